From an optimization exercise on the open Yosys and OpenROAD flow, aimed at small area; shortcuts taken in it are not production practice. Where RTL was checked, it was by simulation tests only, not by an equivalence proof against the original. The runs stand in the order in which they began. Some may have run side by side, so a run need not build on the results above it, and the first need not be the original design. Not every run is shown, and edits may drop behaviour that the tests do not exercise. The RTL of run 4 was laid out without a check of its function. Power is estimated from default activity; no workload was simulated.

==> flow/design.v <==
module wb_regfile #(
   parameter logic [31:0] SP_RESET = 32'h0000_0FFC
) (
   input  logic        clk,
   input  logic        reset,
   input  logic        w_reg_ctl,
   input  logic [1:0]  mem_to_reg,
   input  logic [31:0] mem_data,
   input  logic [31:0] alu_result,
   input  logic [31:0] pc_value,
   input  logic [4:0]  w_reg_addr,
   input  logic [4:0]  rs_addr,
   input  logic [4:0]  rt_addr,
   output logic [31:0] rs_data,
   output logic [31:0] rt_data,
   output logic [31:0] wb_data,
   output logic        wb_en,
   output logic [31:0] wb_count
);
   typedef enum logic [1:0] {
      SRC_ALU  = 2'd0,
      SRC_MEM  = 2'd1,
      SRC_PC   = 2'd2,
      SRC_RSVD = 2'd3
   } wb_src_e;
   localparam int unsigned SP_INDEX = 29;
   logic [31:0] regs_q [32];
   logic [31:0] regs_d [32];
   logic [31:0] wb_count_q;
   logic [31:0] wb_count_d;
   always_comb begin
      wb_data = alu_result;
      unique case (mem_to_reg)
         SRC_ALU:  wb_data = alu_result;
         SRC_MEM:  wb_data = mem_data;
         SRC_PC:   wb_data = pc_value;
         SRC_RSVD: wb_data = alu_result;
         default:  wb_data = alu_result;
      endcase
   end
   assign wb_en    = w_reg_ctl && (w_reg_addr != 5'd0);
   assign wb_count = wb_count_q;
   always_comb begin
      for (int i = 0; i < 32; i++) begin
         regs_d[i] = (wb_en && (w_reg_addr == 5'(i))) ? wb_data : regs_q[i];
      end
      regs_d[0]  = '0;
      wb_count_d = wb_count_q + (wb_en ? 32'd1 : 32'd0);
   end
   always_ff @(posedge clk) begin
      if (reset) begin
         for (int i = 0; i < 32; i++) begin
            regs_q[i] <= (i == SP_INDEX) ? SP_RESET : 32'd0;
         end
         wb_count_q <= '0;
      end else begin
         for (int i = 0; i < 32; i++) begin
            regs_q[i] <= regs_d[i];
         end
         wb_count_q <= wb_count_d;
      end
   end
   always_comb begin
      rs_data = regs_q[rs_addr];
      rt_data = regs_q[rt_addr];
      if (rs_addr == 5'd0) begin
         rs_data = '0;
      end else if (wb_en && (rs_addr == w_reg_addr)) begin
         rs_data = wb_data;
      end
      if (rt_addr == 5'd0) begin
         rt_data = '0;
      end else if (wb_en && (rt_addr == w_reg_addr)) begin
         rt_data = wb_data;
      end
   end
endmodule
==> flow/run.sh <==
#!/bin/bash
# synth_recipe.tcl (not shown) runs the flow's synth.tcl, then flattens the netlist and writes it again
# the make line also repeats each setting of config.mk as NAME=value (left out here)
make -C /OpenROAD-flow-scripts/flow DESIGN_CONFIG=/design/flow/config.mk WORK_HOME=/design/flow/orfs CLKGATE_MAP_FILE= SYNTH_SCRIPT=/design/flow/synth_recipe.tcl finish
==> flow/config.mk <==
export PLATFORM = sky130hd
export DESIGN_NAME = wb_regfile
export DESIGN_NICKNAME = wb_regfile
export VERILOG_FILES = /design/flow/design.v
export SDC_FILE = /design/flow/constraint.sdc
export NUM_CORES = 4
export LEC_CHECK = 0
export CAP_MARGIN = 20
export CORE_MARGIN = 2
export CORE_UTILIZATION = 20
export PLACE_DENSITY = 0.3
export SETUP_SLACK_MARGIN = 0.3
export SLEW_MARGIN = 20
==> flow/constraint.sdc <==
create_clock -name core_clock -period 8.0 [get_ports {clk}]
set_input_delay 1.6000 -clock core_clock [delete_from_list [all_inputs] [get_ports {clk}]]
set_output_delay 1.6000 -clock core_clock [all_outputs]
set_load 0.01 [all_outputs]
==> impl_metrics.sql, run 1 <==
INSERT INTO impl_metrics (metric_group, metric, value, unit) VALUES
('setup_path', 'worst-r2r-cell-count', '8', ''),
('run_status', 'run_status', 'complete, no violations', ''),
('min_path', 'holdCritStartpoint', 'regs_q[7][15]', ''),
('die', 'die_h', '510', 'um'),
('detailed_routing', 'route.layer.met1.wl', '185000', 'um'),
('global_routing', 'global_route.usage.total', '0.332', ''),
('detailed_routing', 'top_layer_used', 'met5', ''),
('die', 'die_area', '0.260', 'mm2'),
('power', 'peakVddDrop', '0.000204', 'V'),
('detailed_routing', 'drt_first_iter_violations', '9464', ''),
('sta', 'worst-slew-pin-transition', '1.31', 'ns'),
('die', 'num_rows', '185', ''),
('cells_and_area', 'layout-drive-gt1-share', '0.110', ''),
('sta', 'finalMaxSlewViolations', '0', ''),
('sta', 'postLayoutSetupSlackWorst', '0.666', 'ns'),
('sta', 'rsz0062_at_grt', 'false', ''),
('detailed_routing', 'detailroute.via_count', '61280', ''),
('sta', 'maxSlewHeadroom', '0.128', ''),
('synth', 'synth_fp_nets', '7015', ''),
('setup_path', 'required', '6.40', 'ns'),
('sta', 'post-route-period-util', '0.917', ''),
('setup_path', 'cp_bufs_invs', '5', ''),
('setup_path', 'setup.worst_path.end_class', 'output pin', ''),
('place', 'detailedPlace.worstSlack', '0.730', 'ns'),
('cts', 'cts_post_setup_buffers_inserted', '0', ''),
('cts', 'cts-root-to-sink-buffers', '3', ''),
('detailed_routing', 'ant_nets', '0', ''),
('synth', 'netlist_instances', '6895', ''),
('sta', 'number_of_failing_hold_endpoints_at_the_final_stage', '0', ''),
('setup_path', 'setup.worst_path.start_class', 'input pin', ''),
('setup_path', 'r2r_start', 'wb_count_q[0]', ''),
('cts', 'tritoncts_clock_tree', 'built', ''),
('cts', 'cts_sinks', '1024', ''),
('cells_and_area', 'areaGrowthSynthToFinish', '24.3', '%'),
('die', 'initial_core_util', '0.201', ''),
('synth', 'synth-async-reset-ratio', '0', ''),
('synth', 'synth_sequential_area_ratio', '0.400', ''),
('detailed_routing', 'wl_met3', '39300', 'um'),
('setup_path', 'critical_path.cell_chain', 'clkdlybuf4s50_1 -> nor3_2 -> nand2_1 -> nand2_1 -> inv_1 -> or3b_1 -> o21a_2 -> buf_4 -> buf_4 -> o21ai_0 -> o21ai_1 -> clkdlybuf4s50_1', ''),
('setup_path', 'r2r-end', 'wb_count_q[18]', ''),
('setup_path', 'crit_arrival', '5.73', 'ns'),
('cts', 'post_cts_hold_fix_bufs', '0', ''),
('detailed_routing', 'viasPerCell', '5.86', ''),
('synth', 'synth_top_area_share', '0.400', ''),
('synth', 'yosys.cell_types.count', '86', ''),
('die', 'fp.dieW', '510', 'um'),
('min_path', 'whs_endpoint', 'regs_q[7][15]', ''),
('cts', 'clock_tree.htree_level_count', '4', ''),
('cells_and_area', 'stdcell_count', '10458', ''),
('job', 'drv.max_cap_violation_count', '0', ''),
('synth', 'synthesis.area_per_instance', '7.43', 'um2'),
('cts', 'clk_latency', '0.82', 'ns'),
('synth', 'ys.warnings.count', '3', ''),
('synth', 'synth_top_cells_by_area', 'sky130_fd_sc_hd__dfxtp_1 (40%), sky130_fd_sc_hd__nand2_1 (13%), sky130_fd_sc_hd__a21oi_1 (9.0%), sky130_fd_sc_hd__a22oi_1 (9.0%), sky130_fd_sc_hd__and3_1 (4.9%)', ''),
('synth', 'synth_enable_flop_cells', '0', ''),
('min_path', 'holdCritPathClass', 'flip-flop to flip-flop', ''),
('setup_path', 'cp_peak_stage_delay', '0.62', 'ns'),
('global_routing', 'overflow', '0', ''),
('setup_path', 'critical_path.max_fanout', '11', ''),
('synth', 'post_synth_instance_area', '0.0512', 'mm2'),
('sta', 'finalSetupViolations', '0', ''),
('detailed_routing', 'drc', '0', ''),
('die', 'placeableCoreArea', '0.254', 'mm2'),
('cells_and_area', 'count_of_nets_after_finishing', '7071', ''),
('sta', 'final.setup.tns', '0', 'ns'),
('place', 'placement.io_buffers', '244', ''),
('global_routing', 'largest_net_degree_at_the_start_of_global_routing', '164', ''),
('cts', 'ctsRootBufferMaster', 'sky130_fd_sc_hd__clkbuf_16', ''),
('detailed_routing', 'detail_route.wl_per_cell', '42.8', 'um'),
('setup_path', 'r2r_setup_slack', '5.85', 'ns'),
('global_routing', 'antenna_violations_before_repair', '72', '');
[flip-flops by register name, summed over array words and instances, names as in the netlist]
| register | flops |
|---|---|
| regs_q | 992 |
| wb_count_q | 32 |
[stage by stage]
stage,cell area (um2),utilization,power (uW)
after floorplan,51200,-,5800
after global placement,58800,0.231,6620
after detailed placement,59100,0.232,6630
after CTS,63500,0.250,13000
after global routing,63500,0.250,13300
final,63600,0.250,13000
[worst register-to-register path, cell delays in order, from the launching register on]
cell and delay [ns]:
sky130_fd_sc_hd__dfxtp_1 0.33, sky130_fd_sc_hd__ha_1 0.19, sky130_fd_sc_hd__ha_1 0.19, sky130_fd_sc_hd__and3_1 0.21, sky130_fd_sc_hd__and4_1 0.36, sky130_fd_sc_hd__and3_1 0.37
sky130_fd_sc_hd__nand4_1 0.15, sky130_fd_sc_hd__xor2_1 0.15, sky130_fd_sc_hd__nor2_1 0.05
[placed cells by master, fill, tap and decap left out, drive strengths merged, types with 9 or more instances in the layout]
cell type / n
inv: 39
a211o: 11
nand4: 136
mux2i: 137
o211ai: 10
and3: 404
nand4b: 9
o31ai: 35
clkbuf: 202
a22oi: 615
a221oi: 23
dfxtp: 1024
xor2: 19
nand2: 1719
clkdlybuf4s50: 233
nor4: 64
nand2b: 10
xnor2: 19
diode: 41
nor2: 475
nand3: 124
nand3b: 10
o21ai: 84
o21a: 14
nor3: 30
a21oi: 923
clkinv: 26
o22ai: 14
a2111oi: 128
nor2b: 19
buf: 367
[power by group]
| part | switching, uW | leakage [uW] | internal, uW |
|---|---|---|---|
| combinational | 1080 | 0.0125 | 310 |
| clock | 2730 | 0.00220 | 3700 |
| sequential | 40.3 | 0.00825 | 5130 |
| total | 3840 | 0.0229 | 9150 |
[worst max path at each step]
| stage | from | end | slack, ns | cells after the start |
|---|---|---|---|---|
| 2_1_floorplan | rt_addr[3] | rt_data[31] | 3.16 | 9 |
| 3_3_place_gp | rt_addr[0] | rt_data[23] | 0.78 | 11 |
| 3_5_place_dp | w_reg_addr[4] | rs_data[21] | 0.73 | 12 |
| 4_1_cts | w_reg_addr[4] | rs_data[21] | 0.71 | 12 |
| 5_1_grt | w_reg_addr[4] | rs_data[21] | 0.63 | 12 |
| 6_report | w_reg_addr[4] | rs_data[21] | 0.67 | 12 |
[layer usage]
| layer | vias up | GRT usage |
|---|---|---|
| li1 | 24630 | - |
| met1 | 30990 | 0.430 |
| met2 | 4366 | 0.502 |
| met3 | 1282 | 0.0751 |
| met4 | 12 | 0.196 |
| met5 | - | 0 |
[kinds of logic (layout without fill, tap and decap cells)]
kind of cell             count (synthesis)  count (layout)  share of synthesized area
multiplexers                           141             141                     0.0277
AO/OA/AOI/OAI                         1907            1907                      0.236
AND/OR/NAND/NOR                       3061            3061                      0.270
other                                    0              41                          0
flip-flops                            1024            1024                      0.400
buffers and inverters                  720             876                     0.0591
XOR/XNOR                                38              38                    0.00650
adder cells (fa/ha/maj)                  4               4                   0.000977
[Yosys cell counts, drive strengths merged, types with 5 or more instances]
| cell | count |
|---|---|
| nand2 | 1719 |
| dfxtp | 1024 |
| a21oi | 923 |
| a22oi | 615 |
| clkbuf | 510 |
| nor2 | 475 |
| and3 | 404 |
| buf | 176 |
| mux2i | 137 |
| nand4 | 136 |
| a2111oi | 128 |
| nand3 | 124 |
| o21ai | 84 |
| nor4 | 64 |
| o31ai | 35 |
| inv | 33 |
| nor3 | 30 |
| a221oi | 23 |
| nor2b | 19 |
| xnor2 | 19 |
| xor2 | 19 |
| o21a | 14 |
| o22ai | 14 |
| a211o | 11 |
| nand2b | 10 |
| nand3b | 10 |
| o211ai | 10 |
| nand4b | 9 |
| a211oi | 8 |
| a22o | 8 |
| a31oi | 8 |
| nor3b | 8 |
| or2 | 8 |
| or3b | 8 |
| and2 | 7 |
| and3b | 7 |
| and4 | 7 |
| a32oi | 5 |
[area by class of cell]
type,count,area (um2)
fillers,27763,191000
multi-input cells,5151,28600
flip-flops and latches,1024,20500
repair buffers,600,5580
well taps,3366,4210
clock buffers,202,4050
clock inverters,40,418
inverters,34,128
diodes,41,103
==> run 2, diff against run 1 <==
==> flow/design.v (replaced) <==
module wb_regfile #(
   parameter logic [31:0] SP_RESET = 32'h0000_0FFC
) (
   input  logic        clk,
   input  logic        reset,
   input  logic        w_reg_ctl,
   input  logic [1:0]  mem_to_reg,
   input  logic [31:0] mem_data,
   input  logic [31:0] alu_result,
   input  logic [31:0] pc_value,
   input  logic [4:0]  w_reg_addr,
   input  logic [4:0]  rs_addr,
   input  logic [4:0]  rt_addr,
   output logic [31:0] rs_data,
   output logic [31:0] rt_data,
   output logic [31:0] wb_data,
   output logic        wb_en,
   output logic [31:0] wb_count
);
   localparam int unsigned SP_INDEX = 29;
   logic [31:0] regs_q [32];
   logic [31:0] wb_count_q;
   always_comb begin
      case (mem_to_reg)
         2'd1:    wb_data = mem_data;
         2'd2:    wb_data = pc_value;
         default: wb_data = alu_result;
      endcase
   end
   assign wb_en    = w_reg_ctl && (w_reg_addr != 5'd0);
   assign wb_count = wb_count_q;
   logic [31:0] col_d;
   logic [31:0] col_sp;
   assign col_d  = wb_data & ~{32{reset}};
   assign col_sp = col_d | (SP_RESET & {32{reset}});
   logic [31:0] row_en;
   always_comb begin
      for (int i = 0; i < 32; i++) begin
         row_en[i] = reset || (wb_en && (w_reg_addr == 5'(i)));
      end
   end
   assign regs_q[0] = '0;
   for (genvar i = 1; i < 32; i++) begin : g_row
      always_ff @(posedge clk) begin
         if (row_en[i]) regs_q[i] <= (i == SP_INDEX) ? col_sp : col_d;
      end
   end
   always_ff @(posedge clk) begin
      if (reset)      wb_count_q <= '0;
      else if (wb_en) wb_count_q <= wb_count_q + 32'd1;
   end
   logic        rs_byp, rt_byp;
   logic [31:0] rs_sel, rt_sel;
   logic [31:0] slot_d [32];
   assign rs_byp = wb_en && (rs_addr == w_reg_addr);
   assign rt_byp = wb_en && (rt_addr == w_reg_addr);
   always_comb begin
      rs_sel[0] = rs_byp;
      rt_sel[0] = rt_byp;
      for (int i = 1; i < 32; i++) begin
         rs_sel[i] = !rs_byp && (rs_addr == 5'(i));
         rt_sel[i] = !rt_byp && (rt_addr == 5'(i));
      end
      slot_d[0] = wb_data;
      for (int i = 1; i < 32; i++) slot_d[i] = regs_q[i];
   end
   logic [10:0] rs_part_n [32];
   logic [10:0] rt_part_n [32];
   for (genvar b = 0; b < 32; b++) begin : g_bit
      for (genvar g = 0; g < 10; g++) begin : g_grp
         rd_aoi222 u_rs (
            .a(slot_d[3*g][b]), .b(slot_d[3*g+1][b]), .c(slot_d[3*g+2][b]),
            .sa(rs_sel[3*g]), .sb(rs_sel[3*g+1]), .sc(rs_sel[3*g+2]),
            .y_n(rs_part_n[b][g])
         );
         rd_aoi222 u_rt (
            .a(slot_d[3*g][b]), .b(slot_d[3*g+1][b]), .c(slot_d[3*g+2][b]),
            .sa(rt_sel[3*g]), .sb(rt_sel[3*g+1]), .sc(rt_sel[3*g+2]),
            .y_n(rt_part_n[b][g])
         );
      end
      rd_aoi22 u_rs_last (
         .a(slot_d[30][b]), .b(slot_d[31][b]), .sa(rs_sel[30]), .sb(rs_sel[31]),
         .y_n(rs_part_n[b][10])
      );
      rd_aoi22 u_rt_last (
         .a(slot_d[30][b]), .b(slot_d[31][b]), .sa(rt_sel[30]), .sb(rt_sel[31]),
         .y_n(rt_part_n[b][10])
      );
      assign rs_data[b] = ~&rs_part_n[b];
      assign rt_data[b] = ~&rt_part_n[b];
   end
endmodule
module rd_aoi222 (
   input  logic a,
   input  logic b,
   input  logic c,
   input  logic sa,
   input  logic sb,
   input  logic sc,
   output logic y_n
);
   assign y_n = ~((a & sa) | (b & sb) | (c & sc));
endmodule
module rd_aoi22 (
   input  logic a,
   input  logic b,
   input  logic sa,
   input  logic sb,
   output logic y_n
);
   assign y_n = ~((a & sa) | (b & sb));
endmodule
--- a/flow/config.mk
+++ b/flow/config.mk
@@ -7,7 +7,9 @@
 export LEC_CHECK = 0
 export CAP_MARGIN = 20
 export CORE_MARGIN = 2
-export CORE_UTILIZATION = 20
-export PLACE_DENSITY = 0.3
+export CORE_UTILIZATION = 40
+export PLACE_DENSITY = 0.55
 export SETUP_SLACK_MARGIN = 0.3
 export SLEW_MARGIN = 20
+export SYNTH_HIERARCHICAL = 1
+export SYNTH_MINIMUM_KEEP_SIZE = 0
==> run 2 against run 1 <==
Compared with the run above: still clean; synthesized cell count is 64% lower; power is 0.24% lower; synthesized area is 18% lower; global-route usage is 2.6 points lower; final area is 19% lower; clock skew is 0.011 ns lower; non-clock buffer count is 179 lower; sequential cell count stayed put; register-to-register slack worse by 0.34 ns; sequential share of layout area is 27 points higher; critical endpoint is now rt_data[11].
==> impl_metrics.sql, run 2 <==
INSERT INTO impl_metrics (metric_group, metric, value, unit) VALUES
('cts', 'clk_transition_reported_paths', '0.06', 'ns'),
('cells_and_area', 'num-fill-cells', '8774', ''),
('cts', 'ctsRootBufferMaster', 'sky130_fd_sc_hd__clkbuf_16', ''),
('cells_and_area', 'design_area', '0.0517', 'mm2'),
('setup_path', 'r2r-end', 'wb_count_q[17]', ''),
('setup_path', 'setup.worst_path.start_class', 'input pin', ''),
('cts', 'post_cts_hold_fix_bufs', '0', ''),
('global_routing', 'grt_pass1_vias', '31631', ''),
('sta', 'maxSlewHeadroom', '0.196', ''),
('synth', 'netlist_instances', '2505', ''),
('power', 'leakage', '0.0165', 'uW'),
('sta', 'finalSetupViolations', '0', ''),
('setup_path', 'worst-r2r-cell-count', '4', ''),
('min_path', 'holdCritStartpoint', 'wb_count_q[13]', ''),
('cells_and_area', 'layout.cells.most_common_list', 'sky130_fd_sc_hd__edfxtp_1 (992), sky130_fd_sc_hd__a222oi_1 (640), sky130_fd_sc_hd__clkdlybuf4s50_1 (243)', ''),
('die', 'die_area', '0.108', 'mm2'),
('place', 'dp.final_hpwl', '103000', 'um'),
('synth', 'post-synth-top-count-cell', 'sky130_fd_sc_hd__edfxtp_1', ''),
('power', 'switching_power', '3230', 'uW'),
('cells_and_area', 'top_register', 'regs_q', ''),
('synth', 'synth_top_area_share', '0.706', ''),
('cells_and_area', 'reg_top3', 'regs_q (992), wb_count_q (32)', ''),
('cells_and_area', 'count_of_nets_after_finishing', '3090', ''),
('setup_path', 'crit_arrival', '6.17', 'ns'),
('sta', 'finalClockSkew', '0.00845', 'ns'),
('synth', 'ys.warnings.count', '13', ''),
('place', 'placement.io_buffers', '244', ''),
('global_routing', 'global_route.usage.total', '0.306', ''),
('sta', 'layout_min_cycle_time', '7.77', 'ns'),
('synth', 'synth_area_leader_cell', 'sky130_fd_sc_hd__edfxtp_1', ''),
('power', 'power.share.switching', '0.250', ''),
('synth', 'synth-async-reset-ratio', '0', ''),
('min_path', 'timing.hold.worst_path_depth', '2', ''),
('setup_path', 'r2r_start', 'wb_count_q[6]', ''),
('synth', 'synth_sequential_area_ratio', '0.721', ''),
('cts', 'cts_resized', '0', ''),
('detailed_routing', 'detail_route.wl_per_cell', '38.3', 'um'),
('die', 'initial_core_util', '0.402', ''),
('die', 'fp.dieW', '329', 'um'),
('power', 'power.share.combinational', '0.101', ''),
('cts', 'clk_latency', '0.68', 'ns'),
('place', 'gp_routability_congestion', '0.927', ''),
('min_path', 'whs_endpoint', 'wb_count_q[13]', ''),
('synth', 'yosys.cell_types.count', '50', ''),
('power', 'portion_of_total_power_attributed_to_the_clock_network', '0.377', ''),
('place', 'postPlaceCellArea', '0.0483', 'mm2'),
('global_routing', 'overflow', '0', ''),
('place', 'detailedPlace.worstSlack', '0.452', 'ns'),
('min_path', 'holdCritPathClass', 'flip-flop to flip-flop', ''),
('die', 'floorplan.io_pins', '245', ''),
('global_routing', 'largest_net_degree_at_the_start_of_global_routing', '73', ''),
('sta', 'finalMaxSlewViolations', '0', ''),
('cts', 'tritoncts_clock_tree', 'built', ''),
('global_routing', 'antenna_violations_before_repair', '8', ''),
('sta', 'hold_slack', '0.517', 'ns'),
('power', 'share_seq_of_total_power', '0.521', ''),
('cts', 'cts-root-to-sink-buffers', '3', ''),
('synth', 'synth.ff_latch_count', '1024', ''),
('cts', 'cts_sinks', '1024', ''),
('cells_and_area', 'areaGrowthSynthToFinish', '22.6', '%'),
('cells_and_area', 'layout-drive-gt1-share', '0.173', ''),
('die', 'placeableCoreArea', '0.105', 'mm2'),
('job', 'drv.max_cap_violation_count', '0', ''),
('power', 'pwr_density_cell', '251', 'mW/mm2'),
('detailed_routing', 'detail_route.first_pass.iterations', '14', ''),
('cts', 'clock_tree.htree_level_count', '3', ''),
('sta', 'fmax', '129', 'MHz'),
('detailed_routing', 'detailroute.via_count', '32616', ''),
('synth', 'synthesis.area_per_instance', '16.8', 'um2'),
('synth', 'yosys_most_used_dff', 'sky130_fd_sc_hd__edfxtp_1', ''),
('sta', 'number_of_failing_hold_endpoints_at_the_final_stage', '0', ''),
('setup_path', 'r2r_setup_slack', '5.51', 'ns'),
('synth', 'post_synth_instance_area', '0.0422', 'mm2'),
('power', 'total_power', '13000', 'uW'),
('power', 'peakVddDrop', '0.000172', 'V'),
('cells_and_area', 'commonest_non_fill_non_tap_cell_in_the_layout', 'sky130_fd_sc_hd__edfxtp_1', ''),
('cts', 'cts_post_setup_buffers_inserted', '0', ''),
('die', 'num_rows', '119', ''),
('sta', 'final.setup.tns', '0', 'ns'),
('synth', 'synth_fp_nets', '2624', ''),
('sta', 'worst-slew-pin-transition', '1.21', 'ns'),
('cells_and_area', 'largest_reg_flops', '992', ''),
('synth', 'synth.top_cells.by_count', 'sky130_fd_sc_hd__edfxtp_1 (992), sky130_fd_sc_hd__a222oi_1 (640), sky130_fd_sc_hd__nand4_1 (200)', ''),
('sta', 'rsz0062_at_grt', 'false', ''),
('cts', 'cts-buffers-inserted', '106', ''),
('detailed_routing', 'drt_first_iter_violations', '7656', ''),
('synth', 'synth_enable_flop_cells', '992', ''),
('setup_path', 'type_of_the_setup_path_with_the_least_slack', 'input pin to output pin', ''),
('detailed_routing', 'viasPerCell', '7.33', ''),
('detailed_routing', 'ant_nets', '0', ''),
('sta', 'post-route-period-util', '0.971', ''),
('setup_path', 'critical_path.max_fanout', '25', ''),
('synth', 'synth_top_cells_by_area', 'sky130_fd_sc_hd__edfxtp_1 (71%), sky130_fd_sc_hd__a222oi_1 (15%), sky130_fd_sc_hd__nand4_1 (3.0%), sky130_fd_sc_hd__a22oi_2 (1.9%), sky130_fd_sc_hd__dfxtp_1 (1.5%)', ''),
('run_status', 'run_status', 'complete, no violations', ''),
('global_routing', 'grt_first_pass_wirelength', '235000', 'um'),
('detailed_routing', 'drc', '0', ''),
('setup_path', 'setup.worst_path.end_class', 'output pin', ''),
('detailed_routing', 'wl', '170000', 'um'),
('sta', 'postLayoutSetupSlackWorst', '0.231', 'ns'),
('power', 'internal_power', '9730', 'uW'),
('setup_path', 'required', '6.40', 'ns'),
('die', 'die_h', '329', 'um');
run 2: cell types whose count changed after synthesis, sizes merged, moves of 403 or more:
cell / before / now
nand2: 1719 / 41
edfxtp: 0 / 992
a222oi: 2 / 640
and3: 404 / 1
clkbuf: 510 / 36
dfxtp: 1024 / 32
a22oi: 615 / 96
a21oi: 923 / 23
run 2: power groups by stage:
stage	Clock (uW)	Combinational [uW]	Sequential, uW
global placement	0	1270	6820
CTS	4930	1280	6740
detailed placement	0	1280	6850
global route	5140	1350	6800
floorplan	0	504	6780
finish	4890	1310	6750
run 2: per-module statistics from Yosys (local to each module, per instance):
module / copies in the design / cell area [um2] / flip-flops and latches / cells inside
rd_aoi22: 64 / 12.5 / 0 / 1
rd_aoi222: 640 / 10.0 / 0 / 1
wb_regfile: 1 / 35000 / 1024 / 1801
run 2: critical path, cell delays in order:
cell                              delay, ns
sky130_fd_sc_hd__clkdlybuf4s50_1       0.42
sky130_fd_sc_hd__or3_1                 0.47
sky130_fd_sc_hd__o21ai_2               0.43
sky130_fd_sc_hd__nor4_2                0.12
sky130_fd_sc_hd__buf_4                 0.28
sky130_fd_sc_hd__nor3_2                0.66
sky130_fd_sc_hd__buf_4                 0.51
sky130_fd_sc_hd__a222oi_1              0.19
sky130_fd_sc_hd__nand4_1               0.46
sky130_fd_sc_hd__nor2_1                0.17
sky130_fd_sc_hd__nand4_1               0.25
sky130_fd_sc_hd__clkdlybuf4s50_1       0.60
run 2: cell type report:
| type | count | area [um2] | area share |
|---|---|---|---|
| tap | 1391 | 1740 | 0.0337 |
| sequential | 1024 | 30400 | 0.588 |
| clock buffer | 147 | 2970 | 0.0575 |
| inverter | 21 | 78.8 | 0.00152 |
| clock inverter | 46 | 452 | 0.00873 |
| multi-input combinational | 1397 | 12100 | 0.234 |
| antenna | 1 | 2.50 | 0.0000484 |
| timing repair buffer | 421 | 3960 | 0.0765 |
run 2: cell families after synthesis:
family	Yosys count	synth area share
adders and majority gates	3	0.000890
AOI/OAI and AO/OA	830	0.191
muxes	15	0.00397
DFF	1024	0.721
xor gates and xnor gates	14	0.00291
buffers and inverters	84	0.00813
and+or+nand+nor	535	0.0721
run 2: worst max-delay path by stage:
| stage | start | to |
|---|---|---|
| 2_1_floorplan | w_reg_addr[4] | rt_data[0] |
| 3_3_place_gp | w_reg_addr[4] | rt_data[3] |
| 3_5_place_dp | w_reg_addr[4] | rt_data[9] |
| 4_1_cts | w_reg_addr[4] | rt_data[1] |
| 5_1_grt | rs_addr[4] | rs_data[22] |
| 6_report | w_reg_addr[4] | rt_data[11] |
run 2: through the flow:
stage,std cells,util
floorplan,2505,-
global placement,4254,0.460
detailed placement,4254,0.460
CTS,4447,0.492
global route,4447,0.493
finish,4448,0.493
run 2: metal layers:
| layer | track usage | part of all wire |
|---|---|---|
| met1 | 0.396 | 0.35 |
| met2 | 0.469 | 0.45 |
| met3 | 0.0660 | 0.13 |
| met4 | 0.192 | 0.069 |
| met5 | 0 | 0.00023 |
==> run 3, diff against run 2 <==
--- a/flow/design.v
+++ b/flow/design.v
@@ -20,24 +20,42 @@
    localparam int unsigned SP_INDEX = 29;
    logic [31:0] regs_q [32];
    logic [31:0] wb_count_q;
-   always_comb begin
-      case (mem_to_reg)
-         2'd1:    wb_data = mem_data;
-         2'd2:    wb_data = pc_value;
-         default: wb_data = alu_result;
-      endcase
+   logic        src_alu, src_mem, src_pc;
+   logic [31:0] wb_n;
+   assign src_mem = (mem_to_reg == 2'd1);
+   assign src_pc  = (mem_to_reg == 2'd2);
+   assign src_alu = !src_mem && !src_pc;
+   for (genvar b = 0; b < 32; b++) begin : g_wb
+      rd_aoi222 u_wb (
+         .a(alu_result[b]), .b(mem_data[b]), .c(pc_value[b]),
+         .sa(src_alu), .sb(src_mem), .sc(src_pc), .y_n(wb_n[b])
+      );
    end
+   assign wb_data = ~wb_n;
    assign wb_en    = w_reg_ctl && (w_reg_addr != 5'd0);
    assign wb_count = wb_count_q;
+   logic        reset_n;
    logic [31:0] col_d;
    logic [31:0] col_sp;
-   assign col_d  = wb_data & ~{32{reset}};
-   assign col_sp = col_d | (SP_RESET & {32{reset}});
+   assign reset_n = !reset;
+   for (genvar b = 0; b < 32; b++) begin : g_col
+      hf_and2 u_col (.a(wb_data[b]), .b(reset_n), .y(col_d[b]));
+      if (SP_RESET[b]) begin : g_sp1
+         hf_or2 u_sp (.a(wb_data[b]), .b(reset), .y(col_sp[b]));
+      end else begin : g_sp0
+         assign col_sp[b] = col_d[b];
+      end
+   end
+   logic [3:0]  w_lo, w_lo_r;
+   logic [7:0]  w_hi, w_hi_r;
    logic [31:0] row_en;
-   always_comb begin
-      for (int i = 0; i < 32; i++) begin
-         row_en[i] = reset || (wb_en && (w_reg_addr == 5'(i)));
-      end
+   dec_2to4 u_wlo (.a(w_reg_addr[1:0]), .en(w_reg_ctl), .y(w_lo));
+   dec_3to8 u_whi (.a(w_reg_addr[4:2]), .y(w_hi));
+   assign w_lo_r = w_lo | {4{reset}};
+   assign w_hi_r = w_hi | {8{reset}};
+   assign row_en[0] = reset;
+   for (genvar i = 1; i < 32; i++) begin : g_ren
+      hf_and2 u_ren (.a(w_lo_r[i % 4]), .b(w_hi_r[i / 4]), .y(row_en[i]));
    end
    assign regs_q[0] = '0;
    for (genvar i = 1; i < 32; i++) begin : g_row
@@ -45,22 +63,33 @@
          if (row_en[i]) regs_q[i] <= (i == SP_INDEX) ? col_sp : col_d;
       end
    end
-   always_ff @(posedge clk) begin
-      if (reset)      wb_count_q <= '0;
-      else if (wb_en) wb_count_q <= wb_count_q + 32'd1;
+   logic [32:0] cnt_t;
+   logic [31:0] wb_count_d;
+   assign cnt_t[0] = wb_en && !reset;
+   for (genvar b = 0; b < 32; b++) begin : g_cnt
+      cnt_bit u_cnt (
+         .q(wb_count_q[b]), .t(cnt_t[b]), .clr_n(!reset), .d(wb_count_d[b]), .t_out(cnt_t[b+1])
+      );
    end
+   always_ff @(posedge clk) wb_count_q <= wb_count_d;
    logic        rs_byp, rt_byp;
    logic [31:0] rs_sel, rt_sel;
+   logic [3:0]  rs_lo, rt_lo;
+   logic [7:0]  rs_hi, rt_hi;
    logic [31:0] slot_d [32];
-   assign rs_byp = wb_en && (rs_addr == w_reg_addr);
-   assign rt_byp = wb_en && (rt_addr == w_reg_addr);
+   hf_and2 u_rsbyp (.a(wb_en), .b(rs_addr == w_reg_addr), .y(rs_byp));
+   hf_and2 u_rtbyp (.a(wb_en), .b(rt_addr == w_reg_addr), .y(rt_byp));
+   dec_2to4 u_rslo (.a(rs_addr[1:0]), .en(!rs_byp), .y(rs_lo));
+   dec_3to8 u_rshi (.a(rs_addr[4:2]), .y(rs_hi));
+   dec_2to4 u_rtlo (.a(rt_addr[1:0]), .en(!rt_byp), .y(rt_lo));
+   dec_3to8 u_rthi (.a(rt_addr[4:2]), .y(rt_hi));
+   assign rs_sel[0] = rs_byp;
+   assign rt_sel[0] = rt_byp;
+   for (genvar i = 1; i < 32; i++) begin : g_sel
+      hf_and2 u_rs (.a(rs_lo[i % 4]), .b(rs_hi[i / 4]), .y(rs_sel[i]));
+      hf_and2 u_rt (.a(rt_lo[i % 4]), .b(rt_hi[i / 4]), .y(rt_sel[i]));
+   end
    always_comb begin
-      rs_sel[0] = rs_byp;
-      rt_sel[0] = rt_byp;
-      for (int i = 1; i < 32; i++) begin
-         rs_sel[i] = !rs_byp && (rs_addr == 5'(i));
-         rt_sel[i] = !rt_byp && (rt_addr == 5'(i));
-      end
       slot_d[0] = wb_data;
       for (int i = 1; i < 32; i++) slot_d[i] = regs_q[i];
    end
@@ -87,8 +116,8 @@
          .a(slot_d[30][b]), .b(slot_d[31][b]), .sa(rt_sel[30]), .sb(rt_sel[31]),
          .y_n(rt_part_n[b][10])
       );
-      assign rs_data[b] = ~&rs_part_n[b];
-      assign rt_data[b] = ~&rt_part_n[b];
+      rd_nand11 u_rs_or (.p(rs_part_n[b]), .y(rs_data[b]));
+      rd_nand11 u_rt_or (.p(rt_part_n[b]), .y(rt_data[b]));
    end
 endmodule
 module rd_aoi222 (
@@ -111,3 +140,60 @@
 );
    assign y_n = ~((a & sa) | (b & sb));
 endmodule
+module rd_nand11 (
+   input  logic [10:0] p,
+   output logic        y
+);
+   assign y = ~&p;
+endmodule
+module dec_2to4 (
+   input  logic [1:0] a,
+   input  logic       en,
+   output logic [3:0] y
+);
+   always_comb begin
+      for (int i = 0; i < 4; i++) y[i] = en && (a == 2'(i));
+   end
+endmodule
+module dec_3to8 (
+   input  logic [2:0] a,
+   output logic [7:0] y
+);
+   always_comb begin
+      for (int i = 0; i < 8; i++) y[i] = (a == 3'(i));
+   end
+endmodule
+module cnt_bit (
+   input  logic q,
+   input  logic t,
+   input  logic clr_n,
+   output logic d,
+   output logic t_out
+);
+   logic s;
+   cnt_ha u_ha (.a(q), .b(t), .s(s), .c(t_out));
+   assign d = s && clr_n;
+endmodule
+module cnt_ha (
+   input  logic a,
+   input  logic b,
+   output logic s,
+   output logic c
+);
+   assign s = a ^ b;
+   assign c = a && b;
+endmodule
+module hf_and2 (
+   input  logic a,
+   input  logic b,
+   output logic y
+);
+   assign y = a & b;
+endmodule
+module hf_or2 (
+   input  logic a,
+   input  logic b,
+   output logic y
+);
+   assign y = a | b;
+endmodule
--- a/flow/config.mk
+++ b/flow/config.mk
@@ -8,6 +8,7 @@
 export CAP_MARGIN = 20
 export CORE_MARGIN = 2
 export CORE_UTILIZATION = 40
+export GPL_TIMING_DRIVEN = 0
 export PLACE_DENSITY = 0.55
 export SETUP_SLACK_MARGIN = 0.3
 export SLEW_MARGIN = 20
==> run 3 against run 2 <==
Compared with the run above: still clean on timing, DRC and antenna; non-clock buffer count shrank 105; clock skew grew 0.013 ns; utilization grew 0.48 points; sequential share of layout area grew 0.34 points; combinational power is essentially flat; sequential power grew 0.9%; critical path type unchanged.
==> impl_metrics.sql, run 3 <==
INSERT INTO impl_metrics (metric_group, metric, value, unit) VALUES
('setup_path', 'setup.worst_path.start', 'rs_addr[0]', ''),
('cts', 'tritoncts_clock_tree', 'built', ''),
('power', 'power.share.combinational', '0.103', ''),
('global_routing', 'antenna_violations_before_repair', '18', ''),
('min_path', 'holdCritPathClass', 'flip-flop to flip-flop', ''),
('global_routing', 'overflow', '0', ''),
('cells_and_area', 'design_area', '0.0514', 'mm2'),
('power', 'pwr_density_cell', '253', 'mW/mm2'),
('cells_and_area', 'layout.cells.most_common_list', 'sky130_fd_sc_hd__edfxtp_1 (992), sky130_fd_sc_hd__a222oi_1 (672), sky130_fd_sc_hd__clkdlybuf4s50_1 (235)', ''),
('place', 'dpl.cell_count', '4015', ''),
('synth', 'yosys.cell_types.count', '23', ''),
('synth', 'synth.ff_latch_count', '1024', ''),
('cells_and_area', 'areaGrowthSynthToFinish', '23.6', '%'),
('cells_and_area', 'stdcell_count', '4219', ''),
('setup_path', 'crit_arrival', '5.97', 'ns'),
('cells_and_area', 'postLayoutCoreUtil', '0.498', ''),
('detailed_routing', 'drt_first_iter_violations', '6911', ''),
('power', 'power.share.switching', '0.248', ''),
('sta', 'rsz0062_at_grt', 'false', ''),
('sta', 'post-route-period-util', '0.946', ''),
('cells_and_area', 'largest_reg_flops', '992', ''),
('sta', 'finalSetupViolations', '0', ''),
('cts', 'ctsRootBufferMaster', 'sky130_fd_sc_hd__clkbuf_16', ''),
('synth', 'synth_fp_nets', '2472', ''),
('sta', 'final.setup.tns', '0', 'ns'),
('synth', 'synth-async-reset-ratio', '0', ''),
('sta', 'number_of_failing_hold_endpoints_at_the_final_stage', '0', ''),
('die', 'fp.dieW', '327', 'um'),
('die', 'num_rows', '118', ''),
('sta', 'postLayoutSetupSlackWorst', '0.435', 'ns'),
('cts', 'clock_tree.htree_level_count', '3', ''),
('synth', 'ys.warnings.count', '15', ''),
('setup_path', 'r2r_start', 'wb_count_q[0]', ''),
('setup_path', 'setup.worst_path.end_class', 'output pin', ''),
('synth', 'post-synth-top-count-cell', 'sky130_fd_sc_hd__edfxtp_1', ''),
('synth', 'synth_area_leader_cell', 'sky130_fd_sc_hd__edfxtp_1', ''),
('place', 'detailedPlace.worstSlack', '-0.840', 'ns'),
('cts', 'post_cts_hold_fix_bufs', '0', ''),
('job', 'drv.max_cap_violation_count', '0', ''),
('cts', 'cts_sinks', '1024', ''),
('detailed_routing', 'wl', '166000', 'um'),
('cells_and_area', 'commonest_non_fill_non_tap_cell_in_the_layout', 'sky130_fd_sc_hd__edfxtp_1', ''),
('sta', 'finalMaxSlewViolations', '0', ''),
('power', 'share_seq_of_total_power', '0.523', ''),
('synth', 'synth_top_area_share', '0.716', ''),
('synth', 'synth.top_cells.by_count', 'sky130_fd_sc_hd__edfxtp_1 (992), sky130_fd_sc_hd__a222oi_1 (672), sky130_fd_sc_hd__and2_1 (160)', ''),
('place', 'gp_routability_congestion', '0.821', ''),
('global_routing', 'global_route.usage.total', '0.301', ''),
('cells_and_area', 'top_register', 'regs_q', ''),
('setup_path', 'required', '6.40', 'ns'),
('place', 'postPlaceCellArea', '0.0480', 'mm2'),
('synth', 'yosys_most_used_dff', 'sky130_fd_sc_hd__edfxtp_1', ''),
('power', 'portion_of_total_power_attributed_to_the_clock_network', '0.374', ''),
('sta', 'fmax', '132', 'MHz'),
('global_routing', 'largest_net_degree_at_the_start_of_global_routing', '54', ''),
('cells_and_area', 'count_of_nets_after_finishing', '2895', ''),
('cts', 'cts-root-to-sink-buffers', '3', ''),
('min_path', 'holdCritStartpoint', 'wb_count_q[0]', ''),
('cells_and_area', 'layout-drive-gt1-share', '0.163', ''),
('detailed_routing', 'detail_route.first_pass.iterations', '14', ''),
('sta', 'finalClockSkew', '0.0217', 'ns'),
('global_routing', 'grt_pass1_vias', '31127', ''),
('sta', 'maxSlewHeadroom', '0.275', ''),
('synth', 'synthesis.area_per_instance', '17.9', 'um2'),
('detailed_routing', 'viasPerCell', '7.37', ''),
('place', 'dp.final_hpwl', '99100', 'um'),
('detailed_routing', 'detail_route.wl_per_cell', '39.4', 'um'),
('die', 'floorplan.io_pins', '245', ''),
('power', 'peakVddDrop', '0.000169', 'V'),
('die', 'die_area', '0.107', 'mm2'),
('power', 'leakage', '0.0163', 'uW'),
('cts', 'clk_latency', '0.69', 'ns'),
('power', 'switching_power', '3230', 'uW'),
('run_status', 'run_status', 'complete, no violations', ''),
('cts', 'cts-buffers-inserted', '106', ''),
('detailed_routing', 'drc', '0', ''),
('sta', 'worst-slew-pin-transition', '1.09', 'ns'),
('place', 'placement.io_buffers', '244', ''),
('setup_path', 'critical_path.max_fanout', '19', ''),
('synth', 'synth_enable_flop_cells', '992', ''),
('cells_and_area', 'reg_top3', 'regs_q (992), wb_count_q (32)', ''),
('die', 'initial_core_util', '0.403', ''),
('setup_path', 'type_of_the_setup_path_with_the_least_slack', 'input pin to output pin', ''),
('sta', 'layout_min_cycle_time', '7.57', 'ns'),
('synth', 'post_synth_instance_area', '0.0416', 'mm2'),
('die', 'die_h', '327', 'um'),
('cts', 'clk_transition_reported_paths', '0.06', 'ns'),
('detailed_routing', 'detailroute.via_count', '31112', ''),
('power', 'internal_power', '9790', 'uW'),
('detailed_routing', 'ant_nets', '0', ''),
('global_routing', 'grt_first_pass_wirelength', '227000', 'um'),
('die', 'placeableCoreArea', '0.103', 'mm2'),
('synth', 'synth_sequential_area_ratio', '0.731', ''),
('setup_path', 'setup.worst_path.start_class', 'input pin', ''),
('synth', 'netlist_instances', '2322', ''),
('synth', 'synth_top_cells_by_area', 'sky130_fd_sc_hd__edfxtp_1 (72%), sky130_fd_sc_hd__a222oi_1 (16%), sky130_fd_sc_hd__and2_1 (2.4%), sky130_fd_sc_hd__a22oi_2 (1.9%), sky130_fd_sc_hd__nand4_1 (1.9%)', '');
[run 3: changes by cell type in the layout (fill, tap and decap cells not counted), sizes merged, moves of 38 or more]
cell	before	now
or3	6	64
nand3	12	66
nand4	201	128
nor2	111	0
buf	178	71
nor2b	38	0
nand2	41	0
and2	3	160
[run 3: what timing repair did]
item                       4_1_cts  5_1_grt
setup endpoints to repair       64       16
pin swaps                        6        4
setup buffers                    2        0
gates resized for setup         12       15
hold endpoints to repair         0        0
gates cloned                     0        0
[run 3: critical path, stage by stage]
cell and delay [ns]:
sky130_fd_sc_hd__clkdlybuf4s50_1 0.55, sky130_fd_sc_hd__xor2_1 0.22, sky130_fd_sc_hd__nor3_1 0.20, sky130_fd_sc_hd__and2_4 0.21, sky130_fd_sc_hd__buf_16 0.18, sky130_fd_sc_hd__inv_1 0.09, sky130_fd_sc_hd__and3b_1 0.28, sky130_fd_sc_hd__and2_2 0.40
sky130_fd_sc_hd__buf_12 0.23, sky130_fd_sc_hd__a222oi_1 0.36, sky130_fd_sc_hd__nand4_1 0.53, sky130_fd_sc_hd__or3_4 0.58, sky130_fd_sc_hd__clkdlybuf4s50_1 0.49
[run 3: power by group through the flow]
stage	logic, uW	registers [uW]	clock network, uW
6_report	1340	6810	4870
5_1_grt	1380	6860	5130
2_1_floorplan	516	6840	0
3_5_place_dp	1310	6910	0
4_1_cts	1310	6800	4920
3_3_place_gp	1220	6880	0
[run 3: metal layers]
metal / global-route usage / routed length, um
met2: 0.469 / 75100
met1: 0.383 / 59900
met4: 0.149 / 8430
met5: 0 / 22
met3: 0.0887 / 22700
[run 3: logic make-up (layout without fill, tap and decap cells)]
| kind of cell | Yosys count | after routing | synth area share |
|---|---|---|---|
| other cells | 0 | 8 | 0 |
| xor+xnor | 10 | 10 | 0.00210 |
| fa+ha+maj | 34 | 34 | 0.0102 |
| buf+inv | 38 | 547 | 0.00343 |
| compound gates | 737 | 737 | 0.181 |
| simple gates | 479 | 479 | 0.0720 |
| flops | 1024 | 1024 | 0.731 |
[run 3: modules after synthesis (local to each module, per instance)]
module	times used	area, um2	flops+latches	cells
cnt_ha	32	12.5	0	1
rd_aoi22	64	12.5	0	1
cnt_bit	32	6.26	0	1
dec_3to8	3	65.1	0	8
wb_regfile	1	30800	1024	1093
hf_or2	10	6.26	0	1
rd_aoi222	672	10.0	0	1
rd_nand11	64	23.8	0	4
hf_and2	127	6.26	0	1
dec_2to4	3	37.5	0	4
[run 3: final timing paths]
path | end | slack (ns) | cells past startpoint
max | rs_data[25] | 0.43 | 13
min | wb_count_q[0] | 0.62 | 2
max reg2reg | wb_count_q[31] | 2.42 | 33
min reg2reg | wb_count_q[0] | 0.62 | 2
[run 3: metrics by stage]
step	power [uW]	hold WS (ns)
3_5_place_dp	8220	0.614
6_report	13000	0.621
5_1_grt	13400	0.638
2_1_floorplan	7350	0.660
3_3_place_gp	8100	0.606
4_1_cts	13000	0.627
[run 3: layout make-up]
type / instances / area [um2]
clock inverters: 62 / 572
plain buffers: 1 / 3.75
well taps: 1380 / 1730
fillers: 8498 / 51900
repair buffers: 315 / 4060
diodes: 8 / 20.0
flip-flops and latches: 1024 / 30400
clock buffers: 132 / 2810
inverters: 37 / 141
multi-input cells: 1260 / 11700
==> run 4, diff against run 3 <==
--- a/flow/design.v
+++ b/flow/design.v
@@ -63,13 +63,28 @@
          if (row_en[i]) regs_q[i] <= (i == SP_INDEX) ? col_sp : col_d;
       end
    end
-   logic [32:0] cnt_t;
+   logic [7:0]  grp_c;       
+   logic [7:0]  grp_ones;    
+   logic [31:0] bit_c;       
+   logic [31:0] bit_co;      
    logic [31:0] wb_count_d;
-   assign cnt_t[0] = wb_en && !reset;
-   for (genvar b = 0; b < 32; b++) begin : g_cnt
-      cnt_bit u_cnt (
-         .q(wb_count_q[b]), .t(cnt_t[b]), .clr_n(!reset), .d(wb_count_d[b]), .t_out(cnt_t[b+1])
-      );
+   assign grp_c[0] = wb_en && !reset;
+   for (genvar k = 0; k < 8; k++) begin : g_cgrp
+      assign grp_ones[k] = &wb_count_q[4*k+3:4*k];
+      if (k > 0) begin : g_skip
+         assign grp_c[k] = grp_c[k-1] && grp_ones[k-1];
+      end
+      for (genvar j = 0; j < 4; j++) begin : g_cbit
+         if (j == 0) begin : g_first
+            assign bit_c[4*k] = grp_c[k];
+         end else begin : g_next
+            assign bit_c[4*k+j] = bit_co[4*k+j-1];
+         end
+         cnt_bit u_cnt (
+            .q(wb_count_q[4*k+j]), .t(bit_c[4*k+j]), .clr_n(!reset),
+            .d(wb_count_d[4*k+j]), .t_out(bit_co[4*k+j])
+         );
+      end
    end
    always_ff @(posedge clk) wb_count_q <= wb_count_d;
    logic        rs_byp, rt_byp;
==> flow/flow/run.sh (new file) <==
#!/bin/bash
# Own layout flow: the standard ORFS flow (standard.sh: unchanged
# synthesis, floorplan, power grid, placement and routing) with these knobs:
# - port buffers use the smallest buffer (repair_design upsizes any that
#   drive large loads);
# - before repair_design, drivers of heavily loaded nets are upsized
#   (flow/pre_resize.tcl);
# - clock tree synthesis clusters more sinks per leaf buffer and inserts no
#   dummy balancing loads.
# The full output of make goes to flow_make.log in the work folder; ORFS
# keeps each step's own log under orfs/logs/.
set -euo pipefail
W=$(pwd)
CTS="-sink_clustering_enable -repair_clock_nets -dont_use_dummy_load -sink_clustering_size 24 -sink_clustering_max_diameter 80"
bash standard.sh \
   "BUFFER_PORTS_ARGS=-buffer_cell sky130_fd_sc_hd__buf_1" \
   "PRE_RESIZE_TCL=$W/flow/pre_resize.tcl" \
   "CTS_ARGS=$CTS" \
   finish > "$W/flow_make.log" 2>&1
==> flow/flow/pre_resize.tcl (new file) <==
# Runs before ORFS's repair_design (PRE_RESIZE_TCL). Each net with many
# loads (the read-select, row-enable and column-data lines, and the port
# buffers that feed wide fanouts) gets its driver replaced by the X4 cell of
# the same function, so repair_design does not have to split the net with
# chains of large buffers.
set db [ord::get_db]
set n 0
foreach net [[ord::get_db_block] getNets] {
  if {[$net getSigType] ne "SIGNAL"} continue
  set fo 0
  set drv ""
  foreach it [$net getITerms] {
    if {[$it isOutputSignal]} { set drv $it } elseif {[$it isInputSignal]} { incr fo }
  }
  if {$drv eq "" || $fo < 16} continue
  set inst [$drv getInst]
  set mname [[$inst getMaster] getName]
  if {![regexp {^(sky130_fd_sc_hd__[a-z0-9]+)_(\d+)$} $mname -> base sz]} continue
  if {[regexp {df|dl|clk} $base] || $sz >= 4} continue
  if {[$db findMaster ${base}_4] eq "NULL"} continue
  replace_cell [sta::find_instance [$inst getName]] ${base}_4
  incr n
}
puts "pre_resize: upsized $n drivers of nets with 16 or more loads"
==> flow/standard.sh (new file) <==
#!/bin/bash
# synth_recipe.tcl (not shown) runs the flow's synth.tcl, then flattens the netlist and writes it again
# the make line also repeats each setting of config.mk as NAME=value (left out here)
make -C /OpenROAD-flow-scripts/flow DESIGN_CONFIG=/design/flow/config.mk WORK_HOME=/design/flow/orfs CLKGATE_MAP_FILE= SYNTH_SCRIPT=/design/flow/synth_recipe.tcl "${@:-finish}"
--- a/flow/config.mk
+++ b/flow/config.mk
@@ -10,7 +10,7 @@
 export CORE_UTILIZATION = 40
 export GPL_TIMING_DRIVEN = 0
 export PLACE_DENSITY = 0.55
-export SETUP_SLACK_MARGIN = 0.3
+export SETUP_SLACK_MARGIN = 0.1
 export SLEW_MARGIN = 20
 export SYNTH_HIERARCHICAL = 1
 export SYNTH_MINIMUM_KEEP_SIZE = 0
removed: flow/run.sh
==> run 4 against run 3 <==
Compared with the run above: cell count fell by 4.8%; first-iteration DRC count rose by 15%; die area rose by 0.29%; hold slack got worse by 0.0078 ns; sequential power barely moved; fmax fell by 0.74%; clock power fell by 43%; combinational power fell by 15%; clock skew fell by 0.0039 ns; critical path type unchanged; critical endpoint is now rs_data[29]; largest cell class unchanged; highest routed layer unchanged.
==> impl_metrics.sql, run 4 <==
INSERT INTO impl_metrics (metric_group, metric, value, unit) VALUES
('run_status', 'run_status', 'complete, no violations', ''),
('global_routing', 'overflow', '0', ''),
('synth', 'synthesis.area_per_instance', '17.8', 'um2'),
('synth', 'netlist_instances', '2341', ''),
('power', 'switching_power', '2790', 'uW'),
('global_routing', 'grt_pass1_vias', '31014', ''),
('cts', 'cts-root-to-sink-buffers', '3', ''),
('synth', 'post-synth-top-count-cell', 'sky130_fd_sc_hd__edfxtp_1', ''),
('power', 'power.share.switching', '0.260', ''),
('sta', 'finalSetupViolations', '0', ''),
('power', 'peakVddDrop', '0.000166', 'V'),
('setup_path', 'setup.worst_path.end_class', 'output pin', ''),
('cts', 'tritoncts_clock_tree', 'built', ''),
('sta', 'finalMaxSlewViolations', '0', ''),
('power', 'total_power', '10700', 'uW'),
('synth', 'yosys.cell_types.count', '26', ''),
('synth', 'synth-async-reset-ratio', '0', ''),
('sta', 'maxSlewHeadroom', '0.311', ''),
('sta', 'worst-slew-pin-transition', '1.03', 'ns'),
('sta', 'post-route-period-util', '0.953', ''),
('setup_path', 'required', '6.40', 'ns'),
('global_routing', 'antenna_violations_before_repair', '4', ''),
('detailed_routing', 'wl', '172000', 'um'),
('min_path', 'holdCritPathClass', 'flip-flop to flip-flop', ''),
('detailed_routing', 'detail_route.wl_per_cell', '42.7', 'um'),
('synth', 'synth.top_cells.by_count', 'sky130_fd_sc_hd__edfxtp_1 (992), sky130_fd_sc_hd__a222oi_1 (672), sky130_fd_sc_hd__and2_1 (160)', ''),
('global_routing', 'largest_net_degree_at_the_start_of_global_routing', '66', ''),
('synth', 'post_synth_instance_area', '0.0417', 'mm2'),
('die', 'fp.dieW', '327', 'um'),
('synth', 'synth_fp_nets', '2491', ''),
('cells_and_area', 'layout-drive-gt1-share', '0.105', ''),
('cts', 'cts-buffers-inserted', '51', ''),
('sta', 'fmax', '131', 'MHz'),
('sta', 'layout_min_cycle_time', '7.62', 'ns'),
('cts', 'post_cts_hold_fix_bufs', '0', ''),
('die', 'die_h', '327', 'um'),
('power', 'pwr_density_cell', '233', 'mW/mm2'),
('power', 'leakage', '0.0141', 'uW'),
('job', 'drv.max_cap_violation_count', '0', ''),
('die', 'die_area', '0.107', 'mm2'),
('synth', 'yosys_most_used_dff', 'sky130_fd_sc_hd__edfxtp_1', ''),
('sta', 'final.setup.tns', '0', 'ns'),
('setup_path', 'crit_arrival', '6.02', 'ns'),
('detailed_routing', 'ant_nets', '0', ''),
('cells_and_area', 'commonest_non_fill_non_tap_cell_in_the_layout', 'sky130_fd_sc_hd__edfxtp_1', ''),
('power', 'portion_of_total_power_attributed_to_the_clock_network', '0.258', ''),
('place', 'dp.final_hpwl', '86100', 'um'),
('detailed_routing', 'viasPerCell', '7.86', ''),
('detailed_routing', 'detail_route.first_pass.iterations', '13', ''),
('die', 'placeableCoreArea', '0.103', 'mm2'),
('place', 'gp_routability_congestion', '0.807', ''),
('setup_path', 'critical_path.max_fanout', '33', ''),
('cells_and_area', 'design_area', '0.0460', 'mm2'),
('die', 'floorplan.io_pins', '245', ''),
('cells_and_area', 'count_of_nets_after_finishing', '2788', ''),
('cells_and_area', 'postLayoutCoreUtil', '0.444', ''),
('cts', 'cts_post_setup_buffers_inserted', '0', ''),
('power', 'power.share.combinational', '0.107', ''),
('detailed_routing', 'drt_first_iter_violations', '7980', ''),
('detailed_routing', 'drc', '0', ''),
('power', 'share_seq_of_total_power', '0.635', ''),
('setup_path', 'type_of_the_setup_path_with_the_least_slack', 'input pin to output pin', ''),
('sta', 'finalClockSkew', '0.0178', 'ns'),
('cells_and_area', 'stdcell_count', '4017', ''),
('cts', 'clock_tree.htree_level_count', '2', ''),
('cts', 'cts_resized', '0', ''),
('cts', 'clk_transition_reported_paths', '0.09', 'ns'),
('die', 'num_rows', '118', ''),
('setup_path', 'setup.worst_path.start_class', 'input pin', ''),
('die', 'initial_core_util', '0.403', ''),
('synth', 'synth_top_cells_by_area', 'sky130_fd_sc_hd__edfxtp_1 (71%), sky130_fd_sc_hd__a222oi_1 (16%), sky130_fd_sc_hd__and2_1 (2.4%), sky130_fd_sc_hd__nand4_1 (2.0%), sky130_fd_sc_hd__a22oi_2 (1.9%)', ''),
('synth', 'synth_top_area_share', '0.714', ''),
('power', 'internal_power', '7920', 'uW'),
('cells_and_area', 'layout.cells.most_common_list', 'sky130_fd_sc_hd__edfxtp_1 (992), sky130_fd_sc_hd__a222oi_1 (672), sky130_fd_sc_hd__buf_1 (243)', ''),
('place', 'dpl.cell_count', '3965', ''),
('synth', 'synth_enable_flop_cells', '992', ''),
('sta', 'rsz0062_at_grt', 'false', ''),
('sta', 'number_of_failing_hold_endpoints_at_the_final_stage', '0', ''),
('synth', 'synth.ff_latch_count', '1024', ''),
('cells_and_area', 'top_register', 'regs_q', ''),
('cts', 'ctsRootBufferMaster', 'sky130_fd_sc_hd__clkbuf_16', ''),
('synth', 'ys.warnings.count', '15', ''),
('synth', 'synth_sequential_area_ratio', '0.729', ''),
('global_routing', 'global_route.usage.total', '0.307', ''),
('place', 'postPlaceCellArea', '0.0447', 'mm2'),
('detailed_routing', 'detailroute.via_count', '31563', ''),
('cells_and_area', 'areaGrowthSynthToFinish', '10.2', '%'),
('place', 'placement.io_buffers', '244', ''),
('cts', 'cts_sinks', '1024', ''),
('cells_and_area', 'largest_reg_flops', '992', ''),
('cells_and_area', 'reg_top3', 'regs_q (992), wb_count_q (32)', ''),
('cts', 'clk_latency', '0.66', 'ns'),
('global_routing', 'grt_first_pass_wirelength', '231000', 'um'),
('synth', 'synth_area_leader_cell', 'sky130_fd_sc_hd__edfxtp_1', '');
[run 4: through the flow]
step	setup slack, ns	hold slack (ns)
after CTS	0.562	0.609
after floorplan	1.63	0.627
after detailed placement	0.559	0.584
final	0.379	0.613
after global placement	-1.57	0.567
after global routing	0.371	0.648
[run 4: final timing paths]
path	from	to	slack (ns)	cells past startpoint
min reg2reg	wb_count_q[28]	wb_count_q[28]	0.61	2
min	wb_count_q[28]	wb_count_q[28]	0.61	2
max reg2reg	wb_count_q[4]	wb_count_q[31]	5.62	8
max	w_reg_addr[2]	rs_data[29]	0.38	12
[run 4: area by class of cell]
class / instances / area (um2)
tap: 1380 / 1730
multi-input combinational: 1278 / 11500
timing repair buffer: 244 / 917
fill: 9009 / 57500
sequential: 1024 / 30400
buffer: 1 / 3.75
clock buffer: 51 / 1280
antenna: 1 / 2.50
inverter: 38 / 145
[run 4: logic make-up (layout without fill, tap and decap cells)]
kind of cell,count (synthesis),after routing,share of synthesized area
flip-flops,1024,1024,0.729
AO/OA/AOI/OAI,737,737,0.181
AND/OR/NAND/NOR,497,497,0.0744
buffers and inverters,39,334,0.00351
adder cells (fa/ha/maj),34,34,0.0102
XOR/XNOR,10,10,0.00210
other,0,1,0
[run 4: Yosys stat by module, one instance, submodules excluded]
| module | cell area [um2] | copies in the design | flip-flops and latches | cells |
|---|---|---|---|---|
| wb_regfile | 30900 | 1 | 1024 | 1112 |
| hf_and2 | 6.26 | 127 | 0 | 1 |
| rd_aoi222 | 10.0 | 672 | 0 | 1 |
| dec_2to4 | 37.5 | 3 | 0 | 4 |
| rd_aoi22 | 12.5 | 64 | 0 | 1 |
| cnt_bit | 6.26 | 32 | 0 | 1 |
| dec_3to8 | 65.1 | 3 | 0 | 8 |
| hf_or2 | 6.26 | 10 | 0 | 1 |
| cnt_ha | 12.5 | 32 | 0 | 1 |
| rd_nand11 | 23.8 | 64 | 0 | 4 |
[run 4: power groups by stage]
stage	combinational (uW)	sequential (uW)	clock (uW)
floorplan	517	6840	0
global placement	1060	6880	0
detailed placement	1110	6910	0
CTS	1110	6790	2780
global route	1170	6850	2960
finish	1140	6800	2770
[run 4: routing by layer]
layer  vias to the layer above  wire length (um)  GRT usage
met5                         -                38          0
met4                         6              8510      0.145
met3                       533             25900     0.0930
met2                      2952             75400      0.464
met1                     16149             61700      0.405
li1                      11923                 -          -
[run 4: worst max-delay path, stage by stage]
cell,delay (ns)
sky130_fd_sc_hd__buf_1,0.24
sky130_fd_sc_hd__or4_4,0.60
sky130_fd_sc_hd__o21ai_4,0.52
sky130_fd_sc_hd__inv_1,0.17
sky130_fd_sc_hd__and2_4,0.46
sky130_fd_sc_hd__inv_1,0.20
sky130_fd_sc_hd__nor3b_2,0.48
sky130_fd_sc_hd__and2_4,0.76
sky130_fd_sc_hd__a222oi_1,0.21
sky130_fd_sc_hd__nand4_1,0.18
sky130_fd_sc_hd__or3_1,0.34
sky130_fd_sc_hd__buf_1,0.21
==> run 5, diff against run 4 <==
--- a/flow/design.v
+++ b/flow/design.v
@@ -63,28 +63,13 @@
          if (row_en[i]) regs_q[i] <= (i == SP_INDEX) ? col_sp : col_d;
       end
    end
-   logic [7:0]  grp_c;       
-   logic [7:0]  grp_ones;    
-   logic [31:0] bit_c;       
-   logic [31:0] bit_co;      
+   logic [32:0] cnt_t;
    logic [31:0] wb_count_d;
-   assign grp_c[0] = wb_en && !reset;
-   for (genvar k = 0; k < 8; k++) begin : g_cgrp
-      assign grp_ones[k] = &wb_count_q[4*k+3:4*k];
-      if (k > 0) begin : g_skip
-         assign grp_c[k] = grp_c[k-1] && grp_ones[k-1];
-      end
-      for (genvar j = 0; j < 4; j++) begin : g_cbit
-         if (j == 0) begin : g_first
-            assign bit_c[4*k] = grp_c[k];
-         end else begin : g_next
-            assign bit_c[4*k+j] = bit_co[4*k+j-1];
-         end
-         cnt_bit u_cnt (
-            .q(wb_count_q[4*k+j]), .t(bit_c[4*k+j]), .clr_n(!reset),
-            .d(wb_count_d[4*k+j]), .t_out(bit_co[4*k+j])
-         );
-      end
+   assign cnt_t[0] = wb_en && !reset;
+   for (genvar b = 0; b < 32; b++) begin : g_cnt
+      cnt_bit u_cnt (
+         .q(wb_count_q[b]), .t(cnt_t[b]), .clr_n(!reset), .d(wb_count_d[b]), .t_out(cnt_t[b+1])
+      );
    end
    always_ff @(posedge clk) wb_count_q <= wb_count_d;
    logic        rs_byp, rt_byp;
==> flow/flow/run.sh (replaced) <==
#!/bin/bash
# Own layout flow: the standard ORFS flow (standard.sh, unchanged
# synthesis, floorplan, power grid and routing) with three layout knobs:
# - port buffers use the smallest buffer (repair_design upsizes any that
#   drive large loads);
# - clock tree synthesis clusters more sinks per leaf buffer and inserts no
#   dummy balancing loads;
# The full output of make goes to flow_make.log in the work folder; ORFS
# keeps each step's own log under orfs/logs/.
set -euo pipefail
W=$(pwd)
CTS="-sink_clustering_enable -repair_clock_nets -dont_use_dummy_load -sink_clustering_size 24 -sink_clustering_max_diameter 80"
bash standard.sh \
   "BUFFER_PORTS_ARGS=-buffer_cell sky130_fd_sc_hd__buf_1" \
   "CTS_ARGS=$CTS" \
   finish > "$W/flow_make.log" 2>&1
--- a/flow/config.mk
+++ b/flow/config.mk
@@ -10,7 +10,7 @@
 export CORE_UTILIZATION = 40
 export GPL_TIMING_DRIVEN = 0
 export PLACE_DENSITY = 0.55
-export SETUP_SLACK_MARGIN = 0.1
+export SETUP_SLACK_MARGIN = 0.3
 export SLEW_MARGIN = 20
 export SYNTH_HIERARCHICAL = 1
 export SYNTH_MINIMUM_KEEP_SIZE = 0
removed: flow/flow/pre_resize.tcl
==> run 5 against run 4 <==
Compared with the run above: register-to-register slack got worse by 3.2 ns; clock power fell by 2%; clock-buffer cell count fell by 1; clock skew rose by 0.0062 ns; fmax fell by 0.64%; sequential share of layout area fell by 2.8 points; final area rose by 4.5%.
==> impl_metrics.sql, run 5 <==
INSERT INTO impl_metrics (metric_group, metric, value, unit) VALUES
('synth', 'synth_fp_nets', '2472', ''),
('setup_path', 'setup.worst_path.end_class', 'output pin', ''),
('min_path', 'holdCritPathClass', 'flip-flop to flip-flop', ''),
('cells_and_area', 'design_area', '0.0481', 'mm2'),
('global_routing', 'grt_pass1_vias', '30001', ''),
('global_routing', 'grt_first_pass_wirelength', '223000', 'um'),
('sta', 'postLayoutSetupSlackWorst', '0.330', 'ns'),
('die', 'floorplan.io_pins', '245', ''),
('sta', 'layout_min_cycle_time', '7.67', 'ns'),
('place', 'postPlaceCellArea', '0.0467', 'mm2'),
('die', 'fp.dieW', '327', 'um'),
('die', 'die_area', '0.107', 'mm2'),
('global_routing', 'overflow', '0', ''),
('sta', 'final.setup.tns', '0', 'ns'),
('detailed_routing', 'detail_route.wl_per_cell', '39.9', 'um'),
('power', 'leakage', '0.0147', 'uW'),
('synth', 'ys.warnings.count', '15', ''),
('run_status', 'run_status', 'complete, no violations', ''),
('cts', 'tritoncts_clock_tree', 'built', ''),
('cells_and_area', 'count_of_nets_after_finishing', '2849', ''),
('sta', 'finalSetupViolations', '0', ''),
('cells_and_area', 'commonest_non_fill_non_tap_cell_in_the_layout', 'sky130_fd_sc_hd__edfxtp_1', ''),
('global_routing', 'global_route.usage.total', '0.295', ''),
('cts', 'clk_transition_reported_paths', '0.09', 'ns'),
('die', 'initial_core_util', '0.403', ''),
('setup_path', 'setup.worst_path.start_class', 'input pin', ''),
('setup_path', 'crit_arrival', '6.07', 'ns'),
('sta', 'rsz0062_at_grt', 'false', ''),
('setup_path', 'r2r_setup_slack', '2.43', 'ns'),
('synth', 'synth_sequential_area_ratio', '0.731', ''),
('synth', 'synth.top_cells.by_count', 'sky130_fd_sc_hd__edfxtp_1 (992), sky130_fd_sc_hd__a222oi_1 (672), sky130_fd_sc_hd__and2_1 (160)', ''),
('detailed_routing', 'drt_first_iter_violations', '7727', ''),
('sta', 'number_of_failing_hold_endpoints_at_the_final_stage', '0', ''),
('synth', 'synthesis.area_per_instance', '17.9', 'um2'),
('cts', 'clk_latency', '0.63', 'ns'),
('setup_path', 'setup.worst_path.start', 'rs_addr[4]', ''),
('cells_and_area', 'largest_reg_flops', '992', ''),
('synth', 'synth_top_area_share', '0.716', ''),
('synth', 'yosys.cell_types.count', '23', ''),
('setup_path', 'worst-r2r-cell-count', '33', ''),
('global_routing', 'antenna_violations_before_repair', '14', ''),
('cells_and_area', 'layout-drive-gt1-share', '0.140', ''),
('die', 'placeableCoreArea', '0.103', 'mm2'),
('detailed_routing', 'viasPerCell', '7.50', ''),
('job', 'drv.max_cap_violation_count', '0', ''),
('cts', 'clock_tree.htree_level_count', '2', ''),
('power', 'peakVddDrop', '0.000168', 'V'),
('setup_path', 'type_of_the_setup_path_with_the_least_slack', 'input pin to output pin', ''),
('synth', 'synth-async-reset-ratio', '0', ''),
('setup_path', 'critical_path.max_fanout', '19', ''),
('sta', 'finalClockSkew', '0.0240', 'ns'),
('cts', 'post_cts_hold_fix_bufs', '0', ''),
('sta', 'worst-slew-pin-transition', '1.12', 'ns'),
('detailed_routing', 'ant_nets', '0', ''),
('synth', 'netlist_instances', '2322', ''),
('cts', 'cts_sinks', '1024', ''),
('place', 'gp_routability_congestion', '0.875', ''),
('cells_and_area', 'areaGrowthSynthToFinish', '15.5', '%'),
('place', 'dp.final_hpwl', '100000', 'um'),
('setup_path', 'r2r_start', 'wb_count_q[0]', ''),
('setup_path', 'r2r-end', 'wb_count_q[31]', ''),
('synth', 'yosys_most_used_dff', 'sky130_fd_sc_hd__edfxtp_1', ''),
('synth', 'synth.ff_latch_count', '1024', ''),
('synth', 'post_synth_instance_area', '0.0416', 'mm2'),
('sta', 'fmax', '130', 'MHz'),
('die', 'die_h', '327', 'um'),
('die', 'num_rows', '118', ''),
('cts', 'cts-buffers-inserted', '50', ''),
('cells_and_area', 'layout.cells.most_common_list', 'sky130_fd_sc_hd__edfxtp_1 (992), sky130_fd_sc_hd__a222oi_1 (672), sky130_fd_sc_hd__buf_1 (240)', ''),
('place', 'placement.io_buffers', '244', ''),
('detailed_routing', 'detail_route.first_pass.iterations', '13', ''),
('cts', 'ctsRootBufferMaster', 'sky130_fd_sc_hd__clkbuf_16', ''),
('cells_and_area', 'reg_top3', 'regs_q (992), wb_count_q (32)', ''),
('detailed_routing', 'wl', '163000', 'um'),
('cts', 'cts-root-to-sink-buffers', '3', ''),
('sta', 'post-route-period-util', '0.959', ''),
('sta', 'finalMaxSlewViolations', '0', ''),
('synth', 'post-synth-top-count-cell', 'sky130_fd_sc_hd__edfxtp_1', ''),
('power', 'pwr_density_cell', '223', 'mW/mm2'),
('place', 'detailedPlace.worstSlack', '-0.645', 'ns'),
('detailed_routing', 'detailroute.via_count', '30671', ''),
('detailed_routing', 'drc', '0', ''),
('global_routing', 'largest_net_degree_at_the_start_of_global_routing', '34', ''),
('cells_and_area', 'top_register', 'regs_q', ''),
('cts', 'cts_post_setup_buffers_inserted', '0', ''),
('synth', 'synth_top_cells_by_area', 'sky130_fd_sc_hd__edfxtp_1 (72%), sky130_fd_sc_hd__a222oi_1 (16%), sky130_fd_sc_hd__and2_1 (2.4%), sky130_fd_sc_hd__a22oi_2 (1.9%), sky130_fd_sc_hd__nand4_1 (1.9%)', ''),
('setup_path', 'required', '6.40', 'ns'),
('synth', 'synth_area_leader_cell', 'sky130_fd_sc_hd__edfxtp_1', ''),
('setup_path', 'crit_path_end', 'rs_data[14]', ''),
('synth', 'synth_enable_flop_cells', '992', ''),
('sta', 'maxSlewHeadroom', '0.251', '');
-- run 5: changes by cell type after synthesis --
| cell | previous run | this run |
|---|---|---|
| sky130_fd_sc_hd__nor2_1 | 3 | 0 |
| sky130_fd_sc_hd__nor3_1 | 7 | 5 |
| sky130_fd_sc_hd__or4_4 | 1 | 0 |
| sky130_fd_sc_hd__nor4_1 | 3 | 0 |
| sky130_fd_sc_hd__inv_1 | 38 | 37 |
| sky130_fd_sc_hd__o21ai_4 | 1 | 0 |
| sky130_fd_sc_hd__or4_1 | 0 | 1 |
| sky130_fd_sc_hd__or3_1 | 66 | 64 |
| sky130_fd_sc_hd__nand4_1 | 135 | 128 |
| sky130_fd_sc_hd__o21a_1 | 0 | 1 |
| sky130_fd_sc_hd__nor4b_1 | 1 | 0 |
-- run 5: cell families after synthesis --
logic type / count (synthesis) / synth area share
flops: 1024 / 0.731
compound gates: 737 / 0.181
simple gates: 479 / 0.0720
buf+inv: 38 / 0.00343
fa+ha+maj: 34 / 0.0102
xor+xnor: 10 / 0.00210
-- run 5: per-module statistics from Yosys, one instance, submodules excluded --
| module | times used | flip-flops and latches | cells inside | area, um2 |
|---|---|---|---|---|
| cnt_bit | 32 | 0 | 1 | 6.26 |
| cnt_ha | 32 | 0 | 1 | 12.5 |
| dec_2to4 | 3 | 0 | 4 | 37.5 |
| dec_3to8 | 3 | 0 | 8 | 65.1 |
| hf_and2 | 127 | 0 | 1 | 6.26 |
| hf_or2 | 10 | 0 | 1 | 6.26 |
| rd_aoi22 | 64 | 0 | 1 | 12.5 |
| rd_aoi222 | 672 | 0 | 1 | 10.0 |
| rd_nand11 | 64 | 0 | 4 | 23.8 |
| wb_regfile | 1 | 1024 | 1093 | 30800 |
-- run 5: worst min path at each step --
stage | startpoint | depth (start not counted) | end | slack (ns)
2_1_floorplan | wb_count_q[0] | 2 | wb_count_q[0] | 0.66
3_3_place_gp | wb_count_q[0] | 2 | wb_count_q[0] | 0.60
3_5_place_dp | wb_count_q[0] | 2 | wb_count_q[0] | 0.61
4_1_cts | wb_count_q[0] | 2 | wb_count_q[0] | 0.63
5_1_grt | wb_count_q[12] | 2 | wb_count_q[12] | 0.66
6_report | wb_count_q[0] | 2 | wb_count_q[0] | 0.62
-- run 5: layout make-up --
class                      count  area [um2]
buffer                         1        3.75
timing repair buffer         325        2860
antenna                       10        25.0
tap                         1380        1730
multi-input combinational   1260       11600
clock buffer                  50        1250
sequential                  1024       30400
inverter                      37         141
fill                        8799       55300
-- run 5: what timing repair did --
item,4_1_cts,5_1_grt
setup endpoints to repair,3,2
gates resized for setup,3,4
hold endpoints to repair,0,0
-- run 5: critical path, stage by stage --
cell and delay (ns):
sky130_fd_sc_hd__buf_1 0.37, sky130_fd_sc_hd__xnor2_1 0.18, sky130_fd_sc_hd__nand3_1 0.09, sky130_fd_sc_hd__nor3_1 0.20, sky130_fd_sc_hd__and2_2 0.53, sky130_fd_sc_hd__buf_12 0.28, sky130_fd_sc_hd__inv_1 0.13, sky130_fd_sc_hd__and3b_1 0.29
sky130_fd_sc_hd__and2_2 0.45, sky130_fd_sc_hd__buf_16 0.26, sky130_fd_sc_hd__a222oi_1 0.29, sky130_fd_sc_hd__nand4_1 0.59, sky130_fd_sc_hd__or3_1 0.62, sky130_fd_sc_hd__buf_1 0.15
-- run 5: power by group --
part	internal [uW]	switching (uW)
Combinational	312	889
Sequential	6520	273
Clock	1120	1600
Total	7950	2760
-- run 5: per-stage QoR --
stage / power [uW] / utilization / cells / hold slack, ns
finish: 10700 / 0.465 / 4087 / 0.622
global route: 11000 / 0.465 / 4077 / 0.660
CTS: 10700 / 0.464 / 4077 / 0.627
detailed placement: 8080 / 0.452 / 4027 / 0.606
global placement: 7950 / 0.432 / 3946 / 0.600
floorplan: 7350 / - / 2322 / 0.660
-- run 5: routing by layer --
layer  track usage  vias to the layer above  share of wire
li1              -                    12015              -
met1         0.379                    15398           0.35
met2         0.459                     2727           0.45
met3        0.0949                      519           0.15
met4         0.129                       12          0.048
met5             0                        -        0.00047
==> run 6, diff against run 5 <==
--- a/flow/design.v
+++ b/flow/design.v
@@ -35,15 +35,15 @@
    assign wb_en    = w_reg_ctl && (w_reg_addr != 5'd0);
    assign wb_count = wb_count_q;
    logic        reset_n;
-   logic [31:0] col_d;
-   logic [31:0] col_sp;
+   logic [31:0] col_dn;
+   logic [31:0] col_sp_n;
    assign reset_n = !reset;
    for (genvar b = 0; b < 32; b++) begin : g_col
-      hf_and2 u_col (.a(wb_data[b]), .b(reset_n), .y(col_d[b]));
+      hf_nand2 u_col (.a(wb_data[b]), .b(reset_n), .y(col_dn[b]));
       if (SP_RESET[b]) begin : g_sp1
-         hf_or2 u_sp (.a(wb_data[b]), .b(reset), .y(col_sp[b]));
+         hf_nor2 u_sp (.a(wb_data[b]), .b(reset), .y(col_sp_n[b]));
       end else begin : g_sp0
-         assign col_sp[b] = col_d[b];
+         assign col_sp_n[b] = col_dn[b];
       end
    end
    logic [3:0]  w_lo, w_lo_r;
@@ -59,17 +59,37 @@
    end
    assign regs_q[0] = '0;
    for (genvar i = 1; i < 32; i++) begin : g_row
-      always_ff @(posedge clk) begin
-         if (row_en[i]) regs_q[i] <= (i == SP_INDEX) ? col_sp : col_d;
-      end
-   end
-   logic [32:0] cnt_t;
+      logic [31:0] nxt;
+      for (genvar b = 0; b < 32; b++) begin : g_b
+         wr_bit u_wr (
+            .q(regs_q[i][b]), .we_a(row_en[i]), .we_b(row_en[i]),
+            .d_n((i == SP_INDEX) ? col_sp_n[b] : col_dn[b]), .nxt(nxt[b])
+         );
+      end
+      always_ff @(posedge clk) regs_q[i] <= nxt;
+   end
+   logic [7:0]  grp_c;       
+   logic [7:0]  grp_ones;    
+   logic [31:0] bit_c;       
+   logic [31:0] bit_co;      
    logic [31:0] wb_count_d;
-   assign cnt_t[0] = wb_en && !reset;
-   for (genvar b = 0; b < 32; b++) begin : g_cnt
-      cnt_bit u_cnt (
-         .q(wb_count_q[b]), .t(cnt_t[b]), .clr_n(!reset), .d(wb_count_d[b]), .t_out(cnt_t[b+1])
-      );
+   assign grp_c[0] = wb_en && !reset;
+   for (genvar k = 0; k < 8; k++) begin : g_cgrp
+      assign grp_ones[k] = &wb_count_q[4*k+3:4*k];
+      if (k > 0) begin : g_skip
+         assign grp_c[k] = grp_c[k-1] && grp_ones[k-1];
+      end
+      for (genvar j = 0; j < 4; j++) begin : g_cbit
+         if (j == 0) begin : g_first
+            assign bit_c[4*k] = grp_c[k];
+         end else begin : g_next
+            assign bit_c[4*k+j] = bit_co[4*k+j-1];
+         end
+         cnt_bit u_cnt (
+            .q(wb_count_q[4*k+j]), .t(bit_c[4*k+j]), .clr_n(!reset),
+            .d(wb_count_d[4*k+j]), .t_out(bit_co[4*k+j])
+         );
+      end
    end
    always_ff @(posedge clk) wb_count_q <= wb_count_d;
    logic        rs_byp, rt_byp;
@@ -197,3 +217,26 @@
 );
    assign y = a | b;
 endmodule
+module wr_bit (
+   input  logic q,
+   input  logic we_a,
+   input  logic we_b,
+   input  logic d_n,
+   output logic nxt
+);
+   assign nxt = ~((~q & ~we_a) | (d_n & we_b));
+endmodule
+module hf_nand2 (
+   input  logic a,
+   input  logic b,
+   output logic y
+);
+   assign y = ~(a & b);
+endmodule
+module hf_nor2 (
+   input  logic a,
+   input  logic b,
+   output logic y
+);
+   assign y = ~(a | b);
+endmodule
==> flow/flow/run.sh (replaced) <==
#!/bin/bash
# Own layout flow: the standard ORFS flow (standard.sh: unchanged
# synthesis, floorplan, power grid, placement and routing) with these knobs:
# - port buffers use the smallest buffer (repair_design upsizes any that
#   drive large loads);
# - after the floorplan, lightly loaded cells go to their smallest drive
#   strength (flow/downsize.tcl);
# - before repair_design, drivers of heavily loaded nets are upsized
#   (flow/pre_resize.tcl);
# - clock tree synthesis clusters more sinks per leaf buffer and inserts no
#   dummy balancing loads.
# The full output of make goes to flow_make.log in the work folder; ORFS
# keeps each step's own log under orfs/logs/.
set -euo pipefail
W=$(pwd)
CTS="-sink_clustering_enable -repair_clock_nets -dont_use_dummy_load -sink_clustering_size 24 -sink_clustering_max_diameter 80"
bash standard.sh \
   "BUFFER_PORTS_ARGS=-buffer_cell sky130_fd_sc_hd__buf_1" \
   "POST_FLOORPLAN_TCL=$W/flow/downsize.tcl" \
   "PRE_RESIZE_TCL=$W/flow/pre_resize.tcl" \
   "CTS_ARGS=$CTS" \
   finish > "$W/flow_make.log" 2>&1
==> flow/flow/downsize.tcl (new file) <==
# Runs after the floorplan step (POST_FLOORPLAN_TCL), before placement.
# Cells that drive only a few loads go to the smallest drive strength of
# their function: synthesis maps some single-gate modules to X2 cells.
# repair_design and repair_timing size cells up again where needed.
set db [ord::get_db]
proc master_area {m} { return [expr {[$m getWidth] * [$m getHeight]}] }
proc out_loads {inst} {
  set fo 0
  foreach it [$inst getITerms] {
    if {![$it isOutputSignal]} continue
    set net [$it getNet]
    if {$net eq "NULL"} continue
    foreach jt [$net getITerms] { if {[$jt isInputSignal]} { incr fo } }
    if {[llength [$net getBTerms]] > 0} { incr fo 4 }
  }
  return $fo
}
set down 0
foreach inst [[ord::get_db_block] getInsts] {
  set m [$inst getMaster]
  if {[$m getType] ne "CORE"} continue
  set mname [$m getName]
  if {![regexp {^(sky130_fd_sc_hd__[a-z0-9]+)_(\d+)$} $mname -> base sz]} continue
  if {[regexp {df|dl|clk|buf|conb} $base] || $sz <= 1} continue
  if {[out_loads $inst] > 2} continue
  set best $m
  foreach s {0 1} {
    set c [$db findMaster ${base}_$s]
    if {$c ne "NULL" && [master_area $c] < [master_area $best]} { set best $c }
  }
  if {$best ne $m} {
    replace_cell [sta::find_instance [$inst getName]] [$best getName]
    incr down
  }
}
puts "pre_resize: downsized $down lightly loaded cells"
==> flow/flow/pre_resize.tcl (new file) <==
# Runs before ORFS's repair_design (PRE_RESIZE_TCL).
# Each net with many loads (the read-select, row-enable and column-data
# lines, and the port buffers that feed wide fanouts) gets its driver
# replaced by the X4 cell of the same function, so repair_design does not
# have to split the net with chains of large buffers.
set db [ord::get_db]
set up 0
foreach net [[ord::get_db_block] getNets] {
  if {[$net getSigType] ne "SIGNAL"} continue
  set fo 0
  set drv ""
  foreach it [$net getITerms] {
    if {[$it isOutputSignal]} { set drv $it } elseif {[$it isInputSignal]} { incr fo }
  }
  if {$drv eq "" || $fo < 16} continue
  set inst [$drv getInst]
  set mname [[$inst getMaster] getName]
  if {![regexp {^(sky130_fd_sc_hd__[a-z0-9]+)_(\d+)$} $mname -> base sz]} continue
  if {[regexp {df|dl|clk} $base] || $sz >= 4} continue
  if {[$db findMaster ${base}_4] eq "NULL"} continue
  replace_cell [sta::find_instance [$inst getName]] ${base}_4
  incr up
}
puts "pre_resize: upsized $up drivers of nets with 16 or more loads"
--- a/flow/config.mk
+++ b/flow/config.mk
@@ -10,7 +10,7 @@
 export CORE_UTILIZATION = 40
 export GPL_TIMING_DRIVEN = 0
 export PLACE_DENSITY = 0.55
-export SETUP_SLACK_MARGIN = 0.3
+export SETUP_SLACK_MARGIN = 0.1
 export SLEW_MARGIN = 20
 export SYNTH_HIERARCHICAL = 1
 export SYNTH_MINIMUM_KEEP_SIZE = 0
==> run 6 against run 5 <==
Compared with the run above: worst setup slack better by 0.13 ns; critical path depth is 2 lower; hold slack got worse by 0.13 ns; synthesized cell count up 44%; power rose by 8.1%; fmax up 1.7%; routed wire length increased by 5.2%; final area decreased by 7.1%; combinational power increased by about 80%; clock skew shrank 0.010 ns; clock-buffer cell count is the same; sequential power is 3% lower; critical path type unchanged.
==> impl_metrics.sql, run 6 <==
INSERT INTO impl_metrics (metric_group, metric, value, unit) VALUES
('run_status', 'run_status', 'complete, no violations', ''),
('synth', 'netlist_instances', '3333', ''),
('power', 'leakage', '0.0171', 'uW'),
('detailed_routing', 'detail_route.first_pass.iterations', '14', ''),
('cells_and_area', 'layout-drive-gt1-share', '0.0565', ''),
('global_routing', 'global_route.usage.total', '0.271', ''),
('synth', 'synth_top_cells_by_area', 'sky130_fd_sc_hd__dfxtp_1 (44%), sky130_fd_sc_hd__a2bb2oi_2 (32%), sky130_fd_sc_hd__a222oi_1 (14%), sky130_fd_sc_hd__nand4_1 (1.8%), sky130_fd_sc_hd__a22oi_2 (1.7%)', ''),
('sta', 'hold_slack', '0.491', 'ns'),
('power', 'total_power', '11600', 'uW'),
('synth', 'post_synth_instance_area', '0.0466', 'mm2'),
('synth', 'synth_sequential_area_ratio', '0.440', ''),
('die', 'floorplan.io_pins', '245', ''),
('job', 'drv.max_cap_violation_count', '0', ''),
('cts', 'clk_latency', '0.66', 'ns'),
('detailed_routing', 'viasPerCell', '7.12', ''),
('setup_path', 'critical_path.max_fanout', '33', ''),
('sta', 'worst-slew-pin-transition', '1.02', 'ns'),
('synth', 'yosys_most_used_dff', 'sky130_fd_sc_hd__dfxtp_1', ''),
('setup_path', 'setup.worst_path.start_class', 'input pin', ''),
('sta', 'post-route-period-util', '0.942', ''),
('cts', 'cts_resized', '0', ''),
('global_routing', 'antenna_violations_before_repair', '2', ''),
('cells_and_area', 'commonest_non_fill_non_tap_cell_in_the_layout', 'sky130_fd_sc_hd__dfxtp_1', ''),
('synth', 'synthesis.area_per_instance', '14.0', 'um2'),
('detailed_routing', 'detail_route.wl_per_cell', '33.3', 'um'),
('global_routing', 'grt_first_pass_wirelength', '243000', 'um'),
('die', 'initial_core_util', '0.402', ''),
('sta', 'rsz0062_at_grt', 'false', ''),
('detailed_routing', 'wl', '172000', 'um'),
('global_routing', 'grt_pass1_vias', '33709', ''),
('cells_and_area', 'largest_reg_flops', '992', ''),
('detailed_routing', 'drc', '0', ''),
('synth', 'post-synth-top-count-cell', 'sky130_fd_sc_hd__dfxtp_1', ''),
('cells_and_area', 'areaGrowthSynthToFinish', '-4.19', '%'),
('synth', 'synth_top_area_share', '0.440', ''),
('sta', 'postLayoutSetupSlackWorst', '0.460', 'ns'),
('setup_path', 'setup.worst_path.end_class', 'output pin', ''),
('cts', 'post_cts_hold_fix_bufs', '0', ''),
('power', 'pwr_density_cell', '259', 'mW/mm2'),
('min_path', 'holdCritPathClass', 'flip-flop to flip-flop', ''),
('sta', 'finalMaxSlewViolations', '0', ''),
('synth', 'ys.warnings.count', '15', ''),
('place', 'detailedPlace.worstSlack', '0.736', 'ns'),
('place', 'postPlaceCellArea', '0.0434', 'mm2'),
('sta', 'finalSetupViolations', '0', ''),
('cells_and_area', 'count_of_nets_after_finishing', '3779', ''),
('sta', 'number_of_failing_hold_endpoints_at_the_final_stage', '0', ''),
('setup_path', 'worst-r2r-cell-count', '8', ''),
('cts', 'cts_post_setup_buffers_inserted', '0', ''),
('cells_and_area', 'top_register', 'regs_q', ''),
('synth', 'synth-async-reset-ratio', '0', ''),
('power', 'peakVddDrop', '0.000156', 'V'),
('setup_path', 'crit_arrival', '5.94', 'ns'),
('synth', 'synth_fp_nets', '3483', ''),
('cells_and_area', 'design_area', '0.0446', 'mm2'),
('sta', 'maxSlewHeadroom', '0.323', ''),
('cts', 'clk_transition_reported_paths', '0.10', 'ns'),
('synth', 'synth.top_cells.by_count', 'sky130_fd_sc_hd__dfxtp_1 (1024), sky130_fd_sc_hd__a2bb2oi_2 (992), sky130_fd_sc_hd__a222oi_1 (672)', ''),
('cts', 'clock_tree.htree_level_count', '2', ''),
('detailed_routing', 'detailroute.via_count', '36678', ''),
('setup_path', 'type_of_the_setup_path_with_the_least_slack', 'input pin to output pin', ''),
('detailed_routing', 'drt_first_iter_violations', '7561', ''),
('synth', 'synth_area_leader_cell', 'sky130_fd_sc_hd__dfxtp_1', ''),
('synth', 'synth.ff_latch_count', '1024', ''),
('place', 'dp.final_hpwl', '93800', 'um'),
('die', 'num_rows', '125', ''),
('synth', 'yosys.cell_types.count', '26', ''),
('die', 'placeableCoreArea', '0.116', 'mm2'),
('cts', 'ctsRootBufferMaster', 'sky130_fd_sc_hd__clkbuf_16', ''),
('global_routing', 'overflow', '0', ''),
('sta', 'fmax', '133', 'MHz'),
('die', 'fp.dieW', '345', 'um'),
('place', 'placement.io_buffers', '244', ''),
('cts', 'cts_sinks', '1024', ''),
('cts', 'tritoncts_clock_tree', 'built', ''),
('place', 'gp_routability_congestion', '0.926', ''),
('cts', 'cts-buffers-inserted', '50', ''),
('die', 'die_area', '0.119', 'mm2'),
('min_path', 'timing.hold.worst_path_depth', '1', ''),
('detailed_routing', 'ant_nets', '0', ''),
('cells_and_area', 'reg_top3', 'regs_q (992), wb_count_q (32)', ''),
('setup_path', 'required', '6.40', 'ns'),
('die', 'die_h', '345', 'um'),
('cells_and_area', 'layout.cells.most_common_list', 'sky130_fd_sc_hd__dfxtp_1 (1024), sky130_fd_sc_hd__a2bb2oi_1 (992), sky130_fd_sc_hd__a222oi_1 (672)', ''),
('synth', 'synth_enable_flop_cells', '0', ''),
('cts', 'cts-root-to-sink-buffers', '3', ''),
('sta', 'finalClockSkew', '0.0136', 'ns'),
('global_routing', 'largest_net_degree_at_the_start_of_global_routing', '66', ''),
('sta', 'layout_min_cycle_time', '7.54', 'ns');
run 6: routing by layer:
metal,vias to the layer above,wire (um),share of wire,global-route usage
li1,15928,-,-,-
met1,17945,71200,0.42,0.385
met2,2438,71600,0.42,0.387
met3,367,20400,0.12,0.0562
met4,0,8430,0.049,0.133
met5,-,0,0,0
run 6: power breakdown:
group | internal [uW] | switching [uW]
Clock | 1120 | 1680
Sequential | 5960 | 663
Combinational | 964 | 1190
Total | 8040 | 3540
run 6: worst paths after layout:
path / startpoint / to / slack (ns)
max reg2reg: wb_count_q[4] / wb_count_q[31] / 5.66
max: w_reg_addr[2] / rt_data[19] / 0.46
min: regs_q[7][21] / regs_q[7][21] / 0.49
min reg2reg: regs_q[7][21] / regs_q[7][21] / 0.49
run 6: logic make-up (layout without fill, tap and decap cells):
group                      Yosys count  in the layout  synth area share
AOI/OAI and AO/OA                 1729           1729             0.482
DFF                               1024           1024             0.440
and+or+nand+nor                    497            497            0.0644
buffers and inverters               39            333           0.00314
adders and majority gates           34             34           0.00913
xor gates and xnor gates            10             10           0.00188
other                                0              3                 0
run 6: metrics by stage:
| stage | util | cells | TNS, ns |
|---|---|---|---|
| after floorplan | - | 3333 | 0 |
| after global placement | 0.370 | 5101 | -59.63 |
| after detailed placement | 0.374 | 5101 | 0 |
| after CTS | 0.385 | 5151 | 0 |
| after global routing | 0.385 | 5151 | 0 |
| final | 0.385 | 5154 | 0 |
run 6: layout make-up:
class / instances / area [um2]
Inverter: 38 / 148
Buffer: 1 / 3.75
Multi-Input combinational cell: 2270 / 19900
Antenna cell: 3 / 7.51
Fill cell: 11331 / 71200
Clock buffer: 50 / 1250
Timing Repair Buffer: 244 / 916
Tap cell: 1524 / 1910
Sequential cell: 1024 / 20500
run 6: critical path, stage by stage:
cell                       delay [ns]
sky130_fd_sc_hd__buf_1           0.20
sky130_fd_sc_hd__or4_1           0.60
sky130_fd_sc_hd__o21ai_4         0.30
sky130_fd_sc_hd__inv_1           0.12
sky130_fd_sc_hd__and2_4          0.38
sky130_fd_sc_hd__inv_1           0.19
sky130_fd_sc_hd__nor3b_2         0.66
sky130_fd_sc_hd__and2_4          0.73
sky130_fd_sc_hd__a222oi_1        0.27
sky130_fd_sc_hd__nand4_1         0.26
sky130_fd_sc_hd__or3_1           0.38
sky130_fd_sc_hd__buf_1           0.19
run 6: per-module statistics from Yosys (local to each module, per instance):
module      flops+latches  area, um2  times used
hf_nand2                0       3.75          32
cnt_bit                 0       6.26          32
rd_nand11               0       23.8          64
rd_aoi222               0       10.0         672
hf_nor2                 0       3.75          10
rd_aoi22                0       12.5          64
dec_3to8                0       65.1           3
wr_bit                  0       15.0         992
dec_2to4                0       37.5           3
wb_regfile           1024      21000           1
cnt_ha                  0       12.5          32
hf_and2                 0       6.26          95
==> run 7, diff against run 6 <==
--- a/flow/design.v
+++ b/flow/design.v
@@ -39,9 +39,9 @@
    logic [31:0] col_sp_n;
    assign reset_n = !reset;
    for (genvar b = 0; b < 32; b++) begin : g_col
-      hf_nand2 u_col (.a(wb_data[b]), .b(reset_n), .y(col_dn[b]));
+      hf_or2 u_col (.a(wb_n[b]), .b(reset), .y(col_dn[b]));
       if (SP_RESET[b]) begin : g_sp1
-         hf_nor2 u_sp (.a(wb_data[b]), .b(reset), .y(col_sp_n[b]));
+         hf_and2 u_sp (.a(wb_n[b]), .b(reset_n), .y(col_sp_n[b]));
       end else begin : g_sp0
          assign col_sp_n[b] = col_dn[b];
       end
@@ -226,17 +226,3 @@
 );
    assign nxt = ~((~q & ~we_a) | (d_n & we_b));
 endmodule
-module hf_nand2 (
-   input  logic a,
-   input  logic b,
-   output logic y
-);
-   assign y = ~(a & b);
-endmodule
-module hf_nor2 (
-   input  logic a,
-   input  logic b,
-   output logic y
-);
-   assign y = ~(a | b);
-endmodule
--- a/flow/config.mk
+++ b/flow/config.mk
@@ -7,9 +7,9 @@
 export LEC_CHECK = 0
 export CAP_MARGIN = 20
 export CORE_MARGIN = 2
-export CORE_UTILIZATION = 40
+export CORE_UTILIZATION = 50
 export GPL_TIMING_DRIVEN = 0
-export PLACE_DENSITY = 0.55
+export PLACE_DENSITY = 0.62
 export SETUP_SLACK_MARGIN = 0.1
 export SLEW_MARGIN = 20
 export SYNTH_HIERARCHICAL = 1
==> run 7 against run 6 <==
Compared with the run above: combinational power about the same; die area decreased by 20%; non-clock buffer count unchanged; final area decreased by 0.83%.
==> impl_metrics.sql, run 7 <==
INSERT INTO impl_metrics (metric_group, metric, value, unit) VALUES
('cells_and_area', 'commonest_non_fill_non_tap_cell_in_the_layout', 'sky130_fd_sc_hd__dfxtp_1', ''),
('synth', 'synth_top_area_share', '0.439', ''),
('power', 'pwr_density_cell', '261', 'mW/mm2'),
('min_path', 'holdCritPathClass', 'flip-flop to flip-flop', ''),
('synth', 'synth_compound_area_frac', '0.480', ''),
('sta', 'finalSetupViolations', '0', ''),
('global_routing', 'gr-usage-met1', '0.443', ''),
('cells_and_area', 'design_area', '0.0443', 'mm2'),
('power', 'switching_power', '3490', 'uW'),
('die', 'floorplan.io_pins', '245', ''),
('sta', 'finalClockSkew', '0.0338', 'ns'),
('synth', 'synth_sequential_area_ratio', '0.439', ''),
('cells_and_area', 'layout-drive-gt1-share', '0.0571', ''),
('die', 'num_rows', '112', ''),
('power', 'peakVddDrop', '0.000168', 'V'),
('cells_and_area', 'layout.area.seq', '0.0205', 'mm2'),
('cts', 'post_cts_hold_fix_bufs', '0', ''),
('global_routing', 'overflow', '0', ''),
('sta', 'maxSlewHeadroom', '0.316', ''),
('detailed_routing', 'drc', '0', ''),
('global_routing', 'antenna_violations_before_repair', '0', ''),
('min_path', 'whs_endpoint', 'regs_q[10][28]', ''),
('setup_path', 'r2r-end', 'wb_count_q[31]', ''),
('power', 'leakage', '0.0170', 'uW'),
('cts', 'cts_post_setup_buffers_inserted', '0', ''),
('synth', 'netlist_instances', '3333', ''),
('cells_and_area', 'multiInputGateArea', '0.0199', 'mm2'),
('global_routing', 'largest_net_degree_at_the_start_of_global_routing', '65', ''),
('synth', 'synth_area_leader_cell', 'sky130_fd_sc_hd__dfxtp_1', ''),
('global_routing', 'grt_most_used_layer', 'met2', ''),
('power', 'power.share.switching', '0.302', ''),
('setup_path', 'type_of_the_setup_path_with_the_least_slack', 'input pin to output pin', ''),
('cts', 'clk_transition_reported_paths', '0.05', 'ns'),
('synth', 'synth_enable_flop_cells', '0', ''),
('sta', 'layout_min_cycle_time', '7.31', 'ns'),
('synth', 'synthesis.area_per_instance', '14.0', 'um2'),
('detailed_routing', 'viasPerCell', '7.61', ''),
('detailed_routing', 'ant_nets', '0', ''),
('synth', 'post-synth-top-count-cell', 'sky130_fd_sc_hd__dfxtp_1', ''),
('detailed_routing', 'detailroute.via_count', '37172', ''),
('setup_path', 'setup.worst_path.start_class', 'input pin', ''),
('cells_and_area', 'areaGrowthSynthToFinish', '-5.19', '%'),
('sta', 'post-route-period-util', '0.914', ''),
('die', 'fp.dieW', '310', 'um'),
('run_status', 'run_status', 'complete, no violations', ''),
('detailed_routing', 'detail_route.wl_per_cell', '34.8', 'um'),
('cts', 'clk_latency', '0.66', 'ns'),
('global_routing', 'global_route.usage.met3', '0.0930', ''),
('detailed_routing', 'drt_first_iter_violations', '8069', ''),
('cts', 'cts-root-to-sink-buffers', '3', ''),
('cts', 'cts_sinks', '1024', ''),
('synth', 'synth.ff_latch_count', '1024', ''),
('place', 'dp.final_hpwl', '90100', 'um'),
('power', 'power.share.combinational', '0.184', ''),
('synth', 'synth-xor-area-share', '0.00188', ''),
('cts', 'cts-buffers-inserted', '51', ''),
('setup_path', 'setup.worst_path.end_class', 'output pin', ''),
('setup_path', 'r2r_start', 'wb_count_q[7]', ''),
('synth', 'synth_fp_nets', '3483', ''),
('sta', 'worst-slew-pin-transition', '1.03', 'ns'),
('min_path', 'timing.hold.worst_path_depth', '1', ''),
('cells_and_area', 'count_of_nets_after_finishing', '3780', ''),
('synth', 'muxShareOfSynthArea', '0', ''),
('sta', 'rsz0062_at_grt', 'false', ''),
('setup_path', 'crit_arrival', '5.71', 'ns'),
('die', 'die_area', '0.0959', 'mm2'),
('place', 'placement.io_buffers', '244', ''),
('cells_and_area', 'largest_reg_flops', '992', ''),
('die', 'placeableCoreArea', '0.0929', 'mm2'),
('global_routing', 'grt_pass1_vias', '34459', ''),
('synth', 'main_combinational_cell_family_by_area_after_synthesis', 'compound AO/OA/AOI/OAI gates', ''),
('global_routing', 'global_route.usage.total', '0.338', ''),
('global_routing', 'grt_use_met2', '0.492', ''),
('min_path', 'holdCritStartpoint', 'regs_q[10][28]', ''),
('cells_and_area', 'layout.cells.most_common_list', 'sky130_fd_sc_hd__dfxtp_1 (1024), sky130_fd_sc_hd__a2bb2oi_1 (992), sky130_fd_sc_hd__a222oi_1 (672)', ''),
('setup_path', 'r2r_setup_slack', '5.57', 'ns'),
('cts', 'ctsRootBufferMaster', 'sky130_fd_sc_hd__clkbuf_16', ''),
('synth', 'synthSimpleGateAreaFrac', '0.0665', ''),
('cells_and_area', 'top_register', 'regs_q', ''),
('synth', 'synth_fa_ha_area_frac', '0.00911', ''),
('sta', 'number_of_failing_hold_endpoints_at_the_final_stage', '0', ''),
('synth', 'yosys.cell_types.count', '26', ''),
('power', 'share_seq_of_total_power', '0.573', ''),
('sta', 'finalMaxSlewViolations', '0', ''),
('cts', 'clock_tree.htree_level_count', '2', ''),
('power', 'portion_of_total_power_attributed_to_the_clock_network', '0.243', ''),
('job', 'drv.max_cap_violation_count', '0', ''),
('global_routing', 'grt_first_pass_wirelength', '240000', 'um'),
('synth', 'post_synth_instance_area', '0.0467', 'mm2'),
('synth', 'yosys_most_used_dff', 'sky130_fd_sc_hd__dfxtp_1', ''),
('place', 'gp_routability_congestion', '0.922', ''),
('cells_and_area', 'num-fill-cells', '8573', ''),
('die', 'die_h', '310', 'um'),
('cts', 'cts_resized', '0', ''),
('cells_and_area', 'reg_top3', 'regs_q (992), wb_count_q (32)', ''),
('setup_path', 'required', '6.40', 'ns'),
('setup_path', 'worst-r2r-cell-count', '8', ''),
('synth', 'synth.top_cells.by_count', 'sky130_fd_sc_hd__dfxtp_1 (1024), sky130_fd_sc_hd__a2bb2oi_2 (992), sky130_fd_sc_hd__a222oi_1 (672)', ''),
('synth', 'ys.warnings.count', '15', ''),
('power', 'total_power', '11600', 'uW'),
('power', 'internal_power', '8070', 'uW'),
('detailed_routing', 'wl', '170000', 'um'),
('cells_and_area', 'postLayoutCoreUtil', '0.477', ''),
('sta', 'fmax', '137', 'MHz'),
('synth', 'synth-async-reset-ratio', '0', ''),
('cts', 'tritoncts_clock_tree', 'built', ''),
('detailed_routing', 'detail_route.first_pass.iterations', '13', ''),
('setup_path', 'critical_path.max_fanout', '33', ''),
('die', 'initial_core_util', '0.503', ''),
('place', 'postPlaceCellArea', '0.0430', 'mm2'),
('synth', 'synth_top_cells_by_area', 'sky130_fd_sc_hd__dfxtp_1 (44%), sky130_fd_sc_hd__a2bb2oi_2 (32%), sky130_fd_sc_hd__a222oi_1 (14%), sky130_fd_sc_hd__and2_1 (1.8%), sky130_fd_sc_hd__nand4_1 (1.8%)', '');
==> run 7: cell types whose count changed after synthesis <==
cell / before / now
sky130_fd_sc_hd__nand2_1: 32 / 0
sky130_fd_sc_hd__or2_1: 0 / 32
sky130_fd_sc_hd__nor2_1: 13 / 3
sky130_fd_sc_hd__and2_1: 128 / 138
==> run 7: cells by family after synthesis <==
kind of cell	count (synthesis)
flip-flops	1024
XOR/XNOR	10
adder cells (fa/ha/maj)	34
buffers and inverters	39
AND/OR/NAND/NOR	497
AO/OA/AOI/OAI	1729
==> run 7: through the flow <==
stage | hold slack, ns | setup WS [ns] | setup TNS (ns) | std cells
final | 0.487 | 0.692 | 0 | 4884
after global routing | 0.499 | 0.641 | 0 | 4882
after CTS | 0.489 | 0.860 | 0 | 4882
after detailed placement | 0.479 | 0.880 | 0 | 4831
after global placement | 0.474 | -0.858 | -46.56 | 4831
after floorplan | 0.475 | 1.63 | 0 | 3333
==> run 7: cell type report <==
class | count | area share
flip-flops and latches | 1024 | 0.463
repair buffers | 244 | 0.0208
inverters | 38 | 0.00328
multi-input cells | 2270 | 0.448
diodes | 2 | 0.000113
plain buffers | 1 | 0.0000848
clock buffers | 51 | 0.0288
well taps | 1254 | 0.0354
==> run 7: worst max-delay path: stages <==
cell	delay, ns
sky130_fd_sc_hd__buf_1	0.21
sky130_fd_sc_hd__or4_1	0.61
sky130_fd_sc_hd__o21ai_4	0.41
sky130_fd_sc_hd__inv_1	0.13
sky130_fd_sc_hd__and2_4	0.38
sky130_fd_sc_hd__inv_1	0.19
sky130_fd_sc_hd__nor3b_2	0.48
sky130_fd_sc_hd__and2_4	0.63
sky130_fd_sc_hd__a222oi_1	0.17
sky130_fd_sc_hd__nand4_1	0.44
sky130_fd_sc_hd__or3_1	0.22
sky130_fd_sc_hd__buf_1	0.17
==> run 7: per-layer routing <==
metal,share of wire,wire length [um]
met2,0.42,71200
met5,0,0
met4,0.064,10800
met3,0.13,21800
met1,0.39,66000
==> run 7: how the worst max path moves through the flow <==
stage                        startpoint    endpoint  slack [ns]  depth (start not counted)
final                     w_reg_addr[2]  rs_data[1]        0.69                         12
after global routing      w_reg_addr[2]  rt_data[1]        0.64                         12
after CTS                 w_reg_addr[2]  rs_data[1]        0.86                         12
after detailed placement  w_reg_addr[2]  rs_data[1]        0.88                         12
after global placement    w_reg_addr[3]  rs_data[1]       -0.86                         12
after floorplan           w_reg_addr[1]  rs_data[0]        1.63                         10
==> run 7: power groups by stage <==
stage	registers (uW)	logic (uW)	clock network, uW
final	6620	2130	2810
after global routing	6730	2230	3020
after CTS	6590	2070	2830
after detailed placement	6690	2070	0
after global placement	6680	2050	0
after floorplan	6710	2160	0
==> run 7: modules after synthesis, one instance, submodules excluded, excerpt <==
module	times used	cells	flip-flops and latches
cnt_ha	32	1	0
dec_2to4	3	4	0
hf_and2	105	1	0
hf_or2	32	1	0
rd_aoi22	64	1	0
wb_regfile	1	1112	1024
==> run 8, diff against run 7 <==
--- a/flow/flow/run.sh
+++ b/flow/flow/run.sh
@@ -7,13 +7,14 @@
 #   strength (flow/downsize.tcl);
 # - before repair_design, drivers of heavily loaded nets are upsized
 #   (flow/pre_resize.tcl);
-# - clock tree synthesis clusters more sinks per leaf buffer and inserts no
+# - clock tree synthesis uses X4 clock buffers, each driving up to nine
+#   nearby flip-flops, and inserts no
 #   dummy balancing loads.
 # The full output of make goes to flow_make.log in the work folder; ORFS
 # keeps each step's own log under orfs/logs/.
 set -euo pipefail
 W=$(pwd)
-CTS="-sink_clustering_enable -repair_clock_nets -dont_use_dummy_load -sink_clustering_size 24 -sink_clustering_max_diameter 80"
+CTS="-sink_clustering_enable -repair_clock_nets -dont_use_dummy_load -buf_list sky130_fd_sc_hd__clkbuf_4 -sink_clustering_size 9 -sink_clustering_max_diameter 40"
 bash standard.sh \
    "BUFFER_PORTS_ARGS=-buffer_cell sky130_fd_sc_hd__buf_1" \
    "POST_FLOORPLAN_TCL=$W/flow/downsize.tcl" \
==> flow/flow/pre_resize.tcl (replaced) <==
# Runs before ORFS's repair_design (PRE_RESIZE_TCL).
# Each net with many loads (the read-select, row-enable and column-data
# lines, and the port buffers that feed wide fanouts) gets its driver
# replaced by a stronger cell of the same function, so repair_design does
# not have to split the net with chains of large buffers: the X2 cell where
# its slew at the placed loads stays well inside the limit, else the X4 cell.
set db [ord::get_db]
set hf {}
foreach net [[ord::get_db_block] getNets] {
  if {[$net getSigType] ne "SIGNAL"} continue
  set fo 0
  set drv ""
  foreach it [$net getITerms] {
    if {[$it isOutputSignal]} { set drv $it } elseif {[$it isInputSignal]} { incr fo }
  }
  if {$drv eq "" || $fo < 16} continue
  set inst [$drv getInst]
  set mname [[$inst getMaster] getName]
  if {![regexp {^(sky130_fd_sc_hd__[a-z0-9]+)_(\d+)$} $mname -> base sz]} continue
  if {[regexp {df|dl|clk} $base] || $sz >= 4} continue
  if {[$db findMaster ${base}_4] eq "NULL"} continue
  set to ${base}_4
  if {$sz < 2 && [$db findMaster ${base}_2] ne "NULL"} { set to ${base}_2 }
  replace_cell [sta::find_instance [$inst getName]] $to
  lappend hf [list $inst $net $base]
}
estimate_parasitics -placement
set x2 0
set x4 0
foreach e $hf {
  lassign $e inst net base
  set worst 0.0
  foreach it [$net getITerms] {
    if {![$it isInputSignal]} continue
    set p [get_pins "[[$it getInst] getName]/[[$it getMTerm] getName]"]
    set s [get_property $p slew_max]
    if {$s > $worst} { set worst $s }
  }
  if {[string match "*_4" [[$inst getMaster] getName]]} { incr x4; continue }
  if {$worst > 0.9e-9 && $worst > 0.9} {
    replace_cell [sta::find_instance [$inst getName]] ${base}_4
    incr x4
  } else {
    incr x2
  }
}
puts "pre_resize: upsized [llength $hf] drivers of nets with 16 or more loads: $x2 to X2, $x4 to X4"
==> run 8 against run 7 <==
Compared with the run above: still clean; sequential power barely moved; cell count grew 2.4%; first-iteration DRC count is 1.2% higher; routed wire length is 1.5% higher; synthesized cell count unchanged; clock skew grew 0.013 ns; power is 1.0% lower; synthesized area did not move; combinational power barely moved; critical path type unchanged; largest cell class unchanged.
==> impl_metrics.sql, run 8 <==
INSERT INTO impl_metrics (metric_group, metric, value, unit) VALUES
('sta', 'fmax', '136', 'MHz'),
('power', 'switching_power', '3600', 'uW'),
('die', 'floorplan.io_pins', '245', ''),
('sta', 'finalMaxSlewViolations', '0', ''),
('detailed_routing', 'ant_nets', '0', ''),
('detailed_routing', 'drt_first_iter_violations', '8162', ''),
('synth', 'post-synth-top-count-cell', 'sky130_fd_sc_hd__dfxtp_1', ''),
('cells_and_area', 'layout.cells.most_common_list', 'sky130_fd_sc_hd__dfxtp_1 (1024), sky130_fd_sc_hd__a2bb2oi_1 (992), sky130_fd_sc_hd__a222oi_1 (672)', ''),
('sta', 'hold_slack', '0.490', 'ns'),
('synth', 'synth.ff_latch_count', '1024', ''),
('min_path', 'holdCritStartpoint', 'regs_q[28][14]', ''),
('cells_and_area', 'layout-drive-gt1-share', '0.0843', ''),
('die', 'fp.dieW', '310', 'um'),
('sta', 'post-route-period-util', '0.918', ''),
('global_routing', 'antenna_violations_before_repair', '5', ''),
('sta', 'rsz0062_at_grt', 'false', ''),
('power', 'pwr_density_cell', '259', 'mW/mm2'),
('global_routing', 'grt_first_pass_wirelength', '243000', 'um'),
('global_routing', 'global_route.usage.total', '0.344', ''),
('cts', 'clock_tree.htree_level_count', '4', ''),
('synth', 'ys.warnings.count', '15', ''),
('setup_path', 'critical_path.cell_chain', 'buf_1 -> or4_1 -> o21ai_4 -> inv_1 -> and2_4 -> inv_1 -> nor3b_2 -> and2_4 -> a222oi_1 -> nand4_1 -> or3_1 -> buf_1', ''),
('power', 'internal_power', '7830', 'uW'),
('cts', 'cts-root-to-sink-buffers', '3', ''),
('synth', 'synthesis.area_per_instance', '14.0', 'um2'),
('sta', 'number_of_failing_hold_endpoints_at_the_final_stage', '0', ''),
('power', 'power.share.combinational', '0.185', ''),
('synth', 'synth-async-reset-ratio', '0', ''),
('sta', 'final.setup.tns', '0', 'ns'),
('detailed_routing', 'detail_route.wl_per_cell', '34.5', 'um'),
('cells_and_area', 'top_register', 'regs_q', ''),
('cts', 'cts-buffers-inserted', '159', ''),
('sta', 'postLayoutSetupSlackWorst', '0.654', 'ns'),
('synth', 'synth.top_cells.by_count', 'sky130_fd_sc_hd__dfxtp_1 (1024), sky130_fd_sc_hd__a2bb2oi_2 (992), sky130_fd_sc_hd__a222oi_1 (672)', ''),
('detailed_routing', 'drc', '0', ''),
('power', 'leakage', '0.0171', 'uW'),
('job', 'drv.max_cap_violation_count', '0', ''),
('power', 'peakVddDrop', '0.000119', 'V'),
('setup_path', 'setup.worst_path.end_class', 'output pin', ''),
('place', 'detailedPlace.worstSlack', '0.861', 'ns'),
('synth', 'yosys_most_used_dff', 'sky130_fd_sc_hd__dfxtp_1', ''),
('setup_path', 'setup.worst_path.start_class', 'input pin', ''),
('die', 'initial_core_util', '0.503', ''),
('synth', 'synth_enable_flop_cells', '0', ''),
('power', 'share_seq_of_total_power', '0.579', ''),
('place', 'dp.final_hpwl', '90000', 'um'),
('synth', 'post_synth_instance_area', '0.0467', 'mm2'),
('synth', 'synth_sequential_area_ratio', '0.439', ''),
('synth', 'synth_fp_nets', '3483', ''),
('setup_path', 'r2r_start', 'wb_count_q[7]', ''),
('die', 'die_area', '0.0959', 'mm2'),
('global_routing', 'overflow', '0', ''),
('cells_and_area', 'commonest_non_fill_non_tap_cell_in_the_layout', 'sky130_fd_sc_hd__dfxtp_1', ''),
('synth', 'synth_top_cells_by_area', 'sky130_fd_sc_hd__dfxtp_1 (44%), sky130_fd_sc_hd__a2bb2oi_2 (32%), sky130_fd_sc_hd__a222oi_1 (14%), sky130_fd_sc_hd__and2_1 (1.8%), sky130_fd_sc_hd__nand4_1 (1.8%)', ''),
('global_routing', 'largest_net_degree_at_the_start_of_global_routing', '65', ''),
('cells_and_area', 'reg_top3', 'regs_q (992), wb_count_q (32)', ''),
('cells_and_area', 'areaGrowthSynthToFinish', '-5.52', '%'),
('min_path', 'holdCritPathClass', 'flip-flop to flip-flop', ''),
('setup_path', 'critical_path.max_fanout', '33', ''),
('cells_and_area', 'largest_reg_flops', '992', ''),
('cells_and_area', 'count_of_nets_after_finishing', '3888', ''),
('cells_and_area', 'stdcell_count', '5001', ''),
('cts', 'clk_transition_reported_paths', '0.06', 'ns'),
('cts', 'ctsRootBufferMaster', 'sky130_fd_sc_hd__clkbuf_4', ''),
('sta', 'finalSetupViolations', '0', ''),
('die', 'num_rows', '112', ''),
('cts', 'cts_post_setup_buffers_inserted', '0', ''),
('power', 'power.share.switching', '0.315', ''),
('setup_path', 'critical-path-slowest-cell', 'sky130_fd_sc_hd__and2_4', ''),
('sta', 'finalClockSkew', '0.0466', 'ns'),
('setup_path', 'required', '6.40', 'ns'),
('synth', 'yosys.cell_types.count', '26', ''),
('die', 'placeableCoreArea', '0.0929', 'mm2'),
('sta', 'worst-slew-pin-transition', '1.01', 'ns'),
('cts', 'clk_latency', '1.05', 'ns'),
('synth', 'synth_area_leader_cell', 'sky130_fd_sc_hd__dfxtp_1', ''),
('die', 'die_h', '310', 'um'),
('run_status', 'run_status', 'complete, no violations', ''),
('sta', 'maxSlewHeadroom', '0.324', ''),
('detailed_routing', 'viasPerCell', '7.59', ''),
('cts', 'post_cts_hold_fix_bufs', '0', ''),
('setup_path', 'cp_peak_stage_delay', '0.65', 'ns'),
('place', 'gp_routability_congestion', '0.922', ''),
('sta', 'layout_min_cycle_time', '7.35', 'ns'),
('setup_path', 'crit_arrival', '5.75', 'ns'),
('cts', 'cts_resized', '0', ''),
('setup_path', 'r2r_setup_slack', '5.58', 'ns'),
('power', 'portion_of_total_power_attributed_to_the_clock_network', '0.235', ''),
('setup_path', 'setup.worst_path.start', 'w_reg_addr[2]', ''),
('place', 'placement.io_buffers', '244', ''),
('cts', 'tritoncts_clock_tree', 'built', ''),
('synth', 'synth_top_area_share', '0.439', ''),
('detailed_routing', 'detailroute.via_count', '37982', ''),
('setup_path', 'type_of_the_setup_path_with_the_least_slack', 'input pin to output pin', ''),
('detailed_routing', 'wl', '172000', 'um'),
('cells_and_area', 'num-fill-cells', '8663', ''),
('detailed_routing', 'detail_route.first_pass.iterations', '14', ''),
('synth', 'netlist_instances', '3333', ''),
('place', 'dpl.cell_count', '4831', ''),
('power', 'total_power', '11400', 'uW'),
('global_routing', 'grt_pass1_vias', '35323', ''),
('cts', 'cts_sinks', '1024', '');
## run 8: cell counts after synthesis
No cell type changed its count.
## run 8: final timing paths
kind                     to  cells past startpoint
max              rs_data[1]                     12
min          regs_q[28][14]                      1
max reg2reg  wb_count_q[31]                      8
min reg2reg  regs_q[28][14]                      1
## run 8: critical path: cells and delay by family
kind,cells,cell delay (ns)
AO/OA/AOI/OAI,2,0.59
buffers and inverters,4,0.71
AND/OR/NAND/NOR,6,2.78
## run 8: layout make-up
type | count | area [um2] | share of cell area
clock buffer | 159 | 1190 | 0.0271
buffer | 1 | 3.75 | 0.0000851
antenna | 11 | 27.5 | 0.000624
tap | 1254 | 1570 | 0.0356
timing repair buffer | 244 | 920 | 0.0208
sequential | 1024 | 20500 | 0.465
inverter | 38 | 143 | 0.00323
multi-input combinational | 2270 | 19800 | 0.448
## run 8: per-stage QoR
stage                     instance area (um2)   util
after CTS                               44100  0.475
final                                   44100  0.475
after global placement                  42600  0.459
after floorplan                         46700      -
after global routing                    44100  0.475
after detailed placement                42900  0.462
## run 8: power by group through the flow
stage                     registers, uW  clock network (uW)  logic (uW)
after CTS                          6590                2720        2060
after global placement             6680                   0        2050
after global routing               6730                2940        2210
final                              6630                2690        2120
after detailed placement           6690                   0        2060
after floorplan                    6710                   0        2160
## run 8: metal layers
layer  track usage  routed length, um  vias up
li1              -                  -    16208
met1         0.446              67200    18379
met3        0.0971              21700      520
met2         0.499              72200     2873
met4         0.228              11200        2
met5             0                 14        -
## run 8: kinds of logic (layout without fill, tap and decap cells)
group           after synthesis  in the layout  share of synthesized area
flops                      1024           1024                      0.439
fa+ha+maj                    34             34                    0.00911
compound gates             1729           1729                      0.480
other cells                   0             11                          0
simple gates                497            497                     0.0665
xor+xnor                     10             10                    0.00188
buf+inv                      39            442                    0.00313
## run 8: per-module statistics from Yosys (local to each module, per instance)
| module | cells | copies in the design | area, um2 | flops+latches |
|---|---|---|---|---|
| rd_aoi22 | 1 | 64 | 12.5 | 0 |
| dec_3to8 | 8 | 3 | 65.1 | 0 |
| cnt_ha | 1 | 32 | 12.5 | 0 |
| dec_2to4 | 4 | 3 | 37.5 | 0 |
| hf_and2 | 1 | 105 | 6.26 | 0 |
| wb_regfile | 1112 | 1 | 21000 | 1024 |
| hf_or2 | 1 | 32 | 6.26 | 0 |
| rd_nand11 | 4 | 64 | 23.8 | 0 |
| rd_aoi222 | 1 | 672 | 10.0 | 0 |
| cnt_bit | 1 | 32 | 6.26 | 0 |
| wr_bit | 1 | 992 | 15.0 | 0 |
==> run 9, diff against run 8 <==
--- a/flow/config.mk
+++ b/flow/config.mk
@@ -7,9 +7,9 @@
 export LEC_CHECK = 0
 export CAP_MARGIN = 20
 export CORE_MARGIN = 2
-export CORE_UTILIZATION = 50
+export CORE_UTILIZATION = 60
 export GPL_TIMING_DRIVEN = 0
-export PLACE_DENSITY = 0.62
+export PLACE_DENSITY = 0.72
 export SETUP_SLACK_MARGIN = 0.1
 export SLEW_MARGIN = 20
 export SYNTH_HIERARCHICAL = 1
==> run 9 against run 8 <==
Compared with the run above: critical path depth unchanged; register-to-register slack improved by 0.11 ns; die area decreased by 16%; clock power decreased by 5%; first-iteration DRC count increased by 8.7%; clock-buffer cell count decreased by 13; utilization increased by 9.2 points; highest routed layer unchanged; combinational power about the same; sequential cell count unchanged; largest power group unchanged; critical path type unchanged; non-clock buffer count unchanged; largest cell class unchanged.
==> impl_metrics.sql, run 9 <==
INSERT INTO impl_metrics (metric_group, metric, value, unit) VALUES
('synth', 'ys.warnings.count', '15', ''),
('sta', 'finalClockSkew', '0.0556', 'ns'),
('cts', 'clock_tree.htree_level_count', '4', ''),
('detailed_routing', 'detailroute.via_count', '38014', ''),
('synth', 'netlist_instances', '3333', ''),
('global_routing', 'largest_net_degree_at_the_start_of_global_routing', '65', ''),
('synth', 'synth_top_area_share', '0.439', ''),
('cells_and_area', 'largest_reg_flops', '992', ''),
('cells_and_area', 'commonest_non_fill_non_tap_cell_in_the_layout', 'sky130_fd_sc_hd__dfxtp_1', ''),
('die', 'num_rows', '102', ''),
('cells_and_area', 'top_register', 'regs_q', ''),
('place', 'placement.io_buffers', '244', ''),
('synth', 'post_synth_instance_area', '0.0467', 'mm2'),
('sta', 'postLayoutSetupSlackWorst', '0.690', 'ns'),
('synth', 'synth_enable_flop_cells', '0', ''),
('die', 'initial_core_util', '0.605', ''),
('global_routing', 'overflow', '0', ''),
('cts', 'cts_sinks', '1024', ''),
('cts', 'cts_resized', '0', ''),
('cells_and_area', 'reg_top3', 'regs_q (992), wb_count_q (32)', ''),
('setup_path', 'critical_path.max_fanout', '33', ''),
('power', 'total_power', '11300', 'uW'),
('detailed_routing', 'drc', '0', ''),
('die', 'placeableCoreArea', '0.0772', 'mm2'),
('setup_path', 'r2r_start', 'wb_count_q[6]', ''),
('place', 'detailedPlace.worstSlack', '0.968', 'ns'),
('place', 'postPlaceCellArea', '0.0426', 'mm2'),
('cells_and_area', 'stdcell_count', '4768', ''),
('run_status', 'run_status', 'complete, no violations', ''),
('global_routing', 'antenna_violations_before_repair', '4', ''),
('sta', 'layout_min_cycle_time', '7.31', 'ns'),
('cts', 'post_cts_hold_fix_bufs', '0', ''),
('place', 'gp_routability_congestion', '0.891', ''),
('global_routing', 'grt_first_pass_wirelength', '230000', 'um'),
('synth', 'synth_fp_nets', '3483', ''),
('setup_path', 'crit_arrival', '5.71', 'ns'),
('synth', 'synth.ff_latch_count', '1024', ''),
('power', 'pwr_density_cell', '258', 'mW/mm2'),
('sta', 'worst-slew-pin-transition', '1.01', 'ns'),
('sta', 'number_of_failing_hold_endpoints_at_the_final_stage', '0', ''),
('sta', 'finalMaxSlewViolations', '0', ''),
('die', 'die_area', '0.0801', 'mm2'),
('setup_path', 'setup.worst_path.start_class', 'input pin', ''),
('cts', 'cts-root-to-sink-buffers', '3', ''),
('cells_and_area', 'design_area', '0.0437', 'mm2'),
('synth', 'synthesis.area_per_instance', '14.0', 'um2'),
('detailed_routing', 'detail_route.first_pass.iterations', '14', ''),
('sta', 'finalSetupViolations', '0', ''),
('cts', 'tritoncts_clock_tree', 'built', ''),
('cells_and_area', 'count_of_nets_after_finishing', '3875', ''),
('min_path', 'timing.hold.worst_path_depth', '1', ''),
('min_path', 'whs_endpoint', 'regs_q[22][29]', ''),
('detailed_routing', 'wl', '161000', 'um'),
('detailed_routing', 'viasPerCell', '7.97', ''),
('synth', 'post-synth-top-count-cell', 'sky130_fd_sc_hd__dfxtp_1', ''),
('sta', 'post-route-period-util', '0.914', ''),
('min_path', 'holdCritPathClass', 'flip-flop to flip-flop', ''),
('detailed_routing', 'drt_first_iter_violations', '8876', ''),
('power', 'leakage', '0.0170', 'uW'),
('detailed_routing', 'ant_nets', '0', ''),
('setup_path', 'type_of_the_setup_path_with_the_least_slack', 'input pin to output pin', ''),
('min_path', 'holdCritStartpoint', 'regs_q[22][29]', ''),
('cells_and_area', 'num-fill-cells', '6749', ''),
('sta', 'maxSlewHeadroom', '0.324', ''),
('synth', 'synth.top_cells.by_count', 'sky130_fd_sc_hd__dfxtp_1 (1024), sky130_fd_sc_hd__a2bb2oi_2 (992), sky130_fd_sc_hd__a222oi_1 (672)', ''),
('job', 'drv.max_cap_violation_count', '0', ''),
('synth', 'yosys.cell_types.count', '26', ''),
('setup_path', 'required', '6.40', 'ns'),
('cts', 'cts-buffers-inserted', '146', ''),
('setup_path', 'worst-r2r-cell-count', '8', ''),
('cts', 'cts_post_setup_buffers_inserted', '0', ''),
('place', 'dp.final_hpwl', '85000', 'um'),
('cts', 'clk_latency', '1.03', 'ns'),
('sta', 'rsz0062_at_grt', 'false', ''),
('cts', 'ctsRootBufferMaster', 'sky130_fd_sc_hd__clkbuf_4', ''),
('detailed_routing', 'detail_route.wl_per_cell', '33.8', 'um'),
('synth', 'synth_top_cells_by_area', 'sky130_fd_sc_hd__dfxtp_1 (44%), sky130_fd_sc_hd__a2bb2oi_2 (32%), sky130_fd_sc_hd__a222oi_1 (14%), sky130_fd_sc_hd__and2_1 (1.8%), sky130_fd_sc_hd__nand4_1 (1.8%)', ''),
('setup_path', 'r2r_setup_slack', '5.69', 'ns'),
('cells_and_area', 'layout-drive-gt1-share', '0.0811', ''),
('cells_and_area', 'areaGrowthSynthToFinish', '-6.34', '%'),
('place', 'dpl.cell_count', '4617', ''),
('cells_and_area', 'layout.cells.most_common_list', 'sky130_fd_sc_hd__dfxtp_1 (1024), sky130_fd_sc_hd__a2bb2oi_1 (992), sky130_fd_sc_hd__a222oi_1 (672)', ''),
('setup_path', 'setup.worst_path.end_class', 'output pin', ''),
('cells_and_area', 'postLayoutCoreUtil', '0.566', ''),
('setup_path', 'r2r-end', 'wb_count_q[31]', ''),
('synth', 'synth_area_leader_cell', 'sky130_fd_sc_hd__dfxtp_1', ''),
('synth', 'synth-async-reset-ratio', '0', ''),
('power', 'peakVddDrop', '0.000128', 'V'),
('die', 'floorplan.io_pins', '245', ''),
('die', 'fp.dieW', '283', 'um'),
('synth', 'synth_sequential_area_ratio', '0.439', ''),
('global_routing', 'global_route.usage.total', '0.380', ''),
('die', 'die_h', '283', 'um'),
('cts', 'clk_transition_reported_paths', '0.04', 'ns'),
('synth', 'yosys_most_used_dff', 'sky130_fd_sc_hd__dfxtp_1', ''),
('sta', 'fmax', '137', 'MHz'),
('global_routing', 'grt_pass1_vias', '34840', '');
## run 9: changes by cell type in the layout (fill, tap and decap cells not counted), sizes merged
cell | previous run | this run
diode | 11 | 5
clkbuf | 160 | 147
## run 9: stage by stage
stage                     hold slack, ns  setup TNS (ns)
after CTS                          0.488               0
final                              0.485               0
after detailed placement           0.478               0
after global routing               0.498               0
after global placement             0.474          -29.90
after floorplan                    0.475               0
## run 9: cell families after synthesis
| kind of cell | count (synthesis) | synth area share |
|---|---|---|
| fa+ha+maj | 34 | 0.00911 |
| buf+inv | 39 | 0.00313 |
| xor+xnor | 10 | 0.00188 |
| compound gates | 1729 | 0.480 |
| simple gates | 497 | 0.0665 |
| flops | 1024 | 0.439 |
## run 9: Yosys stat by module (local to each module, per instance)
module | cells inside | area (um2) | flops+latches
rd_nand11 | 4 | 23.8 | 0
hf_and2 | 1 | 6.26 | 0
dec_3to8 | 8 | 65.1 | 0
cnt_ha | 1 | 12.5 | 0
hf_or2 | 1 | 6.26 | 0
wr_bit | 1 | 15.0 | 0
wb_regfile | 1112 | 21000 | 1024
rd_aoi22 | 1 | 12.5 | 0
rd_aoi222 | 1 | 10.0 | 0
cnt_bit | 1 | 6.26 | 0
dec_2to4 | 4 | 37.5 | 0
## run 9: worst max path at each step
stage,start,slack (ns),depth (start not counted),end
2_1_floorplan,w_reg_addr[1],1.63,10,rs_data[0]
3_3_place_gp,w_reg_addr[3],-0.60,12,rt_data[28]
3_5_place_dp,w_reg_addr[2],0.97,12,rt_data[14]
4_1_cts,w_reg_addr[2],0.96,12,rt_data[14]
5_1_grt,w_reg_addr[2],0.72,12,rt_data[14]
6_report,rs_addr[4],0.69,12,rs_data[21]
## run 9: critical path, stage by stage
cell and delay [ns]:
sky130_fd_sc_hd__buf_1 0.39, sky130_fd_sc_hd__xnor2_1 0.18, sky130_fd_sc_hd__nand3_1 0.10, sky130_fd_sc_hd__nor3_1 0.20
sky130_fd_sc_hd__and2_4 0.58, sky130_fd_sc_hd__inv_1 0.16, sky130_fd_sc_hd__and3b_1 0.33, sky130_fd_sc_hd__and2_4 0.40
sky130_fd_sc_hd__a222oi_1 0.45, sky130_fd_sc_hd__nand4_1 0.52, sky130_fd_sc_hd__or3_1 0.59, sky130_fd_sc_hd__buf_1 0.16
## run 9: final cells by class
| class | count | area, um2 | share of cell area |
|---|---|---|---|
| clock buffers | 146 | 1100 | 0.0251 |
| repair buffers | 244 | 917 | 0.0210 |
| multi-input cells | 2270 | 19800 | 0.452 |
| diodes | 5 | 12.5 | 0.000286 |
| well taps | 1040 | 1300 | 0.0298 |
| inverters | 38 | 143 | 0.00326 |
| flip-flops and latches | 1024 | 20500 | 0.469 |
| plain buffers | 1 | 3.75 | 0.0000858 |
## run 9: power breakdown
part	internal (uW)	switching, uW
Combinational	964	1120
Sequential	5960	672
Clock	838	1720
Total	7760	3520
## run 9: routing by layer
| metal | wire, um | share of wire | up-vias | GRT usage |
|---|---|---|---|---|
| li1 | - | - | 16151 | - |
| met1 | 58800 | 0.36 | 18089 | 0.495 |
| met2 | 67600 | 0.42 | 3186 | 0.540 |
| met3 | 24200 | 0.15 | 586 | 0.114 |
| met4 | 10800 | 0.067 | 2 | 0.261 |
| met5 | 14 | 0.000087 | - | 0.00357 |
==> run 10, diff against run 9 <==
--- a/flow/design.v
+++ b/flow/design.v
@@ -46,13 +46,11 @@
          assign col_sp_n[b] = col_dn[b];
       end
    end
-   logic [3:0]  w_lo, w_lo_r;
-   logic [7:0]  w_hi, w_hi_r;
+   logic [3:0]  w_lo_r;
+   logic [7:0]  w_hi_r;
    logic [31:0] row_en;
-   dec_2to4 u_wlo (.a(w_reg_addr[1:0]), .en(w_reg_ctl), .y(w_lo));
-   dec_3to8 u_whi (.a(w_reg_addr[4:2]), .y(w_hi));
-   assign w_lo_r = w_lo | {4{reset}};
-   assign w_hi_r = w_hi | {8{reset}};
+   wdec_2to4 u_wlo (.a(w_reg_addr[1:0]), .en(w_reg_ctl), .all(reset), .y(w_lo_r));
+   wdec_3to8 u_whi (.a(w_reg_addr[4:2]), .all(reset), .y(w_hi_r));
    assign row_en[0] = reset;
    for (genvar i = 1; i < 32; i++) begin : g_ren
       hf_and2 u_ren (.a(w_lo_r[i % 4]), .b(w_hi_r[i / 4]), .y(row_en[i]));
@@ -226,3 +224,22 @@
 );
    assign nxt = ~((~q & ~we_a) | (d_n & we_b));
 endmodule
+module wdec_2to4 (
+   input  logic [1:0] a,
+   input  logic       en,
+   input  logic       all,
+   output logic [3:0] y
+);
+   always_comb begin
+      for (int i = 0; i < 4; i++) y[i] = all || (en && (a == 2'(i)));
+   end
+endmodule
+module wdec_3to8 (
+   input  logic [2:0] a,
+   input  logic       all,
+   output logic [7:0] y
+);
+   always_comb begin
+      for (int i = 0; i < 8; i++) y[i] = all || (a == 3'(i));
+   end
+endmodule
==> run 10 against run 9 <==
Compared with the run above: still clean; fmax decreased by 0.74%; combinational power about the same; register-to-register slack got worse by 0.03 ns; clock power about the same; sequential share of layout area increased by 0.062 points; sequential cell count unchanged; critical path type unchanged; synthesized area decreased by 0.12%; worst setup slack got worse by 0.055 ns; largest cell class unchanged; hold slack improved by 0.0037 ns; largest power group unchanged; cell count decreased by 0.10%; first-iteration DRC count decreased by 6.0%.
==> impl_metrics.sql, run 10 <==
INSERT INTO impl_metrics (metric_group, metric, value, unit) VALUES
('cells_and_area', 'areaGrowthSynthToFinish', '-6.36', '%'),
('sta', 'maxSlewHeadroom', '0.290', ''),
('detailed_routing', 'wl_met3', '24700', 'um'),
('power', 'pwr_density_cell', '258', 'mW/mm2'),
('sta', 'hold_slack', '0.489', 'ns'),
('cts', 'cts_post_setup_buffers_inserted', '0', ''),
('cts', 'cts-buffers-inserted', '142', ''),
('setup_path', 'required', '6.40', 'ns'),
('global_routing', 'global_route.usage.total', '0.389', ''),
('cells_and_area', 'top_register', 'regs_q', ''),
('synth', 'synth_sequential_area_ratio', '0.439', ''),
('sta', 'postLayoutSetupSlackWorst', '0.635', 'ns'),
('min_path', 'holdCritPathClass', 'flip-flop to flip-flop', ''),
('min_path', 'whs_endpoint', 'regs_q[1][24]', ''),
('setup_path', 'crit_arrival', '5.76', 'ns'),
('cts', 'cts_sinks', '1024', ''),
('sta', 'fmax', '136', 'MHz'),
('synth', 'ys.warnings.count', '17', ''),
('setup_path', 'worst-r2r-cell-count', '8', ''),
('global_routing', 'largest_net_degree_at_the_start_of_global_routing', '65', ''),
('synth', 'synth_enable_flop_cells', '0', ''),
('detailed_routing', 'met2RoutedLength', '66200', 'um'),
('power', 'power.share.switching', '0.314', ''),
('synth', 'synthesis.area_per_instance', '14.0', 'um2'),
('setup_path', 'critical_path.max_fanout', '33', ''),
('min_path', 'timing.hold.worst_path_depth', '1', ''),
('sta', 'rsz0062_at_grt', 'false', ''),
('setup_path', 'r2r_setup_slack', '5.66', 'ns'),
('cts', 'clock_tree.htree_level_count', '4', ''),
('synth', 'netlist_instances', '3327', ''),
('die', 'initial_core_util', '0.604', ''),
('detailed_routing', 'viasPerCell', '8.02', ''),
('detailed_routing', 'detail_route.wl_per_cell', '34.1', 'um'),
('die', 'floorplan.io_pins', '245', ''),
('min_path', 'holdCritStartpoint', 'regs_q[1][24]', ''),
('job', 'drv.max_cap_violation_count', '0', ''),
('sta', 'finalSetupViolations', '0', ''),
('cells_and_area', 'num-fill-cells', '6729', ''),
('detailed_routing', 'route.layer.met1.wl', '61200', 'um'),
('place', 'dp.final_hpwl', '85600', 'um'),
('cts', 'cts-root-to-sink-buffers', '3', ''),
('detailed_routing', 'detailroute.via_count', '38202', ''),
('synth', 'synth_top_area_share', '0.439', ''),
('cts', 'ctsRootBufferMaster', 'sky130_fd_sc_hd__clkbuf_4', ''),
('synth', 'post-synth-top-count-cell', 'sky130_fd_sc_hd__dfxtp_1', ''),
('detailed_routing', 'wl', '162000', 'um'),
('cells_and_area', 'layout-drive-gt1-share', '0.0776', ''),
('setup_path', 'setup.worst_path.start', 'w_reg_addr[2]', ''),
('global_routing', 'antenna_violations_before_repair', '7', ''),
('synth', 'synth.ff_latch_count', '1024', ''),
('cells_and_area', 'reg_top3', 'regs_q (992), wb_count_q (32)', ''),
('setup_path', 'type_of_the_setup_path_with_the_least_slack', 'input pin to output pin', ''),
('power', 'portion_of_total_power_attributed_to_the_clock_network', '0.224', ''),
('global_routing', 'grt_pass1_vias', '34610', ''),
('cts', 'clk_latency', '1.02', 'ns'),
('sta', 'number_of_failing_hold_endpoints_at_the_final_stage', '0', ''),
('setup_path', 'setup.worst_path.end_class', 'output pin', ''),
('detailed_routing', 'top_layer_used', 'met5', ''),
('global_routing', 'overflow', '0', ''),
('die', 'placeableCoreArea', '0.0772', 'mm2'),
('synth', 'synth-async-reset-ratio', '0', ''),
('run_status', 'run_status', 'complete, no violations', ''),
('place', 'detailedPlace.worstSlack', '0.923', 'ns'),
('detailed_routing', 'drc', '0', ''),
('cts', 'tritoncts_clock_tree', 'built', ''),
('power', 'leakage', '0.0169', 'uW'),
('detailed_routing', 'detail_route.first_pass.iterations', '15', ''),
('sta', 'post-route-period-util', '0.921', ''),
('power', 'internal_power', '7740', 'uW'),
('cts', 'clk_transition_reported_paths', '0.06', 'ns'),
('synth', 'synth_top_cells_by_area', 'sky130_fd_sc_hd__dfxtp_1 (44%), sky130_fd_sc_hd__a2bb2oi_2 (32%), sky130_fd_sc_hd__a222oi_1 (14%), sky130_fd_sc_hd__and2_1 (1.9%), sky130_fd_sc_hd__nand4_1 (1.8%)', ''),
('setup_path', 'r2r_start', 'wb_count_q[4]', ''),
('synth', 'yosys_most_used_dff', 'sky130_fd_sc_hd__dfxtp_1', ''),
('cells_and_area', 'layout.cells.most_common_list', 'sky130_fd_sc_hd__dfxtp_1 (1024), sky130_fd_sc_hd__a2bb2oi_1 (992), sky130_fd_sc_hd__a222oi_1 (672)', ''),
('sta', 'finalClockSkew', '0.0150', 'ns'),
('synth', 'post_synth_instance_area', '0.0466', 'mm2'),
('die', 'die_area', '0.0800', 'mm2'),
('power', 'peakVddDrop', '0.000159', 'V'),
('synth', 'synth.top_cells.by_count', 'sky130_fd_sc_hd__dfxtp_1 (1024), sky130_fd_sc_hd__a2bb2oi_2 (992), sky130_fd_sc_hd__a222oi_1 (672)', ''),
('sta', 'worst-slew-pin-transition', '1.06', 'ns'),
('setup_path', 'setup.worst_path.start_class', 'input pin', ''),
('cells_and_area', 'largest_reg_flops', '992', ''),
('cts', 'cts_resized', '0', ''),
('detailed_routing', 'drt_first_iter_violations', '8343', ''),
('die', 'fp.dieW', '283', 'um'),
('synth', 'synth_fp_nets', '3477', ''),
('die', 'num_rows', '102', ''),
('cts', 'post_cts_hold_fix_bufs', '0', ''),
('global_routing', 'grt_first_pass_wirelength', '230000', 'um'),
('setup_path', 'r2r-end', 'wb_count_q[31]', ''),
('synth', 'yosys.cell_types.count', '31', ''),
('cells_and_area', 'commonest_non_fill_non_tap_cell_in_the_layout', 'sky130_fd_sc_hd__dfxtp_1', ''),
('power', 'share_seq_of_total_power', '0.588', ''),
('power', 'switching_power', '3540', 'uW'),
('power', 'power.share.combinational', '0.188', ''),
('place', 'placement.io_buffers', '244', ''),
('cells_and_area', 'count_of_nets_after_finishing', '3865', ''),
('sta', 'finalMaxSlewViolations', '0', ''),
('die', 'die_h', '283', 'um'),
('detailed_routing', 'ant_nets', '0', ''),
('synth', 'synth_area_leader_cell', 'sky130_fd_sc_hd__dfxtp_1', ''),
('sta', 'layout_min_cycle_time', '7.36', 'ns'),
('place', 'gp_routability_congestion', '0.913', '');
## run 10: changes by cell type after synthesis, sizes merged, moves of 3 or more
cell    previous run  this run
or2               44        32
nor3b             12         8
o21bai             0         8
nand2b             0         3
and3b             15        10
## run 10: how the worst max path moves through the flow
| stage | depth (start not counted) | endpoint | slack [ns] |
|---|---|---|---|
| after floorplan | 10 | rs_data[0] | 1.63 |
| after global placement | 12 | rs_data[30] | -0.90 |
| after detailed placement | 12 | rs_data[22] | 0.92 |
| after CTS | 12 | rs_data[30] | 0.92 |
| after global routing | 12 | rs_data[6] | 0.64 |
| final | 12 | rs_data[6] | 0.64 |
## run 10: logic make-up after synthesis
logic type,count (synthesis),share of synthesized area
compound gates,1741,0.483
flops,1024,0.439
simple gates,478,0.0633
buf+inv,40,0.00322
fa+ha+maj,34,0.00912
xor+xnor,10,0.00188
## run 10: area by class of cell
| type | instances | area [um2] | area share |
|---|---|---|---|
| Sequential cell | 1024 | 20500 | 0.469 |
| Multi-Input combinational cell | 2263 | 19700 | 0.451 |
| Tap cell | 1040 | 1300 | 0.0298 |
| Clock buffer | 142 | 1070 | 0.0244 |
| Timing Repair Buffer | 244 | 920 | 0.0211 |
| Inverter | 40 | 150 | 0.00344 |
| Antenna cell | 10 | 25.0 | 0.000573 |
## run 10: power by group through the flow
| stage | Combinational, uW | Clock, uW | Sequential [uW] |
|---|---|---|---|
| after detailed placement | 2030 | 0 | 6690 |
| after floorplan | 2160 | 0 | 6710 |
| after global placement | 2020 | 0 | 6680 |
| final | 2120 | 2530 | 6630 |
| after CTS | 2030 | 2530 | 6590 |
| after global routing | 2200 | 2750 | 6720 |
## run 10: metrics by stage
step	std cells	area (um2)	total power (uW)	TNS [ns]	util
2_1_floorplan	3327	46600	8880	0	-
5_1_grt	4761	43700	11700	0	0.566
3_5_place_dp	4611	42600	8730	0	0.552
3_3_place_gp	4611	42300	8690	-42.72	0.548
4_1_cts	4753	43700	11200	0	0.565
6_report	4763	43700	11300	0	0.566
## run 10: modules after synthesis (local to each module, per instance), a selection
module      cells  times used  flip-flops and latches  cell area (um2)
dec_3to8        8           2                       0             65.1
cnt_bit         1          32                       0             6.26
rd_aoi222       1         672                       0             10.0
cnt_ha          1          32                       0             12.5
wb_regfile   1099           1                    1024            20900
rd_nand11       4          64                       0             23.8
## run 10: worst max-delay path, stage by stage
cell and delay [ns]:
sky130_fd_sc_hd__buf_1 0.22, sky130_fd_sc_hd__or4_1 0.60, sky130_fd_sc_hd__o21ai_4 0.34, sky130_fd_sc_hd__inv_1 0.14, sky130_fd_sc_hd__and2_4 0.36, sky130_fd_sc_hd__inv_1 0.19
sky130_fd_sc_hd__nor3b_2 0.50, sky130_fd_sc_hd__and2_4 0.62, sky130_fd_sc_hd__a222oi_1 0.18, sky130_fd_sc_hd__nand4_1 0.41, sky130_fd_sc_hd__or3_1 0.21, sky130_fd_sc_hd__buf_1 0.36
## run 10: per-layer routing
layer  vias up  global-route usage
li1      16152                   -
met1     18251               0.511
met2      3192               0.544
met3       597               0.135
met4        10               0.243
met5         -             0.00672

what the ideal ports hide:
Ports are ideal in the flow. The routed layouts listed here were re-timed in OpenROAD.
Step 1, drivers: a clkbuf_16 drives clk and a buf_2 each remaining input, both assumed.
Step 2 also shifts input and output timing later by t, the mid clock arrival at the registers, as if the neighbouring blocks saw the same clock.
a / b / c = ideal / step 1 / step 2; a / b = the first two.
run | t, ns | slack for setup (ns) | worst setup path at the end
run 1 | 0.913 | 0.666 / 0.564 / 0.564 | input to output
run 2 | 0.748 | 0.231 / 0.210 / 0.210 | input to output
run 3 | 0.752 | 0.435 / 0.404 / -0.220 | input to register
run 4 | 0.712 | 0.379 / 0.357 / 0.357 | input to output
run 5 | 0.696 | 0.330 / 0.187 / -0.181 | input to register
run 6 | 0.718 | 0.460 / 0.434 / 0.434 | input to output
run 7 | 0.700 | 0.692 / 0.670 / 0.670 | input to output
run 8 | 1.113 | 0.654 / 0.633 / 0.633 | input to output
run 9 | 1.046 | 0.690 / 0.666 / 0.666 | input to output
run 10 | 1.067 | 0.635 / 0.610 / 0.610 | input to output
Met with ideal ports but missed after step 2: setup timing in run 3 and run 5. For run 3, which loses most, drivers alone change the setup slack by -0.031 ns; drivers and shift together by -0.655 ns.
